From an optimization exercise on the open Yosys and OpenROAD flow, aimed at a short achievable clock period and few clock cycles; shortcuts taken in it are not production practice. The RTL was checked by simulation tests, not by an equivalence proof against the original design. The runs stand in the order in which they began. Some may have run side by side, so a run need not build on the results above it, and the first need not be the original design. Not every run is shown, and edits may drop behaviour that the tests do not exercise.

File: design/flow/run.sh
#!/bin/bash
# synth_recipe.tcl (not shown) runs the flow's synth.tcl, then flattens the netlist and writes it again
# the make line also repeats each setting of config.mk as NAME=value (left out here)
make -C /OpenROAD-flow-scripts/flow DESIGN_CONFIG=/design/flow/config.mk WORK_HOME=/design/flow/orfs CLKGATE_MAP_FILE= SYNTH_SCRIPT=/design/flow/synth_recipe.tcl finish
File: design/flow/config.mk
export PLATFORM = sky130hd
export DESIGN_NAME = md_unit
export DESIGN_NICKNAME = md_unit
export VERILOG_FILES = /design/flow/design.v
export SDC_FILE = /design/flow/constraint.sdc
export NUM_CORES = 4
export LEC_CHECK = 0
export CAP_MARGIN = 20
export CORE_MARGIN = 2
export CORE_UTILIZATION = 40
export SLEW_MARGIN = 20
File: design/flow/constraint.sdc
create_clock -name core_clock -period 90.0 [get_ports {clk}]
set_input_delay 18.0000 -clock core_clock [delete_from_list [all_inputs] [get_ports {clk}]]
set_output_delay 18.0000 -clock core_clock [all_outputs]
set_load 0.01 [all_outputs]
File: design/flow/design.v
`default_nettype none
module md_unit #(
    parameter int unsigned MULT_CYC = 5,
    parameter int unsigned DIV_CYC  = 10
) (
    input  logic        clk,
    input  logic        reset,
    input  logic        start,
    input  logic [2:0]  MD_OP,
    input  logic [31:0] A,
    input  logic [31:0] B,
    input  logic        cancel,
    input  logic        D_MD,
    output logic        busy,
    output logic [31:0] MD_OUT,
    output logic [31:0] HI,
    output logic [31:0] LO,
    output logic        md_stall
);
    localparam logic [1:0] c_IDLE = 2'd0;
    localparam logic [1:0] c_MUL  = 2'd1;
    localparam logic [1:0] c_DIV  = 2'd2;
    logic [1:0]  r_state;
    logic [31:0] r_cnt;
    logic [31:0] r_a;
    logic [31:0] r_b;
    logic        r_signed;
    logic [31:0] r_hi;
    logic [31:0] r_lo;
    logic [63:0] w_a_ext;
    logic [63:0] w_b_ext;
    logic [63:0] w_prod;
    logic        w_a_neg;
    logic        w_b_neg;
    logic [31:0] w_a_mag;
    logic [31:0] w_b_mag;
    logic [31:0] w_divisor;
    logic [31:0] w_q_mag;
    logic [31:0] w_r_mag;
    logic [31:0] w_quo;
    logic [31:0] w_rem;
    assign w_a_ext = {{32{r_signed & r_a[31]}}, r_a};
    assign w_b_ext = {{32{r_signed & r_b[31]}}, r_b};
    assign w_prod  = w_a_ext * w_b_ext;
    assign w_a_neg   = r_signed & r_a[31];
    assign w_b_neg   = r_signed & r_b[31];
    assign w_a_mag   = w_a_neg ? (32'd0 - r_a) : r_a;
    assign w_b_mag   = w_b_neg ? (32'd0 - r_b) : r_b;
    assign w_divisor = (w_b_mag == 32'd0) ? 32'd1 : w_b_mag;
    assign w_q_mag   = w_a_mag / w_divisor;
    assign w_r_mag   = w_a_mag % w_divisor;
    assign w_quo     = (w_a_neg ^ w_b_neg) ? (32'd0 - w_q_mag) : w_q_mag;
    assign w_rem     = w_a_neg ? (32'd0 - w_r_mag) : w_r_mag;
    always_ff @(posedge clk) begin
        if (reset) begin
            r_state  <= c_IDLE;
            r_cnt    <= 32'd0;
            r_a      <= 32'd0;
            r_b      <= 32'd0;
            r_signed <= 1'b0;
            r_hi     <= 32'd0;
            r_lo     <= 32'd0;
        end else begin
            case (r_state)
                c_IDLE: begin
                    if (start && !cancel) begin
                        case (MD_OP)
                            3'b000, 3'b001: begin
                                r_a      <= A;
                                r_b      <= B;
                                r_signed <= ~MD_OP[0];
                                r_cnt    <= 32'(MULT_CYC);
                                r_state  <= c_MUL;
                            end
                            3'b010, 3'b011: begin
                                r_a      <= A;
                                r_b      <= B;
                                r_signed <= ~MD_OP[0];
                                r_cnt    <= 32'(DIV_CYC);
                                r_state  <= c_DIV;
                            end
                            3'b100:  r_hi <= A;
                            3'b101:  r_lo <= A;
                            default: ;
                        endcase
                    end
                end
                c_MUL, c_DIV: begin
                    r_cnt <= r_cnt - 32'd1;
                    if (r_cnt == 32'd1) begin
                        r_state <= c_IDLE;
                        if (r_state == c_MUL) begin
                            r_hi <= w_prod[63:32];
                            r_lo <= w_prod[31:0];
                        end else if (r_b != 32'd0) begin
                            r_hi <= w_rem;
                            r_lo <= w_quo;
                        end
                    end
                end
                default: r_state <= c_IDLE;
            endcase
        end
    end
    assign busy     = (r_state != c_IDLE);
    assign HI       = r_hi;
    assign LO       = r_lo;
    assign md_stall = D_MD & (busy | (start & ~cancel));
    assign MD_OUT   = (MD_OP == 3'b110) ? r_hi :
                      (MD_OP == 3'b111) ? r_lo : 32'd0;
endmodule
`default_nettype wire
==> key figures, run 1 <==
Outcome
  – Status: complete, no violations

Placement
  – Port Buffers: 169
  – Worst slack, placed: -614 ps
  – Dpl hpwl: 359,000 um
  – Placer Congestion: 1.07

Floorplan
  – Die Wd: 452 um
  – Std-Cell Rows: 164
  – IO Count: 170
  – Core area: 199,000 sq um
  – Initial Util: 0.402
  – Die height: 452 um
  – Die area: 204,000 sq um

Layout
  – Area Growth Syn to Fin: 23.8%
  – Share of cells above drive strength 1: 0.192
  – Layout Utilization: 0.497
  – Layout Nets: 14,000

Clock network
  – Clk latency of the worst-skew pair: 530 ps
  – Hold Buf Count CTS: 0
  – Clock-pin transition on the worst setup and hold timing paths: 70 ps
  – H-Tree Depth: 4
  – CTS sink cnt: 163
  – Num CTS Buffers: 17
  – TritonCTS clock tree: done
  – Clk buf depth: 2
  – Root buffer cell: clkbuf_16

STA
  – RSZ-0062 raised after global routing: no
  – Max Slew Vio Count: 0
  – Final Skew: 38.3 ps
  – Worst-margin pin slew: 1200 ps
  – Relative slew slack: 0.190
  – Setup tns final: 0 ps
  – WHS: 466 ps
  – Setup ws final: 3450 ps
  – Tcrit/Tclk final: 0.962
  – Endpoints failing setup: 0
  – Final hold viol count: 0
  – Fin crit period: 86,550 ps
  – Fmax: 11.6 MHz

Yosys
  – Post-synthesis sequential area ratio: 0.0407
  – Register bit total from synthesis: 163
  – Post-Syn Instances: 10,500
  – Syn avg cell area: 7.66 sq um
  – Primary FF master, synth: dfxtp_1
  – FFs w/ async S/R, synth: 0
  – Yosys synthesis warning count: 1
  – Post-synth EDFFs: 0
  – Cell Area, Synth: 80,100 sq um
  – Unique cell type count in the Yosys netlist: 101

Setup path
  – Critical path startpoint category: flip-flop
  – Most used cell, CP: buf_4
  – Reg2Reg Setup Slack: 3450 ps
  – Worst path max stage delay: 750 ps
  – Worst EP arrival: 87,000 ps
  – Worst Setup EP: r_hi[23]$_SDFFE_PP0P_
  – Setup CP Type: reg -> reg
  – Reg2reg end: r_hi[23]$_SDFFE_PP0P_
  – CP endpoint kind: flip-flop
  – CP Max Fanout: 26
  – Worst setup startpoint: r_b[18]$_SDFFE_PP0P_
  – Buf/Inv on CP: 65
  – Cells on worst reg2reg path: 370
  – Reg-to-reg critical path startpoint: r_b[18]$_SDFFE_PP0P_
  – Slowest CP cell: a31oi_1
  – Crit-path leading delay family: compound AO/OA/AOI/OAI gates
  – WP data required: 90,450 ps
  – WP depth: 370

Global route
  – Vias in the first global route: 88,400
  – Largest net degree at the start of global routing: 66
  – All-Layer GR Usage: 0.420
  – Initial antenna violation count: 34
  – First-pass GRT wire length: 624,000 um
  – GRT Residual Overflow: 0

Route
  – Via count: 87,300
  – Wirelength, routed: 434,000 um
  – First-pass DRT Iterations: 9
  – DRC: 0
  – Starting DRC count in detailed routing: 8,449
  – ANT nets after route: 0
  – DR vias/cell: 5.91
  – WL per Instance: 29.4 um

Worst hold path
  – Min-delay src: r_b[27]$_SDFFE_PP0P_
  – Worst Hold Class: reg -> reg

Flow run
  – Number of max-cap violations: 0
[flip-flops by register name, summed over array words and instances, names as in the netlist]
name and cells:
r_b 32, r_signed 1, r_cnt 32, r_state 2
r_a 32, r_hi 32, r_lo 32
[cells in the final DEF (no fill, tap or decap), drive strengths merged, types with 168 or more instances in the layout]
cell type,n
buf,1952
nand2,1539
inv,1337
fa,1126
ha,751
nor2,716
a21oi,667
o21ai,422
xnor2,359
and2,287
nor3,226
xor2,218
a21o,195
nand3,169
clkdlybuf4s50,168
[cells by family (layout without fill, tap and decap cells)]
| family | count (synthesis) | after routing | share of synthesized area |
|---|---|---|---|
| AND/OR/NAND/NOR | 3577 | 3577 | 0.208 |
| AO/OA/AOI/OAI | 2325 | 2325 | 0.190 |
| adder cells (fa/ha/maj) | 1877 | 1877 | 0.399 |
| buffers and inverters | 1862 | 3485 | 0.0882 |
| XOR/XNOR | 577 | 577 | 0.0631 |
| flip-flops | 163 | 163 | 0.0407 |
| multiplexers | 86 | 86 | 0.0114 |
| other | 0 | 15 | 0 |
[repair_timing]
item                       CTS  global route
pin swaps                    0             4
cloned                       0             0
setup buffers                0             5
resized for setup            6            65
setup endpoints to repair   49            64
[metrics by stage]
stage	instance area [sq um]	instances
2_1_floorplan	80100	10500
3_3_place_gp	98200	14700
3_5_place_dp	98300	14700
4_1_cts	98900	14700
5_1_grt	99200	14700
6_report	99200	14800
[per-layer routing]
layer	routed length [um]	track usage	up-vias
met5	139	0	-
met4	38900	0.295	20
met3	34300	0.0729	1277
met2	194000	0.673	4372
met1	167000	0.512	43300
li1	-	-	38300
[cell type report]
| type | count | area [sq um] |
|---|---|---|
| timing repair buffer | 2121 | 16500 |
| fill | 19900 | 100000 |
| inverter | 1333 | 5010 |
| sequential | 163 | 3310 |
| antenna | 15 | 37.5 |
| multi-input combinational | 8442 | 70500 |
| clock buffer | 17 | 425 |
| clock inverter | 14 | 143 |
| tap | 2656 | 3320 |
[worst reg2reg max path, delay by kind of cell (launching register included)]
family,cells,cell delay [ps]
AOI/OAI and AO/OA,162,39010
xor gates and xnor gates,2,480
adders and majority gates,32,9850
buffers and inverters,65,11910
DFF,1,590
muxes,1,310
and+or+nand+nor,108,24330
[cells in the mapped netlist (132+ instances only)]
cell type | number | area (sq um)
a21o_1 | 195 | 1460
a21oi_1 | 666 | 3330
a31oi_1 | 132 | 826
and2_1 | 287 | 1800
clkbuf_1 | 371 | 1390
dfxtp_1 | 163 | 3260
fa_1 | 1126 | 22500
ha_1 | 751 | 9400
inv_1 | 1329 | 4990
nand2_1 | 1538 | 5770
nand3_1 | 169 | 846
nor2_1 | 716 | 2690
nor3_1 | 211 | 1060
o21a_1 | 146 | 1100
o21ai_0 | 409 | 2050
xnor2_1 | 359 | 3140
xor2_1 | 218 | 1910
[how the worst min path moves through the flow]
stage	cells after the start	slack [ps]	end
floorplan	2	440	r_cnt[19]$_SDFFE_PP0P_
global placement	2	440	r_cnt[19]$_SDFFE_PP0P_
detailed placement	2	450	r_b[27]$_SDFFE_PP0P_
CTS	2	460	r_b[27]$_SDFFE_PP0P_
global route	2	470	r_b[27]$_SDFFE_PP0P_
finish	2	470	r_b[27]$_SDFFE_PP0P_
Testbench counts, summed over its fixed seeds: cycles 149,968.
Power of run 1 is left out: the tool's default activity adds up to more than one toggle a clock period on the data nets, which glitch-free logic cannot reach.
==> run 2, diff against run 1 <==
==> design/flow/design.v (replaced) <==
`default_nettype none
module md_sub #(
    parameter int W = 34,
    parameter int L = 6      
) (
    input  logic [W-1:0] x,
    input  logic [W-1:0] y,
    output logic [W-1:0] d,
    output logic         c
);
    logic [W-1:0] p0;
    logic [W-1:0] g0;
    logic [W-1:0] pp [0:L];
    logic [W-1:0] gg [0:L];
    assign p0    = x ^ ~y;
    assign g0    = x & ~y;
    assign gg[0] = {g0[W-1:1], g0[0] | p0[0]};
    assign pp[0] = {p0[W-1:1], 1'b0};
    for (genvar l = 0; l < L; l++) begin : g_lvl
        for (genvar j = 0; j < W; j++) begin : g_bit
            if (j >= (1 << l)) begin : g_op
                assign gg[l+1][j] = gg[l][j] | (pp[l][j] & gg[l][j-(1<<l)]);
                assign pp[l+1][j] = pp[l][j] & pp[l][j-(1<<l)];
            end else begin : g_pass
                assign gg[l+1][j] = gg[l][j];
                assign pp[l+1][j] = pp[l][j];
            end
        end
    end
    assign d = p0 ^ {gg[L][W-2:0], 1'b1};
    assign c = gg[L][W-1];
endmodule
module md_r4 (
    input  logic [31:0] r,
    input  logic [1:0]  a,
    input  logic [31:0] b,
    input  logic [33:0] b3,
    output logic [31:0] rn,
    output logic [1:0]  q
);
    logic [33:0] t;
    logic [33:0] d1;
    logic [33:0] d2;
    logic [33:0] d3;
    logic        c1;
    logic        c2;
    logic        c3;
    assign t = {r, a};
    md_sub #(.W(34)) u_s1 (.x(t), .y({2'b00, b}),       .d(d1), .c(c1));
    md_sub #(.W(34)) u_s2 (.x(t), .y({1'b0, b, 1'b0}),  .d(d2), .c(c2));
    md_sub #(.W(34)) u_s3 (.x(t), .y(b3),               .d(d3), .c(c3));
    always_comb begin
        if (c3) begin
            rn = d3[31:0];
            q  = 2'd3;
        end else if (c2) begin
            rn = d2[31:0];
            q  = 2'd2;
        end else if (c1) begin
            rn = d1[31:0];
            q  = 2'd1;
        end else begin
            rn = t[31:0];
            q  = 2'd0;
        end
    end
endmodule
module md_r4_chain #(
    parameter int N = 1,
    parameter int W = 48
) (
    input  logic [31:0]  r_in,
    input  logic [W-1:0] x_in,
    input  logic [31:0]  b,
    input  logic [33:0]  b3,
    output logic [31:0]  r_out,
    output logic [W-1:0] x_out
);
    logic [31:0]  r [0:N];
    logic [W-1:0] x [0:N];
    assign r[0] = r_in;
    assign x[0] = x_in;
    for (genvar i = 0; i < N; i++) begin : g_st
        logic [1:0] qd;
        md_r4 u_r4 (.r(r[i]), .a(x[i][W-1:W-2]), .b(b), .b3(b3), .rn(r[i+1]), .q(qd));
        assign x[i+1] = {x[i][W-3:0], qd};
    end
    assign r_out = r[N];
    assign x_out = x[N];
endmodule
module md_unit #(
    parameter int S1 = 3,    
    parameter int S2 = 3,    
    parameter int S3 = 9     
) (
    input  logic        clk,
    input  logic        reset,
    input  logic        start,
    input  logic [2:0]  MD_OP,
    input  logic [31:0] A,
    input  logic [31:0] B,
    input  logic        cancel,
    input  logic        D_MD,
    output logic        busy,
    output logic [31:0] MD_OUT,
    output logic [31:0] HI,
    output logic [31:0] LO,
    output logic        md_stall
);
    localparam int M0 = 2 * (S1 + S2);
    localparam int M1 = M0 + 2 * S3;
    localparam int M2 = M1 + 2 * S3;
    localparam int W  = (M1 >= 32) ? M1 : M2;    
    logic        r_busy;
    logic        r_cnt;        
    logic [31:0] r_hi;
    logic [31:0] r_lo;
    logic        r_hi_div;     
    logic        r_lo_div;     
    logic [31:0] r_rem;
    logic [W-1:0] r_x;
    logic [31:0] r_b;
    logic [33:0] r_b3;
    logic        r_neg_q;
    logic        r_neg_r;
    logic        w_go;
    logic        w_mul;
    logic        w_div;
    logic        w_sgn;
    logic [63:0] w_prod;
    assign w_go  = start & ~cancel & ~r_busy;
    assign w_mul = (MD_OP[2:1] == 2'b00);
    assign w_div = (MD_OP[2:1] == 2'b01) & (B != 32'd0);
    assign w_sgn = ~MD_OP[0];
    assign w_prod = {{32{w_sgn & A[31]}}, A} * {{32{w_sgn & B[31]}}, B};
    logic        w_a_neg;
    logic        w_b_neg;
    logic [31:0] w_ua;
    logic [31:0] w_ub;
    logic [33:0] w_ub3;
    assign w_a_neg = w_sgn & A[31];
    assign w_b_neg = w_sgn & B[31];
    assign w_ua    = w_a_neg ? (32'd0 - A) : A;
    assign w_ub    = w_b_neg ? (32'd0 - B) : B;
    assign w_ub3   = {2'b00, w_ub} + {1'b0, w_ub, 1'b0};
    logic w_fit0;
    logic w_fit1;
    logic [1:0] w_n;
    assign w_fit0 = ((w_ua >> M0) < w_ub);
    if (M1 >= 32) begin : g_fit1_all
        assign w_fit1 = 1'b1;
    end else begin : g_fit1_cmp
        assign w_fit1 = ((w_ua >> M1) < w_ub);
    end
    assign w_n = w_fit0 ? 2'd0 : (w_fit1 ? 2'd1 : 2'd2);
    logic [W+31:0] w_init0;
    logic [W+31:0] w_init1;
    logic [W+31:0] w_init2;
    logic [W+31:0] w_init;
    assign w_init0 = {{W{1'b0}}, w_ua} << (W - M0);
    assign w_init1 = {{W{1'b0}}, w_ua} << (W - M1);
    if (M1 >= 32) begin : g_init2_none
        assign w_init2 = w_init1;
    end else begin : g_init2
        assign w_init2 = {{W{1'b0}}, w_ua} << (W - M2);
    end
    assign w_init = w_fit0 ? w_init0 : (w_fit1 ? w_init1 : w_init2);
    logic [31:0]  w_rem_iss;
    logic [W-1:0] w_x_iss;
    md_r4_chain #(.N(S1), .W(W)) u_iss (
        .r_in(w_init[W+31:W]), .x_in(w_init[W-1:0]), .b(w_ub), .b3(w_ub3),
        .r_out(w_rem_iss), .x_out(w_x_iss)
    );
    logic [31:0]  w_rem_bsy;
    logic [W-1:0] w_x_bsy;
    md_r4_chain #(.N(S3), .W(W)) u_bsy (
        .r_in(r_rem), .x_in(r_x), .b(r_b), .b3(r_b3),
        .r_out(w_rem_bsy), .x_out(w_x_bsy)
    );
    always_ff @(posedge clk) begin
        if (reset) begin
            r_busy   <= 1'b0;
            r_cnt    <= 1'b0;
            r_hi     <= 32'd0;
            r_lo     <= 32'd0;
            r_hi_div <= 1'b0;
            r_lo_div <= 1'b0;
        end else if (r_busy) begin
            r_busy <= r_cnt;
            r_cnt  <= 1'b0;
        end else if (w_go) begin
            if (w_mul) begin
                r_hi     <= w_prod[63:32];
                r_lo     <= w_prod[31:0];
                r_hi_div <= 1'b0;
                r_lo_div <= 1'b0;
            end else if (w_div) begin
                r_busy   <= (w_n != 2'd0);
                r_cnt    <= (w_n == 2'd2);
                r_hi_div <= 1'b1;
                r_lo_div <= 1'b1;
            end else if (MD_OP == 3'b100) begin
                r_hi     <= A;
                r_hi_div <= 1'b0;
            end else if (MD_OP == 3'b101) begin
                r_lo     <= A;
                r_lo_div <= 1'b0;
            end
        end
    end
    always_ff @(posedge clk) begin
        if (r_busy) begin
            r_rem <= w_rem_bsy;
            r_x   <= w_x_bsy;
        end else if (w_go & w_div) begin
            r_rem   <= w_rem_iss;
            r_x     <= w_x_iss;
            r_b     <= w_ub;
            r_b3    <= w_ub3;
            r_neg_q <= w_a_neg ^ w_b_neg;
            r_neg_r <= w_a_neg;
        end
    end
    logic [31:0]  w_rem_out;
    logic [W-1:0] w_x_out;
    logic [31:0]  w_quo;
    logic [31:0]  w_rmd;
    md_r4_chain #(.N(S2), .W(W)) u_out (
        .r_in(r_rem), .x_in(r_x), .b(r_b), .b3(r_b3),
        .r_out(w_rem_out), .x_out(w_x_out)
    );
    assign w_quo = r_neg_q ? (32'd0 - w_x_out[31:0]) : w_x_out[31:0];
    assign w_rmd = r_neg_r ? (32'd0 - w_rem_out) : w_rem_out;
    assign busy     = r_busy;
    assign HI       = r_hi_div ? w_rmd : r_hi;
    assign LO       = r_lo_div ? w_quo : r_lo;
    assign md_stall = D_MD & (r_busy | (start & ~cancel));
    assign MD_OUT   = (MD_OP == 3'b110) ? HI :
                      (MD_OP == 3'b111) ? LO : 32'd0;
endmodule
`default_nettype wire
==> run 2 against run 1 <==
Synthesized cell count rose by 39%. Die area rose by 39%. Worst setup slack improved by 40000 ps. Maximum frequency rose by 86%. Critical path depth fell by 205. Global-route usage fell by 7.5 points. Via count rose by 30%. Sequential share of layout area rose by 1.5 points. Non-clock buffer count fell by 1596. Flip-flop and latch count rose by 52. Utilization fell by 6.7 points.
==> key figures, run 2 <==
Outcome
  – Status: complete, no violations

Yosys
  – Yosys synthesis warning count: 15
  – Register bit total from synthesis: 215
  – Synth top area share: 0.206
  – Area contributors post-synth: fa_1 21%, ha_1 16%, inv_1 5.7%
  – Commonest cells post-synth: 1,696 x inv_1, 1,579 x nand2_1, 1,432 x ha_1, 1,150 x fa_1, 1,006 x a21oi_1
  – Primary FF master, synth: edfxtp_1
  – Post-Syn Instances: 14,500
  – Syn avg cell area: 7.70 sq um
  – Most common cell in the netlist: inv_1
  – Cell Area, Synth: 112,000 sq um
  – Unique cell type count in the Yosys netlist: 111
  – Post-synth EDFFs: 147
  – Top cell type by total area after synthesis: fa_1
  – Post-synthesis sequential area ratio: 0.0516
  – FFs w/ async S/R, synth: 0

Global route
  – M1 GR Usage: 0.438
  – Initial antenna violation count: 48
  – GRT Residual Overflow: 0
  – Met2 global-route usage: 0.523
  – All-Layer GR Usage: 0.345
  – Global routing's busiest layer: met2
  – First-pass GRT wire length: 730,000 um
  – Largest net degree at the start of global routing: 69
  – Vias in the first global route: 107,000
  – GR Util met3: 0.0836

Route
  – Wirelength, routed: 504,000 um
  – DR vias/cell: 6.16
  – Via count: 113,000
  – WL per Instance: 27.5 um
  – First-pass DRT Iterations: 6
  – ANT nets after route: 0
  – DRC: 0
  – Starting DRC count in detailed routing: 12,000

Setup path
  – Setup CP Type: reg -> reg
  – Worst setup startpoint: r_b[0]$_DFFE_PP_
  – Critical path startpoint category: flip-flop
  – Reg-to-reg critical path startpoint: r_b[0]$_DFFE_PP_
  – CP Max Fanout: 28
  – Worst path max stage delay: 1030 ps
  – Worst EP arrival: 47,020 ps
  – Slowest CP cell: o31ai_1
  – Most used cell, CP: o21ai_0
  – CP endpoint kind: flip-flop
  – WP data required: 90,390 ps

Layout
  – Max reg flops: 48
  – # fillers: 29,000
  – Multi-input logic area: 97,800 sq um
  – Top reg by flops: r_x
  – Commonest non-fill, non-tap cell in the layout: inv_1
  – Biggest regs: r_x (48), r_b3 (33)
  – Area Growth Syn to Fin: 7.14%
  – Share of cells above drive strength 1: 0.0515
  – Most frequent cells in the layout: 1,694 x inv_1, 1,579 x nand2_1, 1,432 x ha_1
  – Layout Nets: 17,200
  – FF/Latch Area: 5780 sq um

STA
  – Fin crit period: 46,630 ps
  – RSZ-0062 raised after global routing: no
  – Tcrit/Tclk final: 0.518
  – Max Slew Vio Count: 0
  – Fmax: 21.4 MHz
  – Endpoints failing setup: 0
  – Worst-margin pin slew: 1360 ps
  – Setup tns final: 0 ps
  – Final Skew: 49.5 ps
  – Final hold viol count: 0
  – Relative slew slack: 0.0887

Floorplan
  – Die height: 533 um
  – Core area: 279,000 sq um
  – IO Count: 170
  – Std-Cell Rows: 194
  – Die area: 284,000 sq um
  – Initial Util: 0.401
  – Die Wd: 533 um

Clock network
  – Root buffer cell: clkbuf_16
  – Clock-pin transition on the worst setup and hold timing paths: 80 ps
  – H-Tree Depth: 1
  – Hold Buf Count CTS: 0
  – Clk buf depth: 3
  – CTS sink cnt: 215
  – TritonCTS clock tree: done
  – Num CTS Buffers: 28
  – Clk latency of the worst-skew pair: 640 ps
  – Resize count post-CTS: 0
  – Setup Fix Bufs, Post-CTS: 0

Placement
  – Placer Congestion: 1.06
  – Port Buffers: 169
  – Dpl hpwl: 393,000 um

Flow run
  – Number of max-cap violations: 0

Worst hold path
  – Min-delay src: r_lo[7]$_SDFFE_PP0P_
  – Worst Hold Class: reg -> reg
==> run 2: changes by cell type in the layout (fill, tap and decap cells not counted), sizes merged, moves of 245 or more <==
cell	before	now
inv	1337	1703
o21ai	422	894
xnor2	359	604
buf	1952	411
ha	751	1432
a21oi	667	1007
==> run 2: through the flow <==
stage	utilization	hold WS, ps	instances	instance area (sq um)	setup slack, ps
floorplan	-	429	14500	112000	52810
global placement	0.426	449	18200	119000	45780
detailed placement	0.426	458	18200	119000	45220
CTS	0.430	465	18300	120000	44940
global route	0.430	494	18300	120000	41020
finish	0.430	467	18300	120000	43370
==> run 2: cell type report <==
| class | instances | area share |
|---|---|---|
| diodes | 49 | 0.00102 |
| clock buffers | 37 | 0.00675 |
| clock inverters | 15 | 0.00128 |
| inverters | 1703 | 0.0533 |
| multi-input cells | 12100 | 0.816 |
| flip-flops and latches | 215 | 0.0483 |
| well taps | 3724 | 0.0389 |
| repair buffers | 525 | 0.0341 |
==> run 2: kinds of logic after synthesis <==
| group | after synthesis | share of synthesized area |
|---|---|---|
| simple gates | 4398 | 0.185 |
| fa+ha+maj | 2582 | 0.366 |
| xor+xnor | 971 | 0.0760 |
| buf+inv | 2242 | 0.0757 |
| mux | 167 | 0.0156 |
| flops | 215 | 0.0516 |
| compound gates | 3945 | 0.230 |
==> run 2: worst max-delay path, delay by kind of cell, from the launching register on <==
kind | cells | cell delay [ps]
adders and majority gates | 9 | 3570
muxes | 3 | 1260
AOI/OAI and AO/OA | 112 | 29970
DFF | 1 | 330
buffers and inverters | 8 | 2150
xor gates and xnor gates | 1 | 160
and+or+nand+nor | 32 | 8790
==> run 2: worst paths after layout <==
kind / to / slack (ps) / cells past startpoint
setup reg to reg: r_rem[19]$_DFFE_PP_ / 43370 / 165
setup / recovery: r_rem[19]$_DFFE_PP_ / 43370 / 165
hold / removal: r_lo[7]$_SDFFE_PP0P_ / 470 / 2
hold reg to reg: r_lo[7]$_SDFFE_PP0P_ / 470 / 2
==> run 2: per-layer routing <==
layer | vias up | share of wire
met5 | - | 0.00077
met4 | 26 | 0.073
met3 | 1508 | 0.11
met2 | 6098 | 0.43
met1 | 54800 | 0.39
li1 | 50500 | -
Testbench counts for the RTL of run 2, summed over its fixed seeds: cycles 25,053.
Power of run 2 is left out for the same reason.
==> run 3, diff against run 2 <==
--- a/design/flow/config.mk
+++ b/design/flow/config.mk
@@ -5,7 +5,7 @@
 export SDC_FILE = /design/flow/constraint.sdc
 export NUM_CORES = 4
 export LEC_CHECK = 0
-export CAP_MARGIN = 20
+export CAP_MARGIN = 80
 export CORE_MARGIN = 2
 export CORE_UTILIZATION = 40
-export SLEW_MARGIN = 20
+export SLEW_MARGIN = 80
==> run 3 against run 2 <==
Register-to-register slack worse by 2200 ps. Hold slack better by 12 ps. Synthesized area stayed put. Still clean. Highest routed layer unchanged. Flip-flop and latch count stayed put. Largest cell class unchanged. Critical path type unchanged. Routed wire length is 3.0% higher. Global-route usage is 0.97 points higher.
==> key figures, run 3 <==
Setup path
  – Crit-path leading delay family: compound AO/OA/AOI/OAI gates
  – Critical path startpoint category: flip-flop
  – Worst path max stage delay: 610 ps
  – CP Max Fanout: 27
  – Slowest CP cell: clkdlybuf4s50_1
  – Buf/Inv on CP: 49
  – WP data required: 90,500 ps
  – Cells on worst reg2reg path: 203
  – Setup CP Type: reg -> reg
  – Reg-to-reg critical path startpoint: r_b[31]$_DFFE_PP_
  – Most used cell, CP: clkdlybuf4s50_1
  – Reg2reg end: r_rem[22]$_DFFE_PP_
  – Worst EP arrival: 49,340 ps
  – CP endpoint kind: flip-flop
  – Reg2Reg Setup Slack: 41,160 ps

Yosys
  – Yosys synthesis warning count: 15
  – Adder-Cell Fraction of Synth Area: 0.366
  – Primary FF master, synth: edfxtp_1
  – Post-synthesis sequential area ratio: 0.0516
  – Register bit total from synthesis: 215
  – Synth top area share: 0.206
  – Area contributors post-synth: fa_1 21%, ha_1 16%, inv_1 5.7%
  – Unique cell type count in the Yosys netlist: 111
  – Compound-Gate Fraction of Synth Area: 0.230
  – Syn avg cell area: 7.70 sq um
  – Cell Area, Synth: 112,000 sq um
  – Post-synth EDFFs: 147
  – Top cell type by total area after synthesis: fa_1
  – Post-Syn Instances: 14,500
  – FFs w/ async S/R, synth: 0
  – Main combinational cell family by area after synthesis: adder cells
  – Most common cell in the netlist: inv_1
  – Mux cell area share after synthesis: 0.0156
  – Commonest cells post-synth: 1,696 x inv_1, 1,579 x nand2_1, 1,432 x ha_1, 1,150 x fa_1, 1,006 x a21oi_1
  – Xor/xnor share of the synthesized area: 0.0760
  – Post-synthesis simple-gate area fraction: 0.185

STA
  – Fmax: 20.5 MHz
  – Setup tns final: 0 ps
  – Max Slew Vio Count: 0
  – Endpoints failing setup: 0
  – Worst-margin pin slew: 363 ps
  – Final hold viol count: 0
  – Tcrit/Tclk final: 0.543
  – RSZ-0062 raised after global routing: no
  – Final Skew: 36.0 ps
  – Relative slew slack: 0.758
  – Fin crit period: 48,840 ps

Route
  – ANT nets after route: 0
  – WL per Instance: 27.1 um
  – DR vias/cell: 6.10
  – Via count: 117,000
  – Wirelength, routed: 519,000 um
  – Starting DRC count in detailed routing: 11,600
  – First-pass DRT Iterations: 8
  – DRC: 0

Layout
  – Max reg flops: 48
  – Area Growth Syn to Fin: 27.0%
  – Biggest regs: r_x (48), r_b3 (33)
  – Top reg by flops: r_x
  – Layout Utilization: 0.510
  – Layout Nets: 18,000
  – Commonest non-fill, non-tap cell in the layout: inv_1
  – # fillers: 26,300
  – Share of cells above drive strength 1: 0.184
  – Most frequent cells in the layout: 1,620 x inv_1, 1,559 x nand2_1, 1,403 x ha_1

Floorplan
  – Core area: 279,000 sq um
  – Die area: 284,000 sq um
  – Die Wd: 533 um
  – Std-Cell Rows: 194
  – Initial Util: 0.401
  – IO Count: 170
  – Die height: 533 um

Clock network
  – Clk latency of the worst-skew pair: 640 ps
  – Root buffer cell: clkbuf_16
  – TritonCTS clock tree: done
  – Clk buf depth: 3
  – Num CTS Buffers: 28
  – H-Tree Depth: 1
  – Clock-pin transition on the worst setup and hold timing paths: 70 ps
  – Hold Buf Count CTS: 0
  – Setup Fix Bufs, Post-CTS: 0
  – Resize count post-CTS: 0
  – CTS sink cnt: 215

Global route
  – All-Layer GR Usage: 0.354
  – Largest net degree at the start of global routing: 40
  – GRT Residual Overflow: 0
  – First-pass GRT wire length: 756,000 um
  – Initial antenna violation count: 46
  – Vias in the first global route: 113,000

Worst hold path
  – Hold EP: r_lo[7]$_SDFFE_PP0P_
  – Worst Hold Class: reg -> reg
  – Min-delay src: r_lo[7]$_SDFFE_PP0P_
  – Min-Delay Path Depth: 2

Outcome
  – Status: complete, no violations

Placement
  – Dpl hpwl: 427,000 um
  – Port Buffers: 169
  – Placer Congestion: 1.06

Flow run
  – Number of max-cap violations: 0
## run 3: worst max-delay path by stage
stage,from,end,slack (ps),cells after the start
after floorplan,r_b[0]$_DFFE_PP_,r_rem[27]$_DFFE_PP_,52810,180
after CTS,r_b[31]$_DFFE_PP_,r_rem[22]$_DFFE_PP_,41840,203
after global placement,r_b[1]$_DFFE_PP_,r_rem[19]$_DFFE_PP_,45780,164
final,r_b[31]$_DFFE_PP_,r_rem[22]$_DFFE_PP_,41160,203
after global routing,r_b[31]$_DFFE_PP_,r_rem[7]$_DFFE_PP_,38910,203
after detailed placement,r_b[31]$_DFFE_PP_,r_rem[22]$_DFFE_PP_,42180,203
## run 3: worst min-delay path: stages (launching register included)
cell     delay [ps]
dfxtp_1         320
nand2_1          60
a21oi_1          50
## run 3: final cells by class
cell class	instances	area, sq um	share of cell area
timing repair buffer	1348	13900	0.0981
sequential	215	5790	0.0408
multi-input combinational	12100	110000	0.775
clock inverter	22	302	0.00212
inverter	1703	6480	0.0456
tap	3724	4660	0.0328
antenna	39	97.6	0.000687
clock buffer	30	729	0.00514
## run 3: metal layers
metal  routed length (um)  track usage
met2               221000        0.531
met4                42600        0.243
met3                57300       0.0947
met1               198000        0.443
met5                  295            0
## run 3: cells by family (layout without fill, tap and decap cells)
group | Yosys count | in the layout
AND/OR/NAND/NOR | 4398 | 4398
AO/OA/AOI/OAI | 3945 | 3945
adder cells (fa/ha/maj) | 2582 | 2582
buffers and inverters | 2242 | 3103
XOR/XNOR | 971 | 971
flip-flops | 215 | 215
multiplexers | 167 | 167
other | 0 | 39
## run 3: stage by stage
stage	setup WS [ps]	instances	cell area, sq um	hold slack (ps)
3_3_place_gp	45780	18200	119000	449
6_report	41160	19100	142000	478
5_1_grt	38910	19100	142000	517
4_1_cts	41840	19000	139000	478
3_5_place_dp	42180	19000	138000	469
2_1_floorplan	52810	14500	112000	429
Power of run 3 is left out for the same reason.
==> run 4, diff against run 3 <==
==> design/flow/design.v (replaced) <==
`default_nettype none
module md_sub #(
    parameter int W = 34,
    parameter int L = 6      
) (
    input  logic [W-1:0] x,
    input  logic [W-1:0] y,
    input  logic         cin,
    output logic [W-1:0] d,
    output logic         c
);
    logic [W-1:0] p0;
    logic [W-1:0] g0;
    logic [W-1:0] pp [0:L];
    logic [W-1:0] gg [0:L];
    assign p0    = x ^ ~y;
    assign g0    = x & ~y;
    assign gg[0] = {g0[W-1:1], g0[0] | (p0[0] & cin)};
    assign pp[0] = {p0[W-1:1], 1'b0};
    for (genvar l = 0; l < L; l++) begin : g_lvl
        for (genvar j = 0; j < W; j++) begin : g_bit
            if (j >= (1 << l)) begin : g_op
                assign gg[l+1][j] = gg[l][j] | (pp[l][j] & gg[l][j-(1<<l)]);
                assign pp[l+1][j] = pp[l][j] & pp[l][j-(1<<l)];
            end else begin : g_pass
                assign gg[l+1][j] = gg[l][j];
                assign pp[l+1][j] = pp[l][j];
            end
        end
    end
    assign d = p0 ^ {gg[L][W-2:0], cin};
    assign c = gg[L][W-1];
endmodule
module md_add3 #(
    parameter int W = 35
) (
    input  logic [W-1:0] x,
    input  logic [W-1:0] y,
    input  logic [W-1:0] z,
    output logic [W-1:0] s
);
    logic [W-1:0] sv;
    logic [W-1:0] mj;
    logic         unused_c;
    assign sv = x ^ y ^ z;
    assign mj = (x & y) | (x & z) | (y & z);
    md_sub #(.W(W)) u_add (.x(sv), .y(~{mj[W-2:0], 1'b0}), .cin(1'b0), .d(s), .c(unused_c));
endmodule
module md_r8 #(
    parameter bit LAST = 1'b0
) (
    input  logic [31:0]          r,
    input  logic [2:0]           a,
    input  logic [7:1][34:0]     mb,
    input  logic [31:0]          q,
    input  logic [31:0]          qm,
    output logic [31:0]          rn,
    output logic [31:0]          rm1,
    output logic [31:0]          qn,
    output logic [31:0]          qmn
);
    logic [34:0]       t;
    logic [7:1][34:0]  dk;
    logic [7:1]        ck;
    logic [2:0]        dg;
    assign t = {r, a};
    for (genvar k = 1; k < 8; k++) begin : g_sub
        md_sub #(.W(35)) u_s (.x(t), .y(mb[k]), .cin(1'b1), .d(dk[k]), .c(ck[k]));
    end
    always_comb begin
        rn = t[31:0];
        dg = 3'd0;
        for (int k = 1; k < 8; k++) begin
            if (ck[k]) begin
                rn = dk[k][31:0];
                dg = 3'(k);
            end
        end
    end
    assign qn  = {q[28:0], dg};
    assign qmn = ck[1] ? {q[28:0], dg - 3'd1} : {qm[28:0], 3'b111};
    logic [7:0][34:0] ek;
    logic [7:0]       uk;
    if (LAST) begin : g_last
        md_sub #(.W(35)) u_e0 (.x(t), .y(35'd0), .cin(1'b0), .d(ek[0]), .c(uk[0]));
        for (genvar k = 1; k < 8; k++) begin : g_e
            md_sub #(.W(35)) u_e (.x(t), .y(mb[k]), .cin(1'b0), .d(ek[k]), .c(uk[k]));
        end
        always_comb begin
            rm1 = ek[0][31:0];
            for (int k = 1; k < 8; k++) begin
                if (ck[k]) rm1 = ek[k][31:0];
            end
        end
    end else begin : g_mid
        assign ek  = '0;
        assign uk  = '0;
        assign rm1 = 32'd0;
    end
endmodule
module md_r4_chain #(
    parameter int N     = 1,
    parameter int W     = 48,
    parameter bit LAST  = 1'b0
) (
    input  logic [31:0]  r_in,
    input  logic [W-1:0] x_in,
    input  logic [31:0]  q_in,
    input  logic [31:0]  qm_in,
    input  logic [7:1][34:0] mb,
    output logic [31:0]  r_out,
    output logic [31:0]  rm1_out,
    output logic [W-1:0] x_out,
    output logic [31:0]  q_out,
    output logic [31:0]  qm_out
);
    logic [31:0]  r  [0:N];
    logic [W-1:0] x  [0:N];
    logic [31:0]  q  [0:N];
    logic [31:0]  qm [0:N];
    logic [31:0]  rm1 [0:N];
    assign r[0]   = r_in;
    assign x[0]   = x_in;
    assign q[0]   = q_in;
    assign qm[0]  = qm_in;
    assign rm1[0] = 32'd0;
    for (genvar i = 0; i < N; i++) begin : g_st
        md_r8 #(.LAST(LAST && (i == N - 1))) u_r8 (
            .r(r[i]), .a(x[i][W-1:W-3]), .mb(mb), .q(q[i]), .qm(qm[i]),
            .rn(r[i+1]), .rm1(rm1[i+1]), .qn(q[i+1]), .qmn(qm[i+1])
        );
        assign x[i+1] = {x[i][W-4:0], 3'b000};
    end
    assign r_out   = r[N];
    assign rm1_out = rm1[N];
    assign x_out   = x[N];
    assign q_out   = q[N];
    assign qm_out  = qm[N];
endmodule
module md_unit #(
    parameter int S1 = 4,    
    parameter int S2 = 5,    
    parameter int S3 = 8     
) (
    input  logic        clk,
    input  logic        reset,
    input  logic        start,
    input  logic [2:0]  MD_OP,
    input  logic [31:0] A,
    input  logic [31:0] B,
    input  logic        cancel,
    input  logic        D_MD,
    output logic        busy,
    output logic [31:0] MD_OUT,
    output logic [31:0] HI,
    output logic [31:0] LO,
    output logic        md_stall
);
    localparam int M0 = 3 * (S1 + S2);
    localparam int M1 = M0 + 3 * S3;
    localparam int M2 = M1 + 3 * S3;
    localparam int W  = (M1 >= 32) ? M1 : M2;    
    logic         r_busy;
    logic         r_cnt;        
    logic [31:0]  r_hi;
    logic [31:0]  r_lo;
    logic         r_hi_div;     
    logic         r_lo_div;     
    logic [31:0]  r_rem;
    logic [W-1:0] r_x;
    logic [31:0]  r_q;
    logic [31:0]  r_qm;
    logic [7:1][34:0] r_mb;
    logic         r_neg_q;
    logic         r_neg_r;
    logic        w_go;
    logic        w_mul;
    logic        w_div;
    logic        w_sgn;
    logic [63:0] w_prod;
    assign w_go  = start & ~cancel & ~r_busy;
    assign w_mul = (MD_OP[2:1] == 2'b00);
    assign w_div = (MD_OP[2:1] == 2'b01) & (B != 32'd0);
    assign w_sgn = ~MD_OP[0];
    assign w_prod = {{32{w_sgn & A[31]}}, A} * {{32{w_sgn & B[31]}}, B};
    logic             w_a_neg;
    logic             w_b_neg;
    logic [31:0]      w_bx;
    logic [34:0]      w_bx35;
    logic [31:0]      w_ua;
    logic [31:0]      w_ub;
    logic [7:1][34:0] w_mb;
    assign w_a_neg = w_sgn & A[31];
    assign w_b_neg = w_sgn & B[31];
    logic w_ua_c;
    logic w_ub_c;
    md_sub #(.W(32), .L(5)) u_ua (.x(A ^ {32{w_a_neg}}), .y(32'hFFFF_FFFF), .cin(w_a_neg),
                                 .d(w_ua), .c(w_ua_c));
    assign w_bx    = B ^ {32{w_b_neg}};
    assign w_bx35  = {3'b000, w_bx};
    md_sub #(.W(32), .L(5)) u_ub (.x(w_bx), .y(32'hFFFF_FFFF), .cin(w_b_neg),
                                 .d(w_ub), .c(w_ub_c));
    assign w_mb[1] = {3'b000, w_ub};
    assign w_mb[2] = {2'b00, w_ub, 1'b0};
    assign w_mb[4] = {1'b0, w_ub, 2'b00};
    md_add3 #(.W(35)) u_m3 (.x(w_bx35), .y(w_bx35 << 1),
                            .z({33'd0, w_b_neg, w_b_neg}), .s(w_mb[3]));
    md_add3 #(.W(35)) u_m5 (.x(w_bx35), .y(w_bx35 << 2),
                            .z({32'd0, w_b_neg, 1'b0, w_b_neg}), .s(w_mb[5]));
    assign w_mb[6] = {w_mb[3][33:0], 1'b0};
    md_add3 #(.W(35)) u_m7 (.x(w_bx35 << 3), .y(~w_bx35),
                            .z({31'd0, w_b_neg, 2'b00, ~w_b_neg}), .s(w_mb[7]));
    logic w_fit0;
    logic w_fit1;
    logic [31:0] w_f0_d;
    logic        w_f0_c;
    md_sub #(.W(32), .L(5)) u_fit0 (.x(w_ua >> M0), .y(w_ub), .cin(1'b1), .d(w_f0_d), .c(w_f0_c));
    assign w_fit0 = ~w_f0_c;
    if (M1 >= 32) begin : g_fit1_all
        assign w_fit1 = 1'b1;
    end else begin : g_fit1_cmp
        logic [31:0] f1_d;
        logic        f1_c;
        md_sub #(.W(32), .L(5)) u_fit1 (.x(w_ua >> M1), .y(w_ub), .cin(1'b1), .d(f1_d), .c(f1_c));
        assign w_fit1 = ~f1_c;
    end
    logic [31:0]  w_rem_o [0:2];
    logic [W-1:0] w_x_o   [0:2];
    logic [31:0]  w_q_o   [0:2];
    logic [31:0]  w_qm_o  [0:2];
    for (genvar n = 0; n < 3; n++) begin : g_opt
        localparam int MN = M0 + 3 * S3 * n;
        localparam int MI = MN - 3 * S1;      
        logic [W+31:0] init;
        if (MI >= 32) begin : g_zero
            assign init        = {{W{1'b0}}, w_ua} << (W - MI);
            assign w_rem_o[n]  = init[W+31:W];
            assign w_x_o[n]    = init[W-1:0];
            assign w_q_o[n]    = 32'd0;
            assign w_qm_o[n]   = 32'hFFFF_FFFF;
        end else begin : g_steps
            logic [31:0] rm1_unused;
            assign init = {{W{1'b0}}, w_ua} << (W - MN);
            md_r4_chain #(.N(S1), .W(W)) u_iss (
                .r_in(init[W+31:W]), .x_in(init[W-1:0]), .q_in(32'd0), .qm_in(32'hFFFF_FFFF),
                .mb(w_mb),
                .r_out(w_rem_o[n]), .rm1_out(rm1_unused), .x_out(w_x_o[n]),
                .q_out(w_q_o[n]), .qm_out(w_qm_o[n])
            );
        end
    end
    logic [1:0] w_sel;
    assign w_sel = w_fit0 ? 2'd0 : (w_fit1 ? 2'd1 : 2'd2);
    logic [31:0]  w_rem_bsy;
    logic [W-1:0] w_x_bsy;
    logic [31:0]  w_q_bsy;
    logic [31:0]  w_qm_bsy;
    logic [31:0]  w_rm1_bsy;
    md_r4_chain #(.N(S3), .W(W)) u_bsy (
        .r_in(r_rem), .x_in(r_x), .q_in(r_q), .qm_in(r_qm), .mb(r_mb),
        .r_out(w_rem_bsy), .rm1_out(w_rm1_bsy), .x_out(w_x_bsy),
        .q_out(w_q_bsy), .qm_out(w_qm_bsy)
    );
    always_ff @(posedge clk) begin
        if (reset) begin
            r_busy   <= 1'b0;
            r_cnt    <= 1'b0;
            r_hi     <= 32'd0;
            r_lo     <= 32'd0;
            r_hi_div <= 1'b0;
            r_lo_div <= 1'b0;
        end else if (r_busy) begin
            r_busy <= r_cnt;
            r_cnt  <= 1'b0;
        end else if (w_go) begin
            if (w_mul) begin
                r_hi     <= w_prod[63:32];
                r_lo     <= w_prod[31:0];
                r_hi_div <= 1'b0;
                r_lo_div <= 1'b0;
            end else if (w_div) begin
                r_busy   <= ~w_fit0;
                r_cnt    <= ~w_fit0 & ~w_fit1;
                r_hi_div <= 1'b1;
                r_lo_div <= 1'b1;
            end else if (MD_OP == 3'b100) begin
                r_hi     <= A;
                r_hi_div <= 1'b0;
            end else if (MD_OP == 3'b101) begin
                r_lo     <= A;
                r_lo_div <= 1'b0;
            end
        end
    end
    always_ff @(posedge clk) begin
        if (r_busy) begin
            r_rem <= w_rem_bsy;
            r_x   <= w_x_bsy;
            r_q   <= w_q_bsy;
            r_qm  <= w_qm_bsy;
        end else if (w_go & w_div) begin
            r_rem   <= w_rem_o[w_sel];
            r_x     <= w_x_o[w_sel];
            r_q     <= w_q_o[w_sel];
            r_qm    <= w_qm_o[w_sel];
            r_mb    <= w_mb;
            r_neg_q <= w_a_neg ^ w_b_neg;
            r_neg_r <= w_a_neg;
        end
    end
    logic [31:0]  w_rem_out;
    logic [31:0]  w_rm1_out;
    logic [W-1:0] w_x_out;
    logic [31:0]  w_q_out;
    logic [31:0]  w_qm_out;
    logic [31:0]  w_quo;
    logic [31:0]  w_rmd;
    md_r4_chain #(.N(S2), .W(W), .LAST(1'b1)) u_out (
        .r_in(r_rem), .x_in(r_x), .q_in(r_q), .qm_in(r_qm), .mb(r_mb),
        .r_out(w_rem_out), .rm1_out(w_rm1_out), .x_out(w_x_out),
        .q_out(w_q_out), .qm_out(w_qm_out)
    );
    assign w_quo = r_neg_q ? ~w_qm_out  : w_q_out;
    assign w_rmd = r_neg_r ? ~w_rm1_out : w_rem_out;
    assign busy     = r_busy;
    assign HI       = r_hi_div ? w_rmd : r_hi;
    assign LO       = r_lo_div ? w_quo : r_lo;
    assign md_stall = D_MD & (r_busy | (start & ~cancel));
    assign MD_OUT   = (MD_OP == 3'b110) ? HI :
                      (MD_OP == 3'b111) ? LO : 32'd0;
endmodule
`default_nettype wire
==> design/flow/flow/run.sh (new file) <==
#!/bin/bash
# Standard ORFS flow with timing repair aimed below the clock period and
# without the slow delay cells as buffers. The SDC is the design's, unchanged.
set -euo pipefail
# 1. The standard synthesis, unchanged.
bash standard.sh synth > flow_synth.log 2>&1
# 2. Layout: repair setup timing toward a tighter target through the
#    setup slack margin, and keep delay cells out of buffering.
cat >> config.mk <<'EOC'
export SETUP_SLACK_MARGIN = 53
export TNS_END_PERCENT = 100
export DONT_USE_CELLS += sky130_fd_sc_hd__clkdlybuf4s15_1 sky130_fd_sc_hd__clkdlybuf4s15_2 sky130_fd_sc_hd__clkdlybuf4s18_1 sky130_fd_sc_hd__clkdlybuf4s18_2 sky130_fd_sc_hd__clkdlybuf4s25_1 sky130_fd_sc_hd__clkdlybuf4s25_2 sky130_fd_sc_hd__clkdlybuf4s50_1 sky130_fd_sc_hd__clkdlybuf4s50_2 sky130_fd_sc_hd__dlygate4sd1_1 sky130_fd_sc_hd__dlygate4sd2_1 sky130_fd_sc_hd__dlygate4sd3_1 sky130_fd_sc_hd__dlymetal6s2s_1 sky130_fd_sc_hd__dlymetal6s4s_1 sky130_fd_sc_hd__dlymetal6s6s_1
EOC
bash standard.sh finish > flow_finish.log 2>&1
==> design/flow/standard.sh (new file) <==
#!/bin/bash
# synth_recipe.tcl (not shown) runs the flow's synth.tcl, then flattens the netlist and writes it again
# the make line also repeats each setting of config.mk as NAME=value (left out here)
make -C /OpenROAD-flow-scripts/flow DESIGN_CONFIG=/design/flow/config.mk WORK_HOME=/design/flow/orfs CLKGATE_MAP_FILE= SYNTH_SCRIPT=/design/flow/synth_recipe.tcl "${@:-finish}"
--- a/design/flow/config.mk
+++ b/design/flow/config.mk
@@ -5,7 +5,11 @@
 export SDC_FILE = /design/flow/constraint.sdc
 export NUM_CORES = 4
 export LEC_CHECK = 0
-export CAP_MARGIN = 80
+export CAP_MARGIN = 30
 export CORE_MARGIN = 2
 export CORE_UTILIZATION = 40
-export SLEW_MARGIN = 80
+export SLEW_MARGIN = 30
+export SYNTH_HIERARCHICAL = 1
+export SETUP_SLACK_MARGIN = 53
+export TNS_END_PERCENT = 100
+export DONT_USE_CELLS += sky130_fd_sc_hd__clkdlybuf4s15_1 sky130_fd_sc_hd__clkdlybuf4s15_2 sky130_fd_sc_hd__clkdlybuf4s18_1 sky130_fd_sc_hd__clkdlybuf4s18_2 sky130_fd_sc_hd__clkdlybuf4s25_1 sky130_fd_sc_hd__clkdlybuf4s25_2 sky130_fd_sc_hd__clkdlybuf4s50_1 sky130_fd_sc_hd__clkdlybuf4s50_2 sky130_fd_sc_hd__dlygate4sd1_1 sky130_fd_sc_hd__dlygate4sd2_1 sky130_fd_sc_hd__dlygate4sd3_1 sky130_fd_sc_hd__dlymetal6s2s_1 sky130_fd_sc_hd__dlymetal6s4s_1 sky130_fd_sc_hd__dlymetal6s6s_1
removed: design/flow/run.sh
==> run 4 against run 3 <==
Now fails the layout checks on max-slew violations. Non-clock buffer count is 760 higher. Maximum frequency is 31% higher. Clock skew is 150 ps higher. Via count grew to 3.5 times the previous value. Worst setup slack better by 12000 ps. Critical path depth is 86 lower. Flip-flop and latch count is 108 higher. Register-to-register slack better by 12000 ps. Utilization is 7.6 points lower. Sequential share of layout area is 1.8 points lower. Highest routed layer unchanged.
==> key figures, run 4 <==
Outcome
  – Status: failed layout checks
  – Layout Check Fails: max-slew violations

Clock network
  – Clock-pin transition on the worst setup and hold timing paths: 70 ps
  – Root buffer cell: clkbuf_16
  – Hold Buf Count CTS: 0
  – Clk buf depth: 3
  – Clk latency of the worst-skew pair: 890 ps
  – H-Tree Depth: 2
  – CTS sink cnt: 323
  – Num CTS Buffers: 54
  – TritonCTS clock tree: done

STA
  – Fin crit period: 37,330 ps
  – Tcrit/Tclk final: 0.415
  – Fmax: 26.8 MHz
  – Relative slew slack: -0.832
  – Final hold viol count: 0
  – RSZ-0062 raised after global routing: yes
  – Setup tns final: 0 ps
  – Max Slew Vio Count: 10
  – Worst-margin pin slew: 2750 ps
  – Final Skew: 181 ps
  – Endpoints failing setup: 0

Yosys
  – Syn avg cell area: 6.98 sq um
  – Yosys synthesis warning count: 56
  – Cell Area, Synth: 361,000 sq um
  – Post-Syn Instances: 51,800

Layout
  – Layout Nets: 58,200
  – Area Growth Syn to Fin: 8.27%
  – Top reg by flops: r_mb
  – Share of cells above drive strength 1: 0.0741
  – Max reg flops: 137
  – Commonest non-fill, non-tap cell in the layout: inv_1
  – Biggest regs: r_mb (137), r_x (51)
  – Most frequent cells in the layout: 7,516 x inv_1, 5,184 x nand2_1, 4,823 x a21oi_1

Setup path
  – Setup CP Type: reg -> reg
  – CP endpoint kind: flip-flop
  – Worst path max stage delay: 910 ps
  – Most used cell, CP: a21oi_1
  – Slowest CP cell: a31o_2
  – Worst EP arrival: 37,860 ps
  – Reg2Reg Setup Slack: 52,670 ps
  – CP Max Fanout: 43
  – Critical path startpoint category: flip-flop
  – WP data required: 90,530 ps

Global route
  – All-Layer GR Usage: 0.455
  – GRT Residual Overflow: 0
  – Largest net degree at the start of global routing: 71
  – Initial antenna violation count: 441
  – First-pass GRT wire length: 2,950,000 um
  – Vias in the first global route: 368,000

Floorplan
  – Die Wd: 955 um
  – Die area: 911,000 sq um
  – Std-Cell Rows: 349
  – Initial Util: 0.401
  – Die height: 955 um
  – IO Count: 170
  – Core area: 902,000 sq um

Route
  – DR vias/cell: 6.40
  – WL per Instance: 34.0 um
  – Starting DRC count in detailed routing: 56,700
  – DRC: 0
  – Wirelength, routed: 2,200,000 um
  – ANT nets after route: 0
  – Via count: 413,000
  – First-pass DRT Iterations: 8

Placement
  – Dpl hpwl: 1,790,000 um
  – Port Buffers: 169
  – Placer Congestion: 1.10

Flow run
  – Number of max-cap violations: 0

Worst hold path
  – Worst Hold Class: reg -> reg
[run 4: cell types whose count changed in the layout (fill, tap and decap cells not counted), sizes merged, moves of 911 or more]
cell	before	now
a21o	289	1672
nand2	1581	5206
nand3	311	1222
inv	1697	7529
ha	1432	4715
a21oi	1007	4969
xor2	367	1538
xnor2	604	2423
o21a	211	1441
nor2	943	2110
o21ai	894	2439
nand4	50	1321
[run 4: worst max-delay path: cells and delay by family, from the launching register on]
kind / cells / cell delay [ps]
multiplexers: 1 / 300
AO/OA/AOI/OAI: 47 / 13020
flip-flops: 1 / 450
adder cells (fa/ha/maj): 8 / 3310
buffers and inverters: 27 / 10850
AND/OR/NAND/NOR: 34 / 8680
[run 4: worst paths after layout]
check | start | to | depth (start not counted)
worst max-delay path | r_mb[120]$_DFFE_PP_ | r_qm[16]$_DFFE_PP_ | 117
worst min-delay path | r_hi[14]$_SDFFE_PP0P_ | r_hi[14]$_SDFFE_PP0P_ | 2
worst max register to register | r_mb[120]$_DFFE_PP_ | r_qm[16]$_DFFE_PP_ | 117
worst min register to register | r_hi[14]$_SDFFE_PP0P_ | r_hi[14]$_SDFFE_PP0P_ | 2
[run 4: timing repair]
| action | in CTS | in global routing |
|---|---|---|
| setup buffers | 242 | 270 |
| setup endpoints to repair | 148 | 148 |
| gates resized for setup | 831 | 695 |
| pin swaps | 99 | 120 |
| cloned | 32 | 17 |
[run 4: routing by layer]
layer / GRT usage / routed length [um]
met4: 0.406 / 229000
met3: 0.139 / 254000
met5: 0 / 987
met1: 0.554 / 834000
met2: 0.642 / 878000
[run 4: area by class of cell]
class,count,area (sq um)
inverters,7536,28300
flip-flops and latches,323,9030
clock inverters,41,410
well taps,11900,14900
repair buffers,2108,14400
fillers,96200,510000
multi-input cells,41900,321000
diodes,649,1620
clock buffers,61,1440
repair inverters,2,15.0
[run 4: metrics by stage]
stage / utilization / hold slack [ps] / area [sq um] / std cells / setup slack, ps
after CTS: 0.427 / 465 / 385000 / 63600 / 52820
final: 0.434 / 466 / 391000 / 64600 / 52670
after global routing: 0.433 / 510 / 390000 / 64100 / 52800
after floorplan: - / 429 / 365000 / 52600 / 52990
after global placement: 0.418 / 443 / 377000 / 63200 / 46110
after detailed placement: 0.419 / 456 / 378000 / 63300 / 46260
Testbench counts for the RTL of run 4, summed over its fixed seeds: cycles 24,183.
Power of run 4 is left out for the same reason.
==> run 5, diff against run 4 <==
--- a/design/flow/design.v
+++ b/design/flow/design.v
@@ -137,10 +137,21 @@
     assign q_out   = q[N];
     assign qm_out  = qm[N];
 endmodule
+module md_mfsel (
+    input  logic [2:0]  op,
+    input  logic [31:0] hi,
+    input  logic [31:0] lo,
+    output logic [31:0] y
+);
+    logic en;
+    assign en = op[2] & op[1];
+    assign y  = {32{en}} & (op[0] ? lo : hi);
+endmodule
 module md_unit #(
-    parameter int S1 = 4,    
+    parameter int S1 = 5,    
     parameter int S2 = 5,    
-    parameter int S3 = 8     
+    parameter int S3 = 3,    
+    parameter int NB = 2     
 ) (
     input  logic        clk,
     input  logic        reset,
@@ -157,11 +168,10 @@
     output logic        md_stall
 );
     localparam int M0 = 3 * (S1 + S2);
-    localparam int M1 = M0 + 3 * S3;
-    localparam int M2 = M1 + 3 * S3;
-    localparam int W  = (M1 >= 32) ? M1 : M2;    
+    localparam int M1 = M0 + 3 * S3 * NB;
+    localparam int W  = M1;                      
     logic         r_busy;
-    logic         r_cnt;        
+    logic [1:0]   r_cnt;        
     logic [31:0]  r_hi;
     logic [31:0]  r_lo;
     logic         r_hi_div;     
@@ -210,47 +220,26 @@
     assign w_mb[6] = {w_mb[3][33:0], 1'b0};
     md_add3 #(.W(35)) u_m7 (.x(w_bx35 << 3), .y(~w_bx35),
                             .z({31'd0, w_b_neg, 2'b00, ~w_b_neg}), .s(w_mb[7]));
-    logic w_fit0;
-    logic w_fit1;
+    logic        w_fit0;
     logic [31:0] w_f0_d;
     logic        w_f0_c;
     md_sub #(.W(32), .L(5)) u_fit0 (.x(w_ua >> M0), .y(w_ub), .cin(1'b1), .d(w_f0_d), .c(w_f0_c));
     assign w_fit0 = ~w_f0_c;
-    if (M1 >= 32) begin : g_fit1_all
-        assign w_fit1 = 1'b1;
-    end else begin : g_fit1_cmp
-        logic [31:0] f1_d;
-        logic        f1_c;
-        md_sub #(.W(32), .L(5)) u_fit1 (.x(w_ua >> M1), .y(w_ub), .cin(1'b1), .d(f1_d), .c(f1_c));
-        assign w_fit1 = ~f1_c;
-    end
-    logic [31:0]  w_rem_o [0:2];
-    logic [W-1:0] w_x_o   [0:2];
-    logic [31:0]  w_q_o   [0:2];
-    logic [31:0]  w_qm_o  [0:2];
-    for (genvar n = 0; n < 3; n++) begin : g_opt
-        localparam int MN = M0 + 3 * S3 * n;
-        localparam int MI = MN - 3 * S1;      
-        logic [W+31:0] init;
-        if (MI >= 32) begin : g_zero
-            assign init        = {{W{1'b0}}, w_ua} << (W - MI);
-            assign w_rem_o[n]  = init[W+31:W];
-            assign w_x_o[n]    = init[W-1:0];
-            assign w_q_o[n]    = 32'd0;
-            assign w_qm_o[n]   = 32'hFFFF_FFFF;
-        end else begin : g_steps
-            logic [31:0] rm1_unused;
-            assign init = {{W{1'b0}}, w_ua} << (W - MN);
-            md_r4_chain #(.N(S1), .W(W)) u_iss (
-                .r_in(init[W+31:W]), .x_in(init[W-1:0]), .q_in(32'd0), .qm_in(32'hFFFF_FFFF),
-                .mb(w_mb),
-                .r_out(w_rem_o[n]), .rm1_out(rm1_unused), .x_out(w_x_o[n]),
-                .q_out(w_q_o[n]), .qm_out(w_qm_o[n])
-            );
-        end
-    end
-    logic [1:0] w_sel;
-    assign w_sel = w_fit0 ? 2'd0 : (w_fit1 ? 2'd1 : 2'd2);
+    logic [W+31:0] w_init0;
+    logic [W+31:0] w_init1;
+    logic [31:0]   w_rem_iss;
+    logic [W-1:0]  w_x_iss;
+    logic [31:0]   w_q_iss;
+    logic [31:0]   w_qm_iss;
+    logic [31:0]   w_rm1_unused;
+    assign w_init0 = {{W{1'b0}}, w_ua} << (W - M0);
+    assign w_init1 = {{W{1'b0}}, w_ua} << (W - M1 + 3 * S1);
+    md_r4_chain #(.N(S1), .W(W)) u_iss (
+        .r_in(w_init0[W+31:W]), .x_in(w_init0[W-1:0]), .q_in(32'd0), .qm_in(32'hFFFF_FFFF),
+        .mb(w_mb),
+        .r_out(w_rem_iss), .rm1_out(w_rm1_unused), .x_out(w_x_iss),
+        .q_out(w_q_iss), .qm_out(w_qm_iss)
+    );
     logic [31:0]  w_rem_bsy;
     logic [W-1:0] w_x_bsy;
     logic [31:0]  w_q_bsy;
@@ -264,14 +253,14 @@
     always_ff @(posedge clk) begin
         if (reset) begin
             r_busy   <= 1'b0;
-            r_cnt    <= 1'b0;
+            r_cnt    <= 2'd0;
             r_hi     <= 32'd0;
             r_lo     <= 32'd0;
             r_hi_div <= 1'b0;
             r_lo_div <= 1'b0;
         end else if (r_busy) begin
-            r_busy <= r_cnt;
-            r_cnt  <= 1'b0;
+            r_busy <= (r_cnt != 2'd0);
+            r_cnt  <= (r_cnt != 2'd0) ? r_cnt - 2'd1 : 2'd0;
         end else if (w_go) begin
             if (w_mul) begin
                 r_hi     <= w_prod[63:32];
@@ -280,7 +269,7 @@
                 r_lo_div <= 1'b0;
             end else if (w_div) begin
                 r_busy   <= ~w_fit0;
-                r_cnt    <= ~w_fit0 & ~w_fit1;
+                r_cnt    <= w_fit0 ? 2'd0 : 2'(NB - 1);
                 r_hi_div <= 1'b1;
                 r_lo_div <= 1'b1;
             end else if (MD_OP == 3'b100) begin
@@ -299,10 +288,10 @@
             r_q   <= w_q_bsy;
             r_qm  <= w_qm_bsy;
         end else if (w_go & w_div) begin
-            r_rem   <= w_rem_o[w_sel];
-            r_x     <= w_x_o[w_sel];
-            r_q     <= w_q_o[w_sel];
-            r_qm    <= w_qm_o[w_sel];
+            r_rem   <= w_fit0 ? w_rem_iss : w_init1[W+31:W];
+            r_x     <= w_fit0 ? w_x_iss   : w_init1[W-1:0];
+            r_q     <= w_fit0 ? w_q_iss   : 32'd0;
+            r_qm    <= w_fit0 ? w_qm_iss  : 32'hFFFF_FFFF;
             r_mb    <= w_mb;
             r_neg_q <= w_a_neg ^ w_b_neg;
             r_neg_r <= w_a_neg;
@@ -326,7 +315,6 @@
     assign HI       = r_hi_div ? w_rmd : r_hi;
     assign LO       = r_lo_div ? w_quo : r_lo;
     assign md_stall = D_MD & (r_busy | (start & ~cancel));
-    assign MD_OUT   = (MD_OP == 3'b110) ? HI :
-                      (MD_OP == 3'b111) ? LO : 32'd0;
+    md_mfsel u_mf (.op(MD_OP), .hi(HI), .lo(LO), .y(MD_OUT));
 endmodule
 `default_nettype wire
==> run 5 against run 4 <==
Fails layout checks on antenna violations, max-slew violations. Flip-flop and latch count shrank 1. Sequential share of layout area grew 0.40 points. Clock skew shrank 92 ps. Non-clock buffer count grew 42. Count of clock-buffer cells in the layout shrank 3. Critical path depth shrank 43. Die area shrank 17%.
==> key figures, run 5 <==
Layout
  – Commonest non-fill, non-tap cell in the layout: inv_1
  – # fillers: 77,200
  – Biggest regs: r_mb (137), r_x (48)
  – Max reg flops: 137
  – Layout Nets: 48,100
  – Share of cells above drive strength 1: 0.0964
  – Most frequent cells in the layout: 6,292 x inv_1, 4,247 x nand2_1, 3,622 x a21oi_1
  – Top reg by flops: r_mb
  – Area Growth Syn to Fin: 11.1%

Placement
  – Dpl hpwl: 1,390,000 um
  – Placer Congestion: 1.13
  – Port Buffers: 169

Setup path
  – Reg-to-reg critical path startpoint: r_mb[183]$_DFFE_PP_
  – Reg2reg end: r_rem[13]$_DFFE_PP_
  – Worst EP arrival: 19,330 ps
  – CP endpoint kind: output pin
  – Cells on worst reg2reg path: 45
  – Most used cell, CP: nand2_1
  – Slowest CP cell: edfxtp_1
  – Worst path max stage delay: 920 ps
  – CP Max Fanout: 36
  – Setup CP Type: reg -> out
  – WP data required: 72,000 ps
  – Critical path startpoint category: flip-flop
  – Reg2Reg Setup Slack: 72,300 ps

Worst hold path
  – Min-delay src: r_lo[0]$_SDFFE_PP0P_
  – Hold EP: r_lo[0]$_SDFFE_PP0P_
  – Min-Delay Path Depth: 2
  – Worst Hold Class: reg -> reg

STA
  – Endpoints failing setup: 0
  – WHS: 456 ps
  – Worst-margin pin slew: 2480 ps
  – Final Skew: 89.5 ps
  – Max Slew Vio Count: 11
  – Tcrit/Tclk final: 0.415
  – Setup tns final: 0 ps
  – Fmax: 26.8 MHz
  – RSZ-0062 raised after global routing: yes
  – Relative slew slack: -0.656
  – Fin crit period: 37,330 ps
  – Final hold viol count: 0

Route
  – ANT nets after route: 1
  – Via count: 343,000
  – Starting DRC count in detailed routing: 45,100
  – Wirelength, routed: 1,750,000 um
  – DRC: 0
  – WL per Instance: 33.0 um
  – DR vias/cell: 6.46
  – First-pass DRT Iterations: 7

Global route
  – Initial antenna violation count: 265
  – GRT Residual Overflow: 0
  – First-pass GRT wire length: 2,360,000 um
  – Largest net degree at the start of global routing: 70
  – All-Layer GR Usage: 0.439
  – Vias in the first global route: 311,000

Yosys
  – Cell Area, Synth: 298,000 sq um
  – Yosys synthesis warning count: 48
  – Post-Syn Instances: 42,300
  – Syn avg cell area: 7.06 sq um

Floorplan
  – Core area: 744,000 sq um
  – Die area: 752,000 sq um
  – Std-Cell Rows: 317
  – Initial Util: 0.401
  – Die height: 867 um
  – Die Wd: 867 um
  – IO Count: 170

Outcome
  – Layout Check Fails: antenna violations, max-slew violations
  – Status: failed layout checks

Clock network
  – Hold Buf Count CTS: 0
  – CTS sink cnt: 322
  – Root buffer cell: clkbuf_16
  – Clk latency of the worst-skew pair: 770 ps
  – Num CTS Buffers: 48
  – Clock-pin transition on the worst setup and hold timing paths: 60 ps
  – TritonCTS clock tree: done
  – Clk buf depth: 3
  – H-Tree Depth: 2

Flow run
  – Number of max-cap violations: 0
-- run 5: worst max-delay path, delay by kind of cell, from the launching register on --
kind,cells,cell delay (ps)
AO/OA/AOI/OAI,29,6460
multiplexers,3,560
adder cells (fa/ha/maj),5,1830
flip-flops,1,920
AND/OR/NAND/NOR,20,4590
buffers and inverters,17,4010
-- run 5: area by class of cell --
type                            instances  area [sq um]  area share
Timing Repair inverter                  2          12.5   0.0000378
Multi-Input combinational cell      34000        267000       0.806
Inverter                             6311         23700      0.0717
Clock buffer                           58          1270     0.00383
Timing Repair Buffer                 2150         16700      0.0503
Tap cell                             9889         12400      0.0374
Antenna cell                          325           813     0.00246
Clock inverter                         32           348     0.00105
Sequential cell                       322          8980      0.0271
-- run 5: per-stage QoR --
stage / setup WS [ps] / util / cells / cell area (sq um)
2_1_floorplan: 53450 / - / 43000 / 301000
3_5_place_dp: 42190 / 0.419 / 51800 / 312000
5_1_grt: 52580 / 0.444 / 52900 / 330000
3_3_place_gp: 41010 / 0.417 / 51700 / 310000
4_1_cts: 53010 / 0.434 / 52400 / 323000
6_report: 52670 / 0.445 / 53100 / 331000
-- run 5: how the worst max path moves through the flow --
stage	end	slack, ps	depth (start not counted)	from
after floorplan	MD_OUT[10]	53450	4	MD_OP[0]
after global placement	r_rem[7]$_DFFE_PP_	41010	84	B[31]
after detailed placement	r_rem[19]$_DFFE_PP_	42190	84	B[31]
after CTS	MD_OUT[29]	53010	76	r_mb[185]$_DFFE_PP_
after global routing	r_rem[1]$_DFFE_PP_	52580	93	B[31]
final	MD_OUT[28]	52670	74	r_mb[131]$_DFFE_PP_
-- run 5: what timing repair did --
| item | CTS | global route |
|---|---|---|
| setup buffers | 469 | 388 |
| pin swaps | 237 | 225 |
| endpoints found under the hold margin | 0 | 0 |
| setup endpoints to repair | 153 | 148 |
| cloned | 35 | 27 |
| resized for setup | 1374 | 1230 |
-- run 5: per-layer routing --
| layer | global-route usage | vias up | wire length [um] |
|---|---|---|---|
| met2 | 0.618 | 23400 | 698000 |
| met3 | 0.152 | 6408 | 220000 |
| met4 | 0.393 | 128 | 182000 |
| met1 | 0.523 | 164000 | 651000 |
| li1 | - | 149000 | - |
| met5 | 0.00235 | - | 1560 |
Testbench counts for the RTL of run 5, summed over its fixed seeds: cycles 24,114.
Power of run 5 is left out for the same reason.
==> run 6, diff against run 5 <==
==> design/flow/design.v: back to that of run 2 <==
==> design/flow/config.mk (replaced) <==
export PLATFORM = sky130hd
export DESIGN_NAME = md_unit
export DESIGN_NICKNAME = md_unit
export VERILOG_FILES = /design/flow/design.v
export SDC_FILE = /design/flow/constraint.sdc
export NUM_CORES = 4
export LEC_CHECK = 0
export CAP_MARGIN = 20
export CORE_MARGIN = 2
export CORE_UTILIZATION = 40
export SLEW_MARGIN = 20
export SETUP_SLACK_MARGIN = 53
export TNS_END_PERCENT = 100
export DONT_USE_CELLS += sky130_fd_sc_hd__clkdlybuf4s15_1 sky130_fd_sc_hd__clkdlybuf4s15_2 sky130_fd_sc_hd__clkdlybuf4s18_1 sky130_fd_sc_hd__clkdlybuf4s18_2 sky130_fd_sc_hd__clkdlybuf4s25_1 sky130_fd_sc_hd__clkdlybuf4s25_2 sky130_fd_sc_hd__clkdlybuf4s50_1 sky130_fd_sc_hd__clkdlybuf4s50_2 sky130_fd_sc_hd__dlygate4sd1_1 sky130_fd_sc_hd__dlygate4sd2_1 sky130_fd_sc_hd__dlygate4sd3_1 sky130_fd_sc_hd__dlymetal6s2s_1 sky130_fd_sc_hd__dlymetal6s4s_1 sky130_fd_sc_hd__dlymetal6s6s_1
==> run 6 against run 5 <==
Synthesized area fell by 62%. Hold slack better by 22 ps. Die area is 62% lower. Count of clock-buffer cells in the layout fell by 23. Via count decreased by 66%. Now clean on timing, DRC and antenna. Sequential share of layout area grew 2.0 points.
==> key figures, run 6 <==
Outcome
  – Status: complete, no violations

STA
  – Setup ws final: 52,930 ps
  – Final hold viol count: 0
  – WHS: 478 ps
  – Relative slew slack: 0.144
  – RSZ-0062 raised after global routing: yes
  – Fin crit period: 37,070 ps
  – Final Skew: 84.1 ps
  – Endpoints failing setup: 0
  – Worst-margin pin slew: 1280 ps
  – Fmax: 27.0 MHz
  – Tcrit/Tclk final: 0.412
  – Setup tns final: 0 ps
  – Max Slew Vio Count: 0

Yosys
  – Syn avg cell area: 7.70 sq um
  – Synth top area share: 0.206
  – Area contributors post-synth: fa_1 21%, ha_1 16%, inv_1 5.7%
  – Most common cell in the netlist: inv_1
  – Post-Syn Instances: 14,500
  – FFs w/ async S/R, synth: 0
  – Post-synth EDFFs: 147
  – Primary FF master, synth: edfxtp_1
  – Yosys synthesis warning count: 15
  – Register bit total from synthesis: 215
  – Unique cell type count in the Yosys netlist: 111
  – Post-synthesis sequential area ratio: 0.0516
  – Top cell type by total area after synthesis: fa_1
  – Cell Area, Synth: 112,000 sq um
  – Commonest cells post-synth: 1,696 x inv_1, 1,579 x nand2_1, 1,432 x ha_1, 1,150 x fa_1, 1,006 x a21oi_1

Clock network
  – Root buffer cell: clkbuf_16
  – Clock-pin transition on the worst setup and hold timing paths: 60 ps
  – Num CTS Buffers: 27
  – Clk buf depth: 3
  – TritonCTS clock tree: done
  – Hold Buf Count CTS: 0
  – H-Tree Depth: 1
  – Clk latency of the worst-skew pair: 670 ps
  – CTS sink cnt: 215

Global route
  – All-Layer GR Usage: 0.343
  – Largest net degree at the start of global routing: 66
  – GRT Residual Overflow: 0
  – Vias in the first global route: 109,000
  – Initial antenna violation count: 55
  – First-pass GRT wire length: 728,000 um

Floorplan
  – Core area: 279,000 sq um
  – Std-Cell Rows: 194
  – Die height: 533 um
  – Die Wd: 533 um
  – IO Count: 170
  – Die area: 284,000 sq um
  – Initial Util: 0.401

Setup path
  – CP endpoint kind: output pin
  – Worst EP arrival: 19,070 ps
  – WP data required: 72,000 ps
  – Setup CP Type: in -> out
  – Reg2Reg Setup Slack: 53,730 ps
  – Critical path startpoint category: primary input
  – CP Max Fanout: 8

Placement
  – Cells after DPL: 18,200
  – Placer Congestion: 1.05
  – Dpl hpwl: 397,000 um
  – Worst slack, placed: 42,180 ps
  – Port Buffers: 169

Layout
  – Non-Filler Instances: 18,700
  – Most frequent cells in the layout: 1,649 x inv_1, 1,558 x nand2_1, 1,420 x ha_1
  – Commonest non-fill, non-tap cell in the layout: inv_1
  – Layout Nets: 17,600
  – Top reg by flops: r_x
  – Area Growth Syn to Fin: 10.7%
  – Max reg flops: 48
  – Biggest regs: r_x (48), r_b3 (33)
  – Share of cells above drive strength 1: 0.0891

Route
  – DR vias/cell: 6.16
  – ANT nets after route: 0
  – Starting DRC count in detailed routing: 11,900
  – Via count: 115,000
  – Wirelength, routed: 509,000 um
  – First-pass DRT Iterations: 9
  – WL per Instance: 27.2 um
  – DRC: 0

Flow run
  – Number of max-cap violations: 0

Worst hold path
  – Worst Hold Class: reg -> reg
run 6: path summary, 6_finish.rpt:
check / from / end / cells after the start
setup / recovery: MD_OP[0] / MD_OUT[9] / 7
hold / removal: r_lo[0]$_SDFFE_PP0P_ / r_lo[0]$_SDFFE_PP0P_ / 2
setup reg to reg: r_rem[2]$_DFFE_PP_ / r_rem[14]$_DFFE_PP_ / 167
hold reg to reg: r_lo[0]$_SDFFE_PP0P_ / r_lo[0]$_SDFFE_PP0P_ / 2
run 6: timing repair:
item                                    CTS  global route
resized for setup                       533           509
endpoints found under the setup margin   68            66
setup buffers                           147           230
pin swaps                                56           143
gates cloned                             10             9
run 6: logic make-up (layout without fill, tap and decap cells):
group,count (synthesis),count (layout),share of synthesized area
other cells,0,57,0
flops,215,215,0.0516
simple gates,4398,4405,0.185
buf+inv,2242,2636,0.0757
mux,167,167,0.0156
fa+ha+maj,2582,2582,0.366
compound gates,3945,3949,0.230
xor+xnor,971,971,0.0760
run 6: metrics by stage:
| step | util | instance area (sq um) |
|---|---|---|
| global route | 0.444 | 124000 |
| floorplan | - | 112000 |
| CTS | 0.433 | 121000 |
| detailed placement | 0.420 | 117000 |
| finish | 0.444 | 124000 |
| global placement | 0.420 | 117000 |
run 6: layer usage:
metal  wire [um]  vias to the layer above  GRT usage  share of wire
met4       39100                       22      0.222          0.077
li1            -                    51300          -              -
met2      218000                     6435      0.522           0.43
met3       54700                     1634     0.0842           0.11
met5         147                        -          0        0.00029
met1      197000                    55800      0.432           0.39
run 6: worst max-delay path, stage by stage:
cell and delay (ps):
buf_6 100, buf_12 130, clkinvlp_4 80, buf_12 140, and3_4 260, a22o_1 190, buf_2 140
run 6: layout make-up:
type	count	area, sq um
fillers	28700	155000
multi-input cells	12100	101000
inverters	1703	6560
flip-flops and latches	215	5780
repair buffers	884	5020
well taps	3724	4660
clock buffers	35	716
diodes	57	143
clock inverters	14	139
Testbench counts for the RTL of run 6, summed over its fixed seeds: cycles 25,053.
Power of run 6 is left out for the same reason.
==> run 7, diff against run 6 <==
==> design/flow/design.v (replaced) <==
`default_nettype none
module md_sub #(
    parameter int W = 34,
    parameter int L = 6      
) (
    input  logic [W-1:0] x,
    input  logic [W-1:0] y,
    input  logic         cin,
    output logic [W-1:0] d,
    output logic         c
);
    logic [W-1:0] p0;
    logic [W-1:0] g0;
    logic [W-1:0] pp [0:L];
    logic [W-1:0] gg [0:L];
    assign p0    = x ^ ~y;
    assign g0    = x & ~y;
    assign gg[0] = {g0[W-1:1], g0[0] | (p0[0] & cin)};
    assign pp[0] = {p0[W-1:1], 1'b0};
    for (genvar l = 0; l < L; l++) begin : g_lvl
        for (genvar j = 0; j < W; j++) begin : g_bit
            if (j >= (1 << l)) begin : g_op
                assign gg[l+1][j] = gg[l][j] | (pp[l][j] & gg[l][j-(1<<l)]);
                assign pp[l+1][j] = pp[l][j] & pp[l][j-(1<<l)];
            end else begin : g_pass
                assign gg[l+1][j] = gg[l][j];
                assign pp[l+1][j] = pp[l][j];
            end
        end
    end
    assign d = p0 ^ {gg[L][W-2:0], cin};
    assign c = gg[L][W-1];
endmodule
module md_add3 #(
    parameter int W = 35
) (
    input  logic [W-1:0] x,
    input  logic [W-1:0] y,
    input  logic [W-1:0] z,
    output logic [W-1:0] s
);
    logic [W-1:0] sv;
    logic [W-1:0] mj;
    logic         unused_c;
    assign sv = x ^ y ^ z;
    assign mj = (x & y) | (x & z) | (y & z);
    md_sub #(.W(W)) u_add (.x(sv), .y(~{mj[W-2:0], 1'b0}), .cin(1'b0), .d(s), .c(unused_c));
endmodule
module md_r8 #(
    parameter bit LAST = 1'b0
) (
    input  logic [31:0]          r,
    input  logic [2:0]           a,
    input  logic [7:1][34:0]     mb,
    input  logic [31:0]          q,
    input  logic [31:0]          qm,
    output logic [31:0]          rn,
    output logic [31:0]          rm1,
    output logic [31:0]          qn,
    output logic [31:0]          qmn
);
    logic [34:0]       t;
    logic [7:1][34:0]  dk;
    logic [7:1]        ck;
    logic [2:0]        dg;
    assign t = {r, a};
    for (genvar k = 1; k < 8; k++) begin : g_sub
        md_sub #(.W(35)) u_s (.x(t), .y(mb[k]), .cin(1'b1), .d(dk[k]), .c(ck[k]));
    end
    always_comb begin
        rn = t[31:0];
        dg = 3'd0;
        for (int k = 1; k < 8; k++) begin
            if (ck[k]) begin
                rn = dk[k][31:0];
                dg = 3'(k);
            end
        end
    end
    assign qn  = {q[28:0], dg};
    assign qmn = ck[1] ? {q[28:0], dg - 3'd1} : {qm[28:0], 3'b111};
    logic [7:0][34:0] ek;
    logic [7:0]       uk;
    if (LAST) begin : g_last
        md_sub #(.W(35)) u_e0 (.x(t), .y(35'd0), .cin(1'b0), .d(ek[0]), .c(uk[0]));
        for (genvar k = 1; k < 8; k++) begin : g_e
            md_sub #(.W(35)) u_e (.x(t), .y(mb[k]), .cin(1'b0), .d(ek[k]), .c(uk[k]));
        end
        always_comb begin
            rm1 = ek[0][31:0];
            for (int k = 1; k < 8; k++) begin
                if (ck[k]) rm1 = ek[k][31:0];
            end
        end
    end else begin : g_mid
        assign ek  = '0;
        assign uk  = '0;
        assign rm1 = 32'd0;
    end
endmodule
module md_r4_chain #(
    parameter int N     = 1,
    parameter int W     = 48,
    parameter bit LAST  = 1'b0
) (
    input  logic [31:0]  r_in,
    input  logic [W-1:0] x_in,
    input  logic [31:0]  q_in,
    input  logic [31:0]  qm_in,
    input  logic [7:1][34:0] mb,
    output logic [31:0]  r_out,
    output logic [31:0]  rm1_out,
    output logic [W-1:0] x_out,
    output logic [31:0]  q_out,
    output logic [31:0]  qm_out
);
    logic [31:0]  r  [0:N];
    logic [W-1:0] x  [0:N];
    logic [31:0]  q  [0:N];
    logic [31:0]  qm [0:N];
    logic [31:0]  rm1 [0:N];
    assign r[0]   = r_in;
    assign x[0]   = x_in;
    assign q[0]   = q_in;
    assign qm[0]  = qm_in;
    assign rm1[0] = 32'd0;
    for (genvar i = 0; i < N; i++) begin : g_st
        md_r8 #(.LAST(LAST && (i == N - 1))) u_r8 (
            .r(r[i]), .a(x[i][W-1:W-3]), .mb(mb), .q(q[i]), .qm(qm[i]),
            .rn(r[i+1]), .rm1(rm1[i+1]), .qn(q[i+1]), .qmn(qm[i+1])
        );
        assign x[i+1] = {x[i][W-4:0], 3'b000};
    end
    assign r_out   = r[N];
    assign rm1_out = rm1[N];
    assign x_out   = x[N];
    assign q_out   = q[N];
    assign qm_out  = qm[N];
endmodule
module md_mfsel (
    input  logic [2:0]  op,
    input  logic [31:0] hi,
    input  logic [31:0] lo,
    output logic [31:0] y
);
    logic en;
    assign en = op[2] & op[1];
    assign y  = {32{en}} & (op[0] ? lo : hi);
endmodule
module md_unit #(
    parameter int S1 = 4,    
    parameter int S2 = 5,    
    parameter int S3 = 3,    
    parameter int NB = 2     
) (
    input  logic        clk,
    input  logic        reset,
    input  logic        start,
    input  logic [2:0]  MD_OP,
    input  logic [31:0] A,
    input  logic [31:0] B,
    input  logic        cancel,
    input  logic        D_MD,
    output logic        busy,
    output logic [31:0] MD_OUT,
    output logic [31:0] HI,
    output logic [31:0] LO,
    output logic        md_stall
);
    localparam int M0 = 3 * (S1 + S2);
    localparam int M1 = M0 + 3 * S3 * NB;
    localparam int W  = M1;                      
    logic         r_busy;
    logic [1:0]   r_cnt;        
    logic [31:0]  r_hi;
    logic [31:0]  r_lo;
    logic         r_hi_div;     
    logic         r_lo_div;     
    logic [31:0]  r_rem;
    logic [W-1:0] r_x;
    logic [31:0]  r_q;
    logic [31:0]  r_qm;
    logic [7:1][34:0] r_mb;
    logic         r_neg_q;
    logic         r_neg_r;
    logic        w_go;
    logic        w_mul;
    logic        w_div;
    logic        w_sgn;
    logic [63:0] w_prod;
    assign w_go  = start & ~cancel & ~r_busy;
    assign w_mul = (MD_OP[2:1] == 2'b00);
    assign w_div = (MD_OP[2:1] == 2'b01) & (B != 32'd0);
    assign w_sgn = ~MD_OP[0];
    assign w_prod = {{32{w_sgn & A[31]}}, A} * {{32{w_sgn & B[31]}}, B};
    logic             w_a_neg;
    logic             w_b_neg;
    logic [31:0]      w_bx;
    logic [34:0]      w_bx35;
    logic [31:0]      w_ua;
    logic [31:0]      w_ub;
    logic [7:1][34:0] w_mb;
    assign w_a_neg = w_sgn & A[31];
    assign w_b_neg = w_sgn & B[31];
    logic w_ua_c;
    logic w_ub_c;
    md_sub #(.W(32), .L(5)) u_ua (.x(A ^ {32{w_a_neg}}), .y(32'hFFFF_FFFF), .cin(w_a_neg),
                                 .d(w_ua), .c(w_ua_c));
    assign w_bx    = B ^ {32{w_b_neg}};
    assign w_bx35  = {3'b000, w_bx};
    md_sub #(.W(32), .L(5)) u_ub (.x(w_bx), .y(32'hFFFF_FFFF), .cin(w_b_neg),
                                 .d(w_ub), .c(w_ub_c));
    assign w_mb[1] = {3'b000, w_ub};
    assign w_mb[2] = {2'b00, w_ub, 1'b0};
    assign w_mb[4] = {1'b0, w_ub, 2'b00};
    md_add3 #(.W(35)) u_m3 (.x(w_bx35), .y(w_bx35 << 1),
                            .z({33'd0, w_b_neg, w_b_neg}), .s(w_mb[3]));
    md_add3 #(.W(35)) u_m5 (.x(w_bx35), .y(w_bx35 << 2),
                            .z({32'd0, w_b_neg, 1'b0, w_b_neg}), .s(w_mb[5]));
    assign w_mb[6] = {w_mb[3][33:0], 1'b0};
    md_add3 #(.W(35)) u_m7 (.x(w_bx35 << 3), .y(~w_bx35),
                            .z({31'd0, w_b_neg, 2'b00, ~w_b_neg}), .s(w_mb[7]));
    logic        w_fit0;
    logic [31:0] w_f0_d;
    logic        w_f0_c;
    md_sub #(.W(32), .L(5)) u_fit0 (.x(w_ua >> M0), .y(w_ub), .cin(1'b1), .d(w_f0_d), .c(w_f0_c));
    assign w_fit0 = ~w_f0_c;
    logic [W+31:0] w_init0;
    logic [W+31:0] w_init1;
    logic [31:0]   w_rem_iss;
    logic [W-1:0]  w_x_iss;
    logic [31:0]   w_q_iss;
    logic [31:0]   w_qm_iss;
    logic [31:0]   w_rm1_unused;
    assign w_init0 = {{W{1'b0}}, w_ua} << (W - M0);
    assign w_init1 = {{W{1'b0}}, w_ua} << (W - M1 + 3 * S1);
    md_r4_chain #(.N(S1), .W(W)) u_iss (
        .r_in(w_init0[W+31:W]), .x_in(w_init0[W-1:0]), .q_in(32'd0), .qm_in(32'hFFFF_FFFF),
        .mb(w_mb),
        .r_out(w_rem_iss), .rm1_out(w_rm1_unused), .x_out(w_x_iss),
        .q_out(w_q_iss), .qm_out(w_qm_iss)
    );
    logic [31:0]  w_rem_bsy;
    logic [W-1:0] w_x_bsy;
    logic [31:0]  w_q_bsy;
    logic [31:0]  w_qm_bsy;
    logic [31:0]  w_rm1_bsy;
    md_r4_chain #(.N(S3), .W(W)) u_bsy (
        .r_in(r_rem), .x_in(r_x), .q_in(r_q), .qm_in(r_qm), .mb(r_mb),
        .r_out(w_rem_bsy), .rm1_out(w_rm1_bsy), .x_out(w_x_bsy),
        .q_out(w_q_bsy), .qm_out(w_qm_bsy)
    );
    always_ff @(posedge clk) begin
        if (reset) begin
            r_busy   <= 1'b0;
            r_cnt    <= 2'd0;
            r_hi     <= 32'd0;
            r_lo     <= 32'd0;
            r_hi_div <= 1'b0;
            r_lo_div <= 1'b0;
        end else if (r_busy) begin
            r_busy <= (r_cnt != 2'd0);
            r_cnt  <= (r_cnt != 2'd0) ? r_cnt - 2'd1 : 2'd0;
        end else if (w_go) begin
            if (w_mul) begin
                r_hi     <= w_prod[63:32];
                r_lo     <= w_prod[31:0];
                r_hi_div <= 1'b0;
                r_lo_div <= 1'b0;
            end else if (w_div) begin
                r_busy   <= ~w_fit0;
                r_cnt    <= w_fit0 ? 2'd0 : 2'(NB - 1);
                r_hi_div <= 1'b1;
                r_lo_div <= 1'b1;
            end else if (MD_OP == 3'b100) begin
                r_hi     <= A;
                r_hi_div <= 1'b0;
            end else if (MD_OP == 3'b101) begin
                r_lo     <= A;
                r_lo_div <= 1'b0;
            end
        end
    end
    always_ff @(posedge clk) begin
        if (r_busy) begin
            r_rem <= w_rem_bsy;
            r_x   <= w_x_bsy;
            r_q   <= w_q_bsy;
            r_qm  <= w_qm_bsy;
        end else if (w_go & w_div) begin
            r_rem   <= w_fit0 ? w_rem_iss : w_init1[W+31:W];
            r_x     <= w_fit0 ? w_x_iss   : w_init1[W-1:0];
            r_q     <= w_fit0 ? w_q_iss   : 32'd0;
            r_qm    <= w_fit0 ? w_qm_iss  : 32'hFFFF_FFFF;
            r_mb    <= w_mb;
            r_neg_q <= w_a_neg ^ w_b_neg;
            r_neg_r <= w_a_neg;
        end
    end
    logic [31:0]  w_rem_out;
    logic [31:0]  w_rm1_out;
    logic [W-1:0] w_x_out;
    logic [31:0]  w_q_out;
    logic [31:0]  w_qm_out;
    logic [31:0]  w_quo;
    logic [31:0]  w_rmd;
    md_r4_chain #(.N(S2), .W(W), .LAST(1'b1)) u_out (
        .r_in(r_rem), .x_in(r_x), .q_in(r_q), .qm_in(r_qm), .mb(r_mb),
        .r_out(w_rem_out), .rm1_out(w_rm1_out), .x_out(w_x_out),
        .q_out(w_q_out), .qm_out(w_qm_out)
    );
    assign w_quo = r_neg_q ? ~w_qm_out  : w_q_out;
    assign w_rmd = r_neg_r ? ~w_rm1_out : w_rem_out;
    assign busy     = r_busy;
    assign HI       = r_hi_div ? w_rmd : r_hi;
    assign LO       = r_lo_div ? w_quo : r_lo;
    assign md_stall = D_MD & (r_busy | (start & ~cancel));
    md_mfsel u_mf (.op(MD_OP), .hi(HI), .lo(LO), .y(MD_OUT));
endmodule
`default_nettype wire
==> design/flow/config.mk (replaced) <==
export PLATFORM = sky130hd
export DESIGN_NAME = md_unit
export DESIGN_NICKNAME = md_unit
export VERILOG_FILES = /design/flow/design.v
export SDC_FILE = /design/flow/constraint.sdc
export NUM_CORES = 4
export LEC_CHECK = 0
export CAP_MARGIN = 30
export CORE_MARGIN = 2
export CORE_UTILIZATION = 40
export SLEW_MARGIN = 30
export SYNTH_HIERARCHICAL = 1
export SETUP_SLACK_MARGIN = 53
export TNS_END_PERCENT = 100
export DONT_USE_CELLS += sky130_fd_sc_hd__clkdlybuf4s15_1 sky130_fd_sc_hd__clkdlybuf4s15_2 sky130_fd_sc_hd__clkdlybuf4s18_1 sky130_fd_sc_hd__clkdlybuf4s18_2 sky130_fd_sc_hd__clkdlybuf4s25_1 sky130_fd_sc_hd__clkdlybuf4s25_2 sky130_fd_sc_hd__clkdlybuf4s50_1 sky130_fd_sc_hd__clkdlybuf4s50_2 sky130_fd_sc_hd__dlygate4sd1_1 sky130_fd_sc_hd__dlygate4sd2_1 sky130_fd_sc_hd__dlygate4sd3_1 sky130_fd_sc_hd__dlymetal6s2s_1 sky130_fd_sc_hd__dlymetal6s4s_1 sky130_fd_sc_hd__dlymetal6s6s_1
==> run 7 against run 6 <==
Now fails the layout checks on max-slew violations. Hold slack got worse by 21 ps. Routed wire length rose to 3.3 times the previous value. Via count rose to 2.8 times the previous value. Synthesized area rose to 2.5 times the previous value. Non-clock buffer count up 888. Utilization shrank 0.58 points. Critical path type is now in -> reg. Highest routed layer unchanged.
==> key figures, run 7 <==
Clock network
  – H-Tree Depth: 2
  – TritonCTS clock tree: done
  – Num CTS Buffers: 51
  – Clk latency of the worst-skew pair: 860 ps
  – Root buffer cell: clkbuf_16
  – CTS sink cnt: 319
  – Clk buf depth: 3
  – Hold Buf Count CTS: 0
  – Clock-pin transition on the worst setup and hold timing paths: 60 ps

Route
  – First-pass DRT Iterations: 7
  – DRC: 0
  – Wirelength, routed: 1,660,000 um
  – WL per Instance: 33.4 um
  – DR vias/cell: 6.47
  – Starting DRC count in detailed routing: 42,300
  – ANT nets after route: 0
  – Via count: 322,000

Setup path
  – Most used cell, CP: ha_1
  – Reg2reg end: r_rem[3]$_DFFE_PP_
  – WP data required: 90,620 ps
  – Slowest CP cell: buf_1
  – Worst EP arrival: 37,660 ps
  – Reg-to-reg critical path startpoint: r_mb[203]$_DFFE_PP_
  – Worst path max stage delay: 780 ps
  – Setup CP Type: in -> reg
  – Reg2Reg Setup Slack: 71,400 ps
  – CP endpoint kind: flip-flop
  – Cells on worst reg2reg path: 48
  – Critical path startpoint category: primary input
  – CP Max Fanout: 42

STA
  – RSZ-0062 raised after global routing: yes
  – Fin crit period: 37,040 ps
  – Fmax: 27.0 MHz
  – Setup tns final: 0 ps
  – Final hold viol count: 0
  – Max Slew Vio Count: 6
  – Relative slew slack: -0.291
  – Endpoints failing setup: 0
  – Setup ws final: 52,960 ps
  – Tcrit/Tclk final: 0.412
  – Worst-margin pin slew: 1940 ps
  – Final Skew: 163 ps

Placement
  – Worst slack, placed: 45,030 ps
  – Dpl hpwl: 1,330,000 um
  – Placer Congestion: 1.12
  – Port Buffers: 169
  – Cells after DPL: 48,800

Global route
  – First-pass GRT wire length: 2,250,000 um
  – Vias in the first global route: 294,000
  – GRT Residual Overflow: 0
  – Initial antenna violation count: 271
  – Largest net degree at the start of global routing: 81
  – All-Layer GR Usage: 0.441

Outcome
  – Layout Check Fails: max-slew violations
  – Status: failed layout checks

Layout
  – Most frequent cells in the layout: 5,981 x inv_1, 4,010 x nand2_1, 3,508 x a21oi_1
  – Max reg flops: 137
  – Top reg by flops: r_mb
  – Non-Filler Instances: 49,800
  – Area Growth Syn to Fin: 9.42%
  – Share of cells above drive strength 1: 0.0796
  – Commonest non-fill, non-tap cell in the layout: inv_1
  – Layout Nets: 45,100
  – Biggest regs: r_mb (137), r_x (45)

Floorplan
  – Die area: 710,000 sq um
  – IO Count: 170
  – Die height: 843 um
  – Initial Util: 0.401
  – Die Wd: 843 um
  – Core area: 702,000 sq um
  – Std-Cell Rows: 308

Yosys
  – Yosys synthesis warning count: 48
  – Cell Area, Synth: 281,000 sq um
  – Syn avg cell area: 7.07 sq um
  – Post-Syn Instances: 39,800

Worst hold path
  – Worst Hold Class: reg -> reg
  – Hold EP: r_hi[0]$_SDFFE_PP0P_
  – Min-Delay Path Depth: 2
  – Min-delay src: r_hi[0]$_SDFFE_PP0P_

Flow run
  – Number of max-cap violations: 0
==> run 7: what timing repair did <==
item	CTS	global route
resized for setup	975	590
endpoints found under the setup margin	151	148
pin swaps	148	96
setup buffers	334	202
gates cloned	27	11
==> run 7: area by class of cell <==
cell class / instances / area, sq um
multi-input combinational: 32000 / 249000
inverter: 5999 / 22600
antenna: 313 / 783
timing repair buffer: 1772 / 13000
fill: 73000 / 394000
clock inverter: 36 / 417
tap: 9300 / 11600
sequential: 319 / 8900
clock buffer: 57 / 1340
==> run 7: how the worst max path moves through the flow <==
stage	cells after the start	from	slack, ps	end
after floorplan	4	MD_OP[0]	53450	MD_OUT[10]
after global placement	75	r_rem[15]$_DFFE_PP_	45070	MD_OUT[27]
after detailed placement	73	r_rem[15]$_DFFE_PP_	45030	MD_OUT[24]
after CTS	79	r_mb[107]$_DFFE_PP_	53000	MD_OUT[29]
after global routing	83	r_mb[177]$_DFFE_PP_	52880	MD_OUT[19]
final	66	B[31]	52960	r_rem[25]$_DFFE_PP_
==> run 7: layer usage <==
layer  wire (um)  global-route usage  part of all wire
met1      616000               0.533              0.37
met2      670000               0.637              0.40
met3      195000               0.123              0.12
met4      178000               0.389              0.11
met5         722             0.00113           0.00043
==> run 7: through the flow <==
stage,instance area (sq um),hold slack [ps],utilization
detailed placement,295000,447,0.420
global placement,293000,438,0.418
CTS,303000,455,0.432
global route,307000,483,0.438
floorplan,284000,432,-
finish,308000,457,0.439
==> run 7: critical path: cells and delay by family <==
| family | cells | cell delay [ps] |
|---|---|---|
| buffers and inverters | 19 | 5740 |
| AO/OA/AOI/OAI | 18 | 5350 |
| AND/OR/NAND/NOR | 21 | 4880 |
| adder cells (fa/ha/maj) | 6 | 2520 |
| XOR/XNOR | 2 | 870 |
Testbench counts for the RTL of run 7, summed over its fixed seeds: cycles 24,358.
Power of run 7 is left out for the same reason.

## what the ideal ports hide
The results above use ideal ports. As a check the final layouts listed here were re-extracted and re-timed, cells and wires unchanged. Step 1, drivers: a clkbuf_16 drives clk and a buf_2 each remaining input, both assumed. Step 2 times the ports against the registers' clock, not the clock port: input delays grow and output delays shrink by t, the midpoint of the rising clock arrivals with the driver on. Slacks: no drivers / after step 1 / after step 2; pairs: no drivers / after step 1.
run	shift t [ns]	slack for setup (ns)	worst hold slack (ns)	cell pins on the clock port's net
run 1	0.588	3.449 / 3.449 / 3.449	0.466 / 0.466 / 0.466	1
run 2	0.697	43.370 / 43.370 / 43.370	0.467 / 0.467 / 0.467	1
run 3	0.699	41.161 / 41.161 / 41.161	0.478 / 0.478 / 0.478	1
run 4	0.973	52.670 / 52.670 / 52.013	0.466 / 0.466 / 0.466	1
run 5	0.836	52.667 / 52.542 / 52.129	0.456 / 0.456 / 0.456	1
run 6	0.715	52.934 / 52.793 / 52.777	0.478 / 0.478 / 0.478	1
run 7	0.863	52.957 / 52.875 / 52.143	0.457 / 0.457 / 0.457	1
The setup slack of run 7, which loses most, moves by -0.082 ns with the drivers and by -0.814 ns with both steps.
